Context: an optimization exercise on an open-source flow, tuned for small area. The choices shown serve that exercise and are no tape-out recipe.
Function was checked by simulation only, so behaviour that the tests miss may differ from the original.
The runs stand in the order in which they began. Some may have run side by side, so a run need not build on the results above it, and the first need not be the original design.
The series may have gaps, and a smaller design here may also do less where the tests do not look.
Power and IR drop assume default switching activity.

`run.sh`:
```
#!/bin/bash
# synth_recipe.tcl (not shown) runs the flow's synth.tcl, then flattens the netlist and writes it again
# the make line also repeats each setting of config.mk as NAME=value (left out here)
make -C /OpenROAD-flow-scripts/flow DESIGN_CONFIG=/design/flow/config.mk WORK_HOME=/design/flow/orfs CLKGATE_MAP_FILE= SYNTH_SCRIPT=/design/flow/synth_recipe.tcl finish
```
`config.mk`:
```
export PLATFORM = sky130hd
export DESIGN_NAME = pa_rf_scoreboard
export DESIGN_NICKNAME = pa_rf_scoreboard
export VERILOG_FILES = /design/flow/design.v
export SDC_FILE = /design/flow/constraint.sdc
export NUM_CORES = 4
export LEC_CHECK = 0
export CAP_MARGIN = 20
export CORE_MARGIN = 2
export CORE_UTILIZATION = 40
export SLEW_MARGIN = 20
```
`constraint.sdc`:
```
create_clock -name core_clock -period 6.0 [get_ports {clk}]
set_input_delay 1.2000 -clock core_clock [delete_from_list [all_inputs] [get_ports {clk}]]
set_output_delay 1.2000 -clock core_clock [all_outputs]
set_load 0.01 [all_outputs]
```
`design.v`:
```
`default_nettype none
package pa_pipe_pkg;
    localparam int DATA_W = 32;
    localparam int ADDR_W = 5;
    typedef logic [ADDR_W-1:0] reg_idx_t;
    typedef logic [DATA_W-1:0] word_t;
    localparam reg_idx_t REG_ZERO = '0;
endpackage
`default_nettype wire
`default_nettype none
module pa_regfile_array #(
    parameter int DATA_W = 32,
    parameter int ADDR_W = 5,
    parameter int NREGS  = 32
) (
    input  logic              clk,
    input  logic              rst_n,
    input  logic              we,
    input  logic [ADDR_W-1:0] waddr,
    input  logic [DATA_W-1:0] wdata,
    input  logic [ADDR_W-1:0] raddr_a,
    input  logic [ADDR_W-1:0] raddr_b,
    output logic [DATA_W-1:0] rdata_a,
    output logic [DATA_W-1:0] rdata_b
);
    logic [DATA_W-1:0] r_regs [NREGS];
    always_ff @(posedge clk or negedge rst_n) begin
        if (!rst_n) begin
            for (int i = 0; i < NREGS; i++) begin
                r_regs[i] <= '0;
            end
        end else if (we && (waddr != pa_pipe_pkg::REG_ZERO)) begin
            r_regs[waddr] <= wdata;
        end
    end
    always_comb begin
        rdata_a = r_regs[raddr_a];
        if (raddr_a == pa_pipe_pkg::REG_ZERO) begin
            rdata_a = '0;
        end else if (we && (waddr == raddr_a)) begin
            rdata_a = wdata;
        end
    end
    always_comb begin
        rdata_b = r_regs[raddr_b];
        if (raddr_b == pa_pipe_pkg::REG_ZERO) begin
            rdata_b = '0;
        end else if (we && (waddr == raddr_b)) begin
            rdata_b = wdata;
        end
    end
endmodule
`default_nettype wire
`default_nettype none
module pa_rf_scoreboard #(
    parameter int DATA_W = 32,
    parameter int ADDR_W = 5,
    parameter int NREGS  = 32
) (
    input  logic              clk,
    input  logic              rst_n,
    input  logic              issue_valid,
    output logic              issue_ready,
    input  logic [ADDR_W-1:0] issue_rs,
    input  logic [ADDR_W-1:0] issue_rt,
    input  logic [ADDR_W-1:0] issue_rd,
    input  logic              issue_wen,
    output logic              op_valid,
    output logic [DATA_W-1:0] rs_data,
    output logic [DATA_W-1:0] rt_data,
    output logic [ADDR_W-1:0] op_rd,
    input  logic              wb_valid,
    input  logic [ADDR_W-1:0] wb_rd,
    input  logic [DATA_W-1:0] wb_data,
    output logic [ADDR_W:0]   pending_cnt,
    output logic              wb_err
);
    localparam logic [NREGS-1:0] c_one = {{(NREGS-1){1'b0}}, 1'b1};
    logic [NREGS-1:0]  r_busy;
    logic [NREGS-1:0]  w_wb_clr;
    logic [NREGS-1:0]  w_iss_set;
    logic [NREGS-1:0]  w_busy_eff;
    logic              w_wb_active;
    logic              w_accept;
    logic              w_set_en;
    logic              w_clr_busy;
    logic [DATA_W-1:0] w_rd_a;
    logic [DATA_W-1:0] w_rd_b;
    logic              r_op_valid;
    logic [DATA_W-1:0] r_rs_data;
    logic [DATA_W-1:0] r_rt_data;
    logic [ADDR_W-1:0] r_op_rd;
    logic [ADDR_W:0]   r_pending_cnt;
    logic              r_wb_err;
    pa_regfile_array #(
        .DATA_W (DATA_W),
        .ADDR_W (ADDR_W),
        .NREGS  (NREGS)
    ) u_regs (
        .clk     (clk),
        .rst_n   (rst_n),
        .we      (wb_valid),
        .waddr   (wb_rd),
        .wdata   (wb_data),
        .raddr_a (issue_rs),
        .raddr_b (issue_rt),
        .rdata_a (w_rd_a),
        .rdata_b (w_rd_b)
    );
    assign w_wb_active = wb_valid && (wb_rd != pa_pipe_pkg::REG_ZERO);
    assign w_wb_clr    = w_wb_active ? (c_one << wb_rd) : '0;
    assign w_busy_eff  = r_busy & ~w_wb_clr;
    assign issue_ready = ~w_busy_eff[issue_rs] & ~w_busy_eff[issue_rt]
                       & ~(issue_wen & w_busy_eff[issue_rd]);
    assign w_accept    = issue_valid & issue_ready;
    assign w_set_en    = w_accept & issue_wen & (issue_rd != pa_pipe_pkg::REG_ZERO);
    assign w_iss_set   = w_set_en ? (c_one << issue_rd) : '0;
    assign w_clr_busy  = w_wb_active & r_busy[wb_rd];
    always_ff @(posedge clk or negedge rst_n) begin
        if (!rst_n) begin
            r_busy        <= '0;
            r_pending_cnt <= '0;
            r_wb_err      <= 1'b0;
        end else begin
            r_busy <= (r_busy & ~w_wb_clr) | w_iss_set;
            case ({w_set_en, w_clr_busy})
                2'b10:   r_pending_cnt <= r_pending_cnt + (ADDR_W+1)'(1);
                2'b01:   r_pending_cnt <= r_pending_cnt - (ADDR_W+1)'(1);
                default: r_pending_cnt <= r_pending_cnt;
            endcase
            if (w_wb_active && !r_busy[wb_rd]) begin
                r_wb_err <= 1'b1;
            end
        end
    end
    always_ff @(posedge clk or negedge rst_n) begin
        if (!rst_n) begin
            r_op_valid <= 1'b0;
            r_rs_data  <= '0;
            r_rt_data  <= '0;
            r_op_rd    <= '0;
        end else begin
            r_op_valid <= w_accept;
            if (w_accept) begin
                r_rs_data <= w_rd_a;
                r_rt_data <= w_rd_b;
                r_op_rd   <= issue_rd;
            end
        end
    end
    assign op_valid    = r_op_valid;
    assign rs_data     = r_rs_data;
    assign rt_data     = r_rt_data;
    assign op_rd       = r_op_rd;
    assign pending_cnt = r_pending_cnt;
    assign wb_err      = r_wb_err;
endmodule
`default_nettype wire
```
==> reports/metrics.cfg, run 1 <==
[outcome]
status=finished clean

[clock_tree]
numCtsBuffers=118
insertion_delay_ns=0.79
cts_sinks=1101
cts_tree=built
cts_setup_buffers=0
path_clk_slew_ns=0.06
htreeDepth=3
post_cts_resized=1
postCtsHoldBufs=0
cts_root_buffer=clkbuf_16
clockBufferDepth=3

[timing]
max_slew_margin_pct=10.6
fin_crit_ns=5.78
max_freq_mhz=173
worst_slew_pin_slew_ns=1.34
setup_ws_ns=0.218
finClkSkew_ns=0.0292
hold_viol=0
rsz0062_at_grt=false
fin_crit_sh_pct=96.4
finalSetupViolCount=0
slew_violations=0

[grt]
met1_usage_pct=49.5
top_usage_layer=met2
grt_pass1_wl_um=380000
grt_pass1_vias=46900
met2_usage_pct=52.2
overflow=0
grt.total_usage_pct=38.1
antenna_found_initial=18
grt_max_degree=139
met3_usage_pct=15.5

[setup_path]
slowest_stage=or4b_1
reg2reg_depth=16
worstReg2RegStart=r_busy[30]
worstPathCellList=clkdlybuf4s50_1 -> buf_4 -> or4b_1 -> o21ai_1 -> buf_4 -> o21ai_1 -> a21oi_1 -> a2111oi_2 -> a221oi_4 -> buf_4 -> clkdlybuf4s50_1
max_stage_delay_ns=0.64
cp_num_buf_inv=5
rrSetupSlack_ns=1.72
critPathMostFrequentCell=buf_4
arrival_ns=4.58
timing.rr.end=r_pending_cnt[5]
critPathKind=in2out
startpoint_type=input port
end_kind=output pin
cpLargestDelayFamily=buffers and inverters
cp.required_ns=4.80
crit_cells=11
crit_fanout=7
cp-endpoint=issue_ready
crit_path_start=wb_rd[3]

[logic_synthesis]
ys_seq_area_share_pct=49.7
synth_commonest_cells=1101 x dfrtp_1, 995 x mux2_2, 752 x a22oi_1
avgSynthCellArea_um2=11.8
synth_seq_cells=1101
syn-instance-count=4689
synth_edf_count=0
synth_fp_nets=4752
synth.top_cell.area_share_pct=49.7
yosysTopAreaCell=dfrtp_1
synth_area_um2=55500
yosysMostFrequentCell=dfrtp_1
synth_top_cells_by_area=dfrtp_1 50%, mux2_2 20%, a22oi_1 10%
ys.warnings.count=3
ys_types=76
synth_ff_type=dfrtp_1
synth_async_sr_flop_share_pct=100

[final_layout]
drive_gt1_share_pct=35.5
syn_to_final_growth_pct=16.9
finalNetCount=4842
final_util_pct=47.1

[job]
drv_cap=0

[placement]
portBuffers=134
gp_congestion=0.980
dp_slack_ns=-0.0529
hpwl_um=165000

[pwr]
p_leak_nw=28.4
combPwrFrac_pct=16.9
seqPwrFrac_pct=47.3
finalPower_mw=22.0
intPower_mw=15.5
sw_frac_of_total_pct=29.5
peakVddDrop_uv=255
p_sw_mw=6.48
clockPowerShare_pct=35.8
power_density_nw_per_um2=339

[routing]
first_pass_iters=12
drtAntennaViolNets=0
drcViolationCount=0
vias=49400
wl_per_cell_um=41.2
viasPerCell=7.39
drt_iter0_markers=10400
wl_um=276000

[die]
dieArea_um2=142000
initial_core_util_pct=40.3
die_h_um=376
dieWidth_um=376
row_count=136
core_um2=138000
ioPinCount=135

[hold_path]
min_path_type=in2async

==> cells in the final DEF (no fill, tap or decap), types with 14 or more instances in the layout <==
cell type / instances
dfrtp_1: 1101
mux2_2: 995
a22oi_1: 752
buf_4: 276
and3_1: 139
nand2_1: 136
nand4_1: 130
clkbuf_16: 118
clkdlybuf4s50_1: 115
a21oi_1: 104
nand3_1: 91
nor2_4: 64
o21ai_0: 61
mux2_4: 58
a2111oi_0: 46
o211ai_1: 45
buf_12: 44
a221oi_1: 41
a222oi_1: 41
nor2_1: 39
or4_1: 31
o31ai_1: 30
clkbuf_8: 29
nor4_1: 24
or3_1: 23
clkinv_2: 23
mux4_2: 21
clkbuf_1: 21
inv_1: 19
nor3_1: 17
buf_2: 17
diode_2: 16
and4_1: 14
==> flip-flops by register name (all words and copies together), names as in the netlist <==
| signal | cells |
|---|---|
| r_busy | 32 |
| r_op_rd | 5 |
| r_op_valid | 1 |
| r_pending_cnt | 6 |
| r_rs_data | 32 |
| r_rt_data | 32 |
| r_wb_err | 1 |
| u_regs.r_regs | 992 |
==> kinds of logic after synthesis <==
| group | count (synthesis) | share of synthesized area (%) |
|---|---|---|
| AO/OA/AOI/OAI | 1180 | 15.7 |
| XOR/XNOR | 18 | 0.284 |
| adder cells (fa/ha/maj) | 6 | 0.149 |
| buffers and inverters | 502 | 3.52 |
| flip-flops | 1101 | 49.7 |
| multiplexers | 1091 | 22.9 |
| AND/OR/NAND/NOR | 791 | 7.77 |
==> power by group through the flow <==
stage | sequential [mW] | combinational (mW) | clock, mW
3_5_place_dp | 10.4 | 3.65 | 0
2_1_floorplan | 9.98 | 2.17 | 0
4_1_cts | 10.3 | 3.67 | 7.87
5_1_grt | 10.5 | 3.93 | 8.17
6_report | 10.4 | 3.71 | 7.86
3_3_place_gp | 10.4 | 3.57 | 0
==> stage by stage <==
step | hold slack, ns | instances | instance area, um2 | setup TNS [ns]
6_report | 0.462 | 6692 | 64900 | 0
5_1_grt | 0.495 | 6680 | 64800 | 0
4_1_cts | 0.481 | 6675 | 64900 | 0
3_5_place_dp | 0.468 | 6452 | 60800 | -0.269
3_3_place_gp | 0.470 | 6452 | 60800 | -0.0617
2_1_floorplan | 0.460 | 4689 | 55500 | 0
==> metal layers <==
metal	vias to the layer above	routed length, um
met5	-	145
met4	20	21900
met3	1465	41700
met2	4816	110000
met1	24800	103000
li1	18400	-
==> worst min-delay path by stage <==
stage | start | endpoint | slack (ns)
finish | rst_n | u_regs.r_regs[16][10] | 0.46
detailed placement | r_wb_err | r_wb_err | 0.47
CTS | rst_n | u_regs.r_regs[27][8] | 0.48
global route | rst_n | u_regs.r_regs[16][10] | 0.49
floorplan | r_busy[24] | r_busy[24] | 0.46
global placement | r_pending_cnt[5] | r_pending_cnt[5] | 0.47
==> cell type report <==
| class | instances | area, um2 |
|---|---|---|
| Timing Repair Buffer | 453 | 4200 |
| Sequential cell | 1101 | 27600 |
| Fill cell | 12400 | 72800 |
| Clock buffer | 168 | 3430 |
| Inverter | 19 | 71.3 |
| Antenna cell | 16 | 40.0 |
| Multi-Input combinational cell | 3086 | 26600 |
| Tap cell | 1794 | 2240 |
| Clock inverter | 55 | 677 |
==> inputs of run 2 (changes only) <==
==> design.v (replaced) <==
`default_nettype none
package pa_pipe_pkg;
    localparam int DATA_W = 32;
    localparam int ADDR_W = 5;
    typedef logic [ADDR_W-1:0] reg_idx_t;
    typedef logic [DATA_W-1:0] word_t;
    localparam reg_idx_t REG_ZERO = '0;
endpackage
`default_nettype wire
`default_nettype none
module pa_rf_aoi3 (
    input  logic [2:0] s,
    input  logic [2:0] d,
    output logic       y
);
    assign y = ~|(s & d);
endmodule
module pa_regfile_array #(
    parameter int NTERMS = 33
) (
    input  logic [NTERMS-1:0] sel,
    input  logic [NTERMS-1:0] data,
    output logic              y
);
    localparam int NG = NTERMS / 3;
    logic [NG-1:0] w_g_n;
    for (genvar g = 0; g < NG; g++) begin : g_grp
        pa_rf_aoi3 u_aoi (
            .s (sel[3*g +: 3]),
            .d (data[3*g +: 3]),
            .y (w_g_n[g])
        );
    end
    assign y = ~&w_g_n;
endmodule
`default_nettype wire
`default_nettype none
module pa_rf_scoreboard #(
    parameter int DATA_W = 32,
    parameter int ADDR_W = 5,
    parameter int NREGS  = 32
) (
    input  logic              clk,
    input  logic              rst_n,
    input  logic              issue_valid,
    output logic              issue_ready,
    input  logic [ADDR_W-1:0] issue_rs,
    input  logic [ADDR_W-1:0] issue_rt,
    input  logic [ADDR_W-1:0] issue_rd,
    input  logic              issue_wen,
    output logic              op_valid,
    output logic [DATA_W-1:0] rs_data,
    output logic [DATA_W-1:0] rt_data,
    output logic [ADDR_W-1:0] op_rd,
    input  logic              wb_valid,
    input  logic [ADDR_W-1:0] wb_rd,
    input  logic [DATA_W-1:0] wb_data,
    output logic [ADDR_W:0]   pending_cnt,
    output logic              wb_err
);
    localparam int NTERMS = NREGS + 1;    
    logic [DATA_W-1:0] r_regs [NREGS];
    logic [NREGS-1:0]  r_valid;
    logic [NREGS-1:0]  r_busy;
    logic [NREGS-1:0]  w_wb_clr;
    logic [NREGS-1:0]  w_iss_set;
    logic [NREGS-1:0]  w_busy_eff;
    logic [NREGS-1:0]  w_dec_a, w_dec_b;
    logic [NTERMS-1:0] w_sel_a, w_sel_b;
    logic              w_wb_active;
    logic              w_accept;
    logic              w_set_en;
    logic              w_clr_busy;
    logic              w_byp_a, w_byp_b;
    logic [DATA_W-1:0] w_rd_a, w_rd_b;
    logic              r_op_valid;
    logic [DATA_W-1:0] r_rs_data;
    logic [DATA_W-1:0] r_rt_data;
    logic [ADDR_W-1:0] r_op_rd;
    logic [ADDR_W:0]   r_pending_cnt;
    logic              r_wb_err;
    assign w_wb_active = wb_valid && (wb_rd != '0);
    always_comb begin
        for (int i = 0; i < NREGS; i++) begin
            w_wb_clr[i] = w_wb_active && (wb_rd == ADDR_W'(i));
            w_dec_a[i]  = (issue_rs == ADDR_W'(i));
            w_dec_b[i]  = (issue_rt == ADDR_W'(i));
        end
    end
    assign w_busy_eff  = r_busy & ~w_wb_clr;
    assign issue_ready = ~w_busy_eff[issue_rs] & ~w_busy_eff[issue_rt]
                       & ~(issue_wen & w_busy_eff[issue_rd]);
    assign w_accept    = issue_valid & issue_ready;
    assign w_set_en    = w_accept & issue_wen & (issue_rd != '0);
    assign w_iss_set   = w_set_en ? (NREGS'(1) << issue_rd) : '0;
    assign w_clr_busy  = w_wb_active & r_busy[wb_rd];
    always_ff @(posedge clk or negedge rst_n) begin
        if (!rst_n) begin
            r_valid <= '0;
        end else begin
            r_valid <= r_valid | {w_wb_clr[NREGS-1:1], 1'b0};
        end
    end
    for (genvar i = 1; i < NREGS; i++) begin : g_word
        always_ff @(posedge clk) begin
            if (w_wb_clr[i]) begin
                r_regs[i] <= wb_data;
            end
        end
    end
    assign w_byp_a = w_wb_active && (wb_rd == issue_rs);
    assign w_byp_b = w_wb_active && (wb_rd == issue_rt);
    assign w_sel_a = {(w_accept && !w_byp_a) ? (w_dec_a[NREGS-1:1] & r_valid[NREGS-1:1]) : '0,
                      w_accept && w_byp_a, !w_accept};
    assign w_sel_b = {(w_accept && !w_byp_b) ? (w_dec_b[NREGS-1:1] & r_valid[NREGS-1:1]) : '0,
                      w_accept && w_byp_b, !w_accept};
    for (genvar j = 0; j < DATA_W; j++) begin : g_bit
        logic [NTERMS-1:0] w_col_a, w_col_b;
        assign w_col_a[1:0] = {wb_data[j], r_rs_data[j]};
        assign w_col_b[1:0] = {wb_data[j], r_rt_data[j]};
        for (genvar i = 1; i < NREGS; i++) begin : g_reg
            assign w_col_a[i+1] = r_regs[i][j];
            assign w_col_b[i+1] = r_regs[i][j];
        end
        pa_regfile_array #(.NTERMS(NTERMS)) u_rd_a (.sel(w_sel_a), .data(w_col_a), .y(w_rd_a[j]));
        pa_regfile_array #(.NTERMS(NTERMS)) u_rd_b (.sel(w_sel_b), .data(w_col_b), .y(w_rd_b[j]));
    end
    always_ff @(posedge clk or negedge rst_n) begin
        if (!rst_n) begin
            r_busy        <= '0;
            r_pending_cnt <= '0;
            r_wb_err      <= 1'b0;
        end else begin
            r_busy <= (r_busy & ~w_wb_clr) | w_iss_set;
            case ({w_set_en, w_clr_busy})
                2'b10:   r_pending_cnt <= r_pending_cnt + (ADDR_W+1)'(1);
                2'b01:   r_pending_cnt <= r_pending_cnt - (ADDR_W+1)'(1);
                default: r_pending_cnt <= r_pending_cnt;
            endcase
            if (w_wb_active && !r_busy[wb_rd]) begin
                r_wb_err <= 1'b1;
            end
        end
    end
    always_ff @(posedge clk or negedge rst_n) begin
        if (!rst_n) begin
            r_op_valid <= 1'b0;
            r_rs_data  <= '0;
            r_rt_data  <= '0;
            r_op_rd    <= '0;
        end else begin
            r_op_valid <= w_accept;
            r_rs_data  <= w_rd_a;
            r_rt_data  <= w_rd_b;
            if (w_accept) begin
                r_op_rd <= issue_rd;
            end
        end
    end
    assign op_valid    = r_op_valid;
    assign rs_data     = r_rs_data;
    assign rt_data     = r_rt_data;
    assign op_rd       = r_op_rd;
    assign pending_cnt = r_pending_cnt;
    assign wb_err      = r_wb_err;
endmodule
`default_nettype wire
--- a/config.mk
+++ b/config.mk
@@ -7,5 +7,7 @@
 export LEC_CHECK = 0
 export CAP_MARGIN = 20
 export CORE_MARGIN = 2
-export CORE_UTILIZATION = 40
+export CORE_UTILIZATION = 60
 export SLEW_MARGIN = 20
+export SYNTH_HIERARCHICAL = 1
+export SYNTH_MINIMUM_KEEP_SIZE = 0
==> reports/metrics.cfg, run 2 <==
[hold_path]
min_path_type=in2async

[timing]
hold_viol=0  ; unchanged
slew_violations=0  ; unchanged
finalSetupViolCount=0  ; unchanged
worst_slew_pin_slew_ns=1.19  ; -0.144 ns
whs_ns=0.442  ; -0.0205 ns
fin_crit_sh_pct=98.5  ; +2.2 points
max_freq_mhz=169  ; -2.2%
fin_crit_ns=5.91  ; +0.130 ns
setup_tns_ns=0  ; unchanged
max_slew_margin_pct=19.8  ; +9.2 points
rsz0062_at_grt=false
finClkSkew_ns=0.0391  ; +0.00991 ns

[final_layout]
layout_commonest_cell=edfxtp_1
multi_input_area_um2=13100  ; -51%
regArea_um2=33300  ; +21%
regMostFlops=r_regs
fillCellCount=4422  ; -64%
final_cell_mix=992 x edfxtp_1, 704 x a222oi_1, 441 x buf_4
largest_reg_flops=992  ; unchanged
syn_to_final_growth_pct=26.0
drive_gt1_share_pct=24.3  ; -11 points
finalNetCount=3468  ; -28%

[logic_synthesis]
avgSynthCellArea_um2=16.8  ; +42%
yosysMostFrequentCell=edfxtp_1
ys_seq_area_share_pct=72.6  ; +23 points
synth_async_sr_flop_share_pct=12.4  ; -88 points
synth_fp_nets=2791  ; -41%
synth_ff_type=edfxtp_1
synth_edf_count=992  ; +992
syn-instance-count=2731  ; -42%
ys.warnings.count=8  ; +5
yosysTopAreaCell=edfxtp_1
synth_seq_cells=1132  ; +2.8%
synth.top_cell.area_share_pct=65.0  ; +15 points
synth_area_um2=45800  ; -17%
ys_types=71  ; -6.6%
synth_commonest_cells=992 x edfxtp_1, 704 x a222oi_1, 140 x dfrtp_1
synth_top_cells_by_area=edfxtp_1 65%, a222oi_1 15%, dfrtp_1 7.6%

[clock_tree]
numCtsBuffers=111  ; -5.9%
htreeDepth=3  ; unchanged
cts_setup_buffers=0  ; unchanged
cts_tree=built
cts_sinks=1132  ; +2.8%
path_clk_slew_ns=0.06  ; about the same
cts_root_buffer=clkbuf_16
clockBufferDepth=3  ; unchanged
insertion_delay_ns=0.70  ; -0.09 ns

[routing]
drtAntennaViolNets=0  ; unchanged
wl_um=183000  ; -34%
drcViolationCount=0  ; unchanged
drt_iter0_markers=10400  ; -0.058%
wl_per_cell_um=40.8  ; -1.1%
viasPerCell=8.41  ; +14%
first_pass_iters=17  ; +5
vias=37800  ; -24%

[die]
dieArea_um2=78600  ; -45%
row_count=101  ; -26%
dieWidth_um=280  ; -26%
ioPinCount=135  ; unchanged
core_um2=75800  ; -45%
initial_core_util_pct=60.5  ; +20 points
die_h_um=280  ; -26%

[setup_path]
cp_num_buf_inv=4  ; -1
worstPathCellList=clkdlybuf4s50_1 -> xor2_1 -> or2_1 -> or4_1 -> a311o_1 -> or4_1 -> a41oi_2 -> buf_4 -> nand3_1 -> inv_1 -> clkdlybuf4s50_1
startpoint_type=input port
arrival_ns=4.71  ; +0.13 ns
end_kind=output pin
rrSetupSlack_ns=1.06  ; -0.66 ns
timing.rr.end=r_rt_data[22]
reg2reg_depth=15  ; -1
max_stage_delay_ns=0.54  ; -0.10 ns
critPathKind=in2out
cpLargestDelayFamily=buffers and inverters
slowest_stage=clkdlybuf4s50_1
crit_fanout=6  ; -1
cp.required_ns=4.80  ; about the same
worstReg2RegStart=r_busy[23]

[grt]
grt_pass1_vias=36700  ; -22%
overflow=0  ; unchanged
antenna_found_initial=11  ; -7
grt.total_usage_pct=46.2  ; +8.1 points
grt_pass1_wl_um=258000  ; -32%
grt_max_degree=50  ; -64%

[pwr]
sw_frac_of_total_pct=24.2  ; -5.3 points
peakVddDrop_uv=423  ; +66%
power_density_nw_per_um2=319  ; -5.8%
seqPwrFrac_pct=50.3  ; +3.0 points
intPower_mw=14.0  ; -9.8%
combPwrFrac_pct=10.0  ; -6.9 points
finalPower_mw=18.4  ; -16%
clockPowerShare_pct=39.7  ; +3.9 points
p_leak_nw=19.5  ; -31%
p_sw_mw=4.47  ; -31%

[outcome]
status=finished clean

[placement]
portBuffers=134  ; unchanged
gp_congestion=1.06  ; +8.0%
hpwl_um=121000  ; -27%

[job]
drv_cap=0  ; unchanged

## run 2: cell types whose count changed in the layout (fill, tap and decap cells not counted), sizes merged, moves of 44 or more
cell and delta:
mux2 -1054, edfxtp +992, dfrtp -961, a22oi -751
a222oi +663, buf +187, and3 -141, a21oi -95
a2111oi -46, nor2 -46, or3 +44
## run 2: logic make-up (layout without fill, tap and decap cells)
kind of cell	Yosys count	count (layout)	share of synthesized area, %
simple gates	602	602	7.17
xor+xnor	20	20	0.382
compound gates	829	829	17.3
buf+inv	115	889	1.35
fa+ha+maj	3	3	0.0819
mux	30	30	1.11
other cells	0	6	0
flops	1132	1132	72.6
## run 2: cell type report
type	instances	area share, %
Tap cell	978	2.12
Sequential cell	1132	57.7
Antenna cell	6	0.0260
Clock buffer	156	5.33
Multi-Input combinational cell	1484	22.7
Clock inverter	54	1.33
Timing Repair Buffer	656	10.7
Inverter	23	0.150
## run 2: layer usage
layer,track usage (%),wire length [um],vias up
met3,18.1,32700,884
met2,67.1,78800,4148
met1,59.4,58900,18400
li1,-,-,14400
met5,0,113,-
met4,26.6,12600,12
## run 2: metrics by stage
| stage | utilization (%) | worst slack [ns] | area, um2 | std cells |
|---|---|---|---|---|
| floorplan | - | 0.0258 | 46300 | 2731 |
| detailed placement | 71.0 | -0.329 | 53800 | 4268 |
| CTS | 76.0 | 0.0356 | 57700 | 4478 |
| global placement | 70.8 | -0.498 | 53700 | 4255 |
| finish | 76.2 | 0.0874 | 57700 | 4489 |
| global route | 76.1 | 0.00244 | 57700 | 4484 |
## run 2: how the worst max path moves through the flow
stage	startpoint	end	slack (ns)	cells past startpoint
global route	wb_rd[0]	issue_ready	0.002	11
CTS	wb_rd[2]	issue_ready	0.04	11
global placement	wb_rd[2]	r_rs_data[22]	-0.50	15
floorplan	wb_rd[0]	r_rs_data[0]	0.03	14
detailed placement	wb_rd[2]	r_rt_data[22]	-0.33	18
finish	wb_rd[0]	issue_ready	0.09	11
## run 2: repair_timing
action                                  4_1_cts  5_1_grt
hold buffers                                  0        0
endpoints found under the setup margin        0        1
endpoints found under the hold margin         0        0
resized for setup                             0        3
## run 2: Yosys stat by module, one instance, submodules excluded, excerpt
module / copies in the design / flops+latches
pa_rf_scoreboard: 1 / 1132
pa_rf_aoi3: 704 / 0
## run 2: power by group through the flow
stage | logic [mW] | clock network [mW] | registers (mW)
4_1_cts | 1.78 | 7.31 | 9.24
2_1_floorplan | 0.787 | 0 | 9.24
5_1_grt | 1.91 | 7.61 | 9.27
3_3_place_gp | 1.74 | 0 | 9.38
3_5_place_dp | 1.76 | 0 | 9.40
6_report | 1.83 | 7.31 | 9.27
==> inputs of run 3 (changes only) <==
==> design.v (replaced) <==
`default_nettype none
package pa_pipe_pkg;
    localparam int DATA_W = 32;
    localparam int ADDR_W = 5;
    typedef logic [ADDR_W-1:0] reg_idx_t;
    typedef logic [DATA_W-1:0] word_t;
    localparam reg_idx_t REG_ZERO = '0;
endpackage
`default_nettype wire
`default_nettype none
module pa_rf_aoi3 (
    input  logic [2:0] s,
    input  logic [2:0] d,
    output logic       y
);
    assign y = ~|(s & d);
endmodule
module pa_rf_ao22 (
    input  logic [1:0] s,
    input  logic [1:0] d,
    output logic       y
);
    assign y = |(s & d);
endmodule
module pa_rf_dec #(
    parameter bit HAS_EN = 1'b0
) (
    input  logic        en,
    input  logic [4:0]  a,
    output logic [31:1] y
);
    logic [3:0] w_lo;
    logic [7:0] w_hi;
    for (genvar k = 0; k < 4; k++) begin : g_lo
        assign w_lo[k] = (HAS_EN ? en : 1'b1) & (a[1:0] == 2'(k));
    end
    for (genvar k = 0; k < 8; k++) begin : g_hi
        assign w_hi[k] = (a[4:2] == 3'(k));
    end
    for (genvar i = 1; i < 32; i++) begin : g_y
        assign y[i] = w_lo[i % 4] & w_hi[i / 4];
    end
endmodule
module pa_rf_cnt_step #(
    parameter int W = 6
) (
    input  logic [W-1:0] cnt,
    input  logic         clr,
    output logic [W-1:0] up,
    output logic [W-1:0] dn
);
    assign up = clr ? cnt : cnt + W'(1);
    assign dn = clr ? cnt - W'(1) : cnt;
endmodule
module pa_regfile_array #(
    parameter int NTERMS = 32
) (
    input  logic [NTERMS-1:0] sel,
    input  logic [NTERMS-1:0] data,
    output logic              y
);
    localparam int N3 = NTERMS / 3;
    localparam int NL = NTERMS % 3;
    logic [N3-1:0] w_g_n;
    for (genvar g = 0; g < N3; g++) begin : g_grp
        pa_rf_aoi3 u_aoi (
            .s (sel[3*g +: 3]),
            .d (data[3*g +: 3]),
            .y (w_g_n[g])
        );
    end
    if (NL == 0) begin : g_even
        assign y = ~&w_g_n;
    end else begin : g_left
        assign y = ~&w_g_n | |(sel[NTERMS-1 -: NL] & data[NTERMS-1 -: NL]);
    end
endmodule
`default_nettype wire
`default_nettype none
module pa_rf_scoreboard #(
    parameter int DATA_W = 32,
    parameter int ADDR_W = 5,
    parameter int NREGS  = 32
) (
    input  logic              clk,
    input  logic              rst_n,
    input  logic              issue_valid,
    output logic              issue_ready,
    input  logic [ADDR_W-1:0] issue_rs,
    input  logic [ADDR_W-1:0] issue_rt,
    input  logic [ADDR_W-1:0] issue_rd,
    input  logic              issue_wen,
    output logic              op_valid,
    output logic [DATA_W-1:0] rs_data,
    output logic [DATA_W-1:0] rt_data,
    output logic [ADDR_W-1:0] op_rd,
    input  logic              wb_valid,
    input  logic [ADDR_W-1:0] wb_rd,
    input  logic [DATA_W-1:0] wb_data,
    output logic [ADDR_W:0]   pending_cnt,
    output logic              wb_err
);
    localparam int NTERMS = NREGS;        
    logic [DATA_W-1:0] r_regs [NREGS];
    logic [NREGS-1:1]  r_valid;
    logic [NREGS-1:1]  r_busy;
    logic [NREGS-1:1]  w_wsel;            
    logic [NREGS-1:1]  w_wsel_l;          
    logic [NREGS-1:1]  w_dec_a, w_dec_b, w_dec_d;
    logic [NREGS-1:1]  w_rd_ok;           
    logic [NTERMS-1:0] w_sel_a, w_sel_b;
    logic              w_wb_act;
    logic              w_byp_a, w_byp_b, w_byp_d;
    logic              w_lk_a, w_lk_b, w_lk_d, w_busy_w;
    logic              w_accept;
    logic              w_hold;
    logic              w_set_en;
    logic [DATA_W-1:0] w_rd_a, w_rd_b;
    logic [DATA_W-1:0] w_rs_nxt, w_rt_nxt;
    logic [ADDR_W:0]   w_cnt_up, w_cnt_dn, w_cnt_nxt;
    logic              r_op_valid;
    logic [DATA_W-1:0] r_rs_data;
    logic [DATA_W-1:0] r_rt_data;
    logic [ADDR_W-1:0] r_op_rd;
    logic [ADDR_W:0]   r_pending_cnt;
    logic              r_wb_err;
    pa_rf_dec #(.HAS_EN(1'b1)) u_dec_w (.en(wb_valid), .a(wb_rd),    .y(w_wsel));
    pa_rf_dec #(.HAS_EN(1'b1)) u_dec_l (.en(wb_valid), .a(wb_rd),    .y(w_wsel_l));
    pa_rf_dec #(.HAS_EN(1'b0)) u_dec_a (.en(1'b1),     .a(issue_rs), .y(w_dec_a));
    pa_rf_dec #(.HAS_EN(1'b0)) u_dec_b (.en(1'b1),     .a(issue_rt), .y(w_dec_b));
    pa_rf_dec #(.HAS_EN(1'b0)) u_dec_d (.en(1'b1),     .a(issue_rd), .y(w_dec_d));
    assign w_wb_act = wb_valid & (wb_rd != '0);
    pa_regfile_array #(.NTERMS(NREGS-1)) u_bz_a (.sel(w_dec_a), .data(r_busy), .y(w_lk_a));
    pa_regfile_array #(.NTERMS(NREGS-1)) u_bz_b (.sel(w_dec_b), .data(r_busy), .y(w_lk_b));
    pa_regfile_array #(.NTERMS(NREGS-1)) u_bz_d (.sel(w_dec_d), .data(r_busy), .y(w_lk_d));
    assign w_byp_a  = w_wb_act & (wb_rd == issue_rs);
    assign w_byp_b  = w_wb_act & (wb_rd == issue_rt);
    assign w_byp_d  = w_wb_act & (wb_rd == issue_rd);
    assign w_busy_w = |(w_wsel_l & r_busy);
    assign issue_ready = ~(w_lk_a & ~w_byp_a) & ~(w_lk_b & ~w_byp_b)
                       & ~(issue_wen & w_lk_d & ~w_byp_d);
    assign w_accept    = issue_valid & issue_ready;
    assign w_hold      = ~w_accept;
    assign w_set_en    = w_accept & issue_wen & (issue_rd != '0);
    always_ff @(posedge clk or negedge rst_n) begin
        if (!rst_n) begin
            r_valid <= '0;
        end else begin
            r_valid <= r_valid | w_wsel_l;
        end
    end
    for (genvar i = 1; i < NREGS; i++) begin : g_word
        always_ff @(posedge clk) begin
            if (w_wsel[i]) begin
                r_regs[i] <= wb_data;
            end
        end
    end
    assign w_rd_ok = r_valid & ~w_wsel_l;
    assign w_sel_a = {w_dec_a & w_rd_ok, w_byp_a};
    assign w_sel_b = {w_dec_b & w_rd_ok, w_byp_b};
    for (genvar j = 0; j < DATA_W; j++) begin : g_bit
        logic [NTERMS-1:0] w_col;
        assign w_col[0] = wb_data[j];
        for (genvar i = 1; i < NREGS; i++) begin : g_reg
            assign w_col[i] = r_regs[i][j];
        end
        pa_regfile_array #(.NTERMS(NTERMS)) u_rd_a (.sel(w_sel_a), .data(w_col), .y(w_rd_a[j]));
        pa_regfile_array #(.NTERMS(NTERMS)) u_rd_b (.sel(w_sel_b), .data(w_col), .y(w_rd_b[j]));
        pa_rf_ao22 u_hold_a (.s({w_accept, w_hold}), .d({w_rd_a[j], r_rs_data[j]}), .y(w_rs_nxt[j]));
        pa_rf_ao22 u_hold_b (.s({w_accept, w_hold}), .d({w_rd_b[j], r_rt_data[j]}), .y(w_rt_nxt[j]));
    end
    pa_rf_cnt_step #(.W(ADDR_W+1)) u_cnt (
        .cnt (r_pending_cnt),
        .clr (w_busy_w),
        .up  (w_cnt_up),
        .dn  (w_cnt_dn)
    );
    for (genvar k = 0; k <= ADDR_W; k++) begin : g_cnt
        pa_rf_ao22 u_cnt_sel (.s({w_set_en, ~w_set_en}), .d({w_cnt_up[k], w_cnt_dn[k]}), .y(w_cnt_nxt[k]));
    end
    always_ff @(posedge clk or negedge rst_n) begin
        if (!rst_n) begin
            r_busy        <= '0;
            r_pending_cnt <= '0;
            r_wb_err      <= 1'b0;
        end else begin
            r_busy        <= (r_busy & ~w_wsel_l) | ({(NREGS-1){w_set_en}} & w_dec_d);
            r_pending_cnt <= w_cnt_nxt;
            if (w_wb_act && !w_busy_w) begin
                r_wb_err <= 1'b1;
            end
        end
    end
    always_ff @(posedge clk or negedge rst_n) begin
        if (!rst_n) begin
            r_op_valid <= 1'b0;
            r_rs_data  <= '0;
            r_rt_data  <= '0;
            r_op_rd    <= '0;
        end else begin
            r_op_valid <= w_accept;
            r_rs_data  <= w_rs_nxt;
            r_rt_data  <= w_rt_nxt;
            if (w_accept) begin
                r_op_rd <= issue_rd;
            end
        end
    end
    assign op_valid    = r_op_valid;
    assign rs_data     = r_rs_data;
    assign rt_data     = r_rt_data;
    assign op_rd       = r_op_rd;
    assign pending_cnt = r_pending_cnt;
    assign wb_err      = r_wb_err;
endmodule
`default_nettype wire
--- a/config.mk
+++ b/config.mk
@@ -7,7 +7,10 @@
 export LEC_CHECK = 0
 export CAP_MARGIN = 20
 export CORE_MARGIN = 2
-export CORE_UTILIZATION = 60
+export CORE_UTILIZATION = 55
+export CTS_BUF_LIST = sky130_fd_sc_hd__clkbuf_16
+export CTS_CLUSTER_DIAMETER = 80
+export CTS_CLUSTER_SIZE = 30
 export SLEW_MARGIN = 20
 export SYNTH_HIERARCHICAL = 1
 export SYNTH_MINIMUM_KEEP_SIZE = 0
==> reports/metrics.cfg, run 3 <==
[final_layout]
final_cell_mix=992 x edfxtp_1, 671 x a222oi_1, 166 x buf_4
finalNetCount=3125  ; -9.9%
largest_reg_flops=992  ; unchanged
num_antenna_cells=0  ; -6
syn_to_final_growth_pct=13.3
regMostFlops=r_regs
reg.largest.list=r_regs: 992 flops, r_rs_data: 32 flops, r_rt_data: 32 flops
fillCellCount=6034  ; +36%
design_area_um2=52200  ; -9.5%
drive_gt1_share_pct=15.4  ; -8.9 points
layout_commonest_cell=edfxtp_1

[clock_tree]
postCtsHoldBufs=0  ; unchanged
cts_tree=built
cts_root_buffer=clkbuf_16
htreeDepth=2  ; -1
cts_setup_buffers=0  ; unchanged
numCtsBuffers=49  ; -56%
cts_sinks=1131  ; -0.088%
post_cts_resized=0  ; unchanged
insertion_delay_ns=0.67  ; -0.03 ns
clockBufferDepth=3  ; unchanged
path_clk_slew_ns=0.09  ; +0.03 ns

[setup_path]
cp-endpoint=issue_ready
crit_fanout=8  ; +2
crit_path_start=issue_rt[1]
cp.required_ns=4.80  ; about the same
critPathKind=in2out
rrSetupSlack_ns=2.81  ; +1.75 ns
end_kind=output pin
reg2reg_depth=8  ; -7
timing.rr.end=r_pending_cnt[0]
startpoint_type=input port
arrival_ns=4.37  ; -0.34 ns
worstReg2RegStart=r_busy[19]

[grt]
grt_max_degree=59  ; +18%
grt_pass1_vias=33900  ; -7.4%
antenna_found_initial=1  ; -10
grt.total_usage_pct=40.6  ; -5.6 points
overflow=0  ; unchanged
grt_pass1_wl_um=246000  ; -4.4%

[timing]
finClkSkew_ns=0.0577  ; +0.0186 ns
rsz0062_at_grt=false
max_slew_margin_pct=16.3  ; -3.5 points
hold_viol=0  ; unchanged
fin_crit_ns=5.57  ; -0.341 ns
slew_violations=0  ; unchanged
setup_tns_ns=0  ; unchanged
max_freq_mhz=179  ; +6.1%
worst_slew_pin_slew_ns=1.25  ; +0.0613 ns
finalSetupViolCount=0  ; unchanged
fin_crit_sh_pct=92.9  ; -5.7 points
setup_ws_ns=0.429  ; +0.341 ns

[routing]
viasPerCell=8.26  ; -1.8%
drtAntennaViolNets=0  ; unchanged
wl_per_cell_um=42.5  ; +4.3%
drt_iter0_markers=8137  ; -22%
first_pass_iters=12  ; -5
vias=34600  ; -8.5%
wl_um=178000  ; -2.8%
drcViolationCount=0  ; unchanged

[die]
die_h_um=294  ; +4.7%
dieWidth_um=294  ; +4.7%
initial_core_util_pct=55.4  ; -5.1 points
core_um2=83300  ; +9.8%
dieArea_um2=86200  ; +9.6%
ioPinCount=135  ; unchanged
row_count=106  ; +5.0%

[pwr]
power_density_nw_per_um2=297  ; -6.8%
finalPower_mw=15.5  ; -16%
p_leak_nw=17.2  ; -12%
peakVddDrop_uv=376  ; -11%

[job]
drv_cap=0  ; unchanged

[outcome]
status=finished clean

[logic_synthesis]
syn-instance-count=2718  ; -0.48%
avgSynthCellArea_um2=17.0  ; +1.1%
synth_fp_nets=2777  ; -0.50%
ys.warnings.count=8  ; unchanged
synth_area_um2=46100  ; +0.63%

[placement]
portBuffers=134  ; unchanged
hpwl_um=107000  ; -12%
placed_area_um2=50700  ; -5.8%
gp_congestion=0.987  ; -6.8%
dp_slack_ns=0.509  ; +0.838 ns

[hold_path]
min_path_type=in2async

==> run 3: worst max-delay path: stages <==
cell and delay, ns:
clkdlybuf4s50_1 0.56, nand2b_1 0.45, nor2_1 0.13, a222oi_1 0.58, nand4_1 0.16, a2111o_1 0.39, o31ai_2 0.11, nand3_2 0.15
inv_1 0.09, clkdlybuf4s50_1 0.54
==> run 3: report_power, final <==
| group | total [mW] | switching [mW] | internal, mW |
|---|---|---|---|
| registers | 9.37 | 0.428 | 8.95 |
| logic | 2.04 | 1.06 | 0.979 |
| clock network | 4.12 | 2.53 | 1.59 |
| total | 15.5 | 4.02 | 11.5 |
==> run 3: per-stage QoR <==
step | instances | hold slack, ns | utilization, %
detailed placement | 4095 | 0.461 | 60.9
global route | 4185 | 0.458 | 62.7
floorplan | 2718 | 0.444 | -
global placement | 4095 | 0.460 | 60.9
finish | 4185 | 0.448 | 62.7
CTS | 4185 | 0.437 | 62.7
==> run 3: per-layer routing <==
metal / vias up / wire (um) / global-route usage, %
li1: 13500 / - / -
met1: 17200 / 58400 / 51.8
met2: 3231 / 80200 / 63.2
met3: 609 / 25500 / 9.09
met4: 0 / 13900 / 26.3
met5: - / 0 / 0
==> run 3: layout make-up <==
class | count | area (um2) | area share, %
inverter | 36 | 135 | 0.259
clock buffer | 49 | 1230 | 2.35
timing repair buffer | 321 | 3010 | 5.76
tap | 1080 | 1350 | 2.59
sequential | 1131 | 33300 | 63.7
multi-input combinational | 1527 | 12900 | 24.7
clock inverter | 41 | 330 | 0.632
==> run 3: how the worst min path moves through the flow <==
stage / to / slack [ns] / from
after floorplan: r_valid[10] / 0.44 / r_valid[10]
after global placement: r_valid[3] / 0.46 / r_valid[3]
after detailed placement: r_valid[12] / 0.46 / r_valid[12]
after CTS: r_pending_cnt[5] / 0.44 / rst_n
after global routing: r_pending_cnt[5] / 0.46 / rst_n
final: r_pending_cnt[5] / 0.45 / rst_n
==> inputs of run 4 (changes only) <==
==> flow/run.sh (new file) <==
#!/bin/bash
# Layout flow: the standard ORFS flow (standard.sh, synthesis unchanged)
# with two settings passed to ORFS through its environment:
#  - port buffers use buf_2 instead of the default delay buffer;
#  - CTS without dummy loads, clkbuf_16 clusters of up to 30 sinks.
# ORFS's output goes to standard.log in this folder.
set -euo pipefail
export BUFFER_PORTS_ARGS="-buffer_cell sky130_fd_sc_hd__buf_2"
export CTS_ARGS="-sink_clustering_enable -repair_clock_nets -buf_list sky130_fd_sc_hd__clkbuf_16 -sink_clustering_size 30 -sink_clustering_max_diameter 80 -dont_use_dummy_load"
bash standard.sh > standard.log 2>&1
==> standard.sh (new file) <==
#!/bin/bash
# synth_recipe.tcl (not shown) runs the flow's synth.tcl, then flattens the netlist and writes it again
# the make line also repeats each setting of config.mk as NAME=value (left out here)
make -C /OpenROAD-flow-scripts/flow DESIGN_CONFIG=/design/flow/config.mk WORK_HOME=/design/flow/orfs CLKGATE_MAP_FILE= SYNTH_SCRIPT=/design/flow/synth_recipe.tcl "${@:-finish}"
removed: run.sh
==> reports/metrics.cfg, run 4 <==
[setup_path]
crit_fanout=34  ; +26
end_kind=output pin
cp_num_buf_inv=4  ; +1
worstPathCellList=buf_2 -> nand2b_1 -> nor2_1 -> a222oi_1 -> nand4_1 -> a2111o_1 -> o41ai_4 -> nand3_2 -> buf_4 -> inv_1 -> buf_2
arrival_ns=4.07  ; -0.30 ns
rrSetupSlack_ns=2.56  ; -0.25 ns
startpoint_type=input port
critPathMostFrequentCell=buf_2
slowest_stage=a222oi_1
critPathKind=in2out
max_stage_delay_ns=0.63  ; +0.05 ns
worstReg2RegStart=r_busy[19]
cp.required_ns=4.80  ; about the same
timing.rr.end=r_rt_data[18]
cpLargestDelayFamily=compound AO/OA/AOI/OAI gates
reg2reg_depth=9  ; +1

[hold_path]
hold_path_end=r_valid[4]
min_path_type=reg2reg
hold_depth=1
hold_start=r_valid[4]

[routing]
vias=33600  ; -2.7%
drcViolationCount=0  ; unchanged
wl_um=175000  ; -1.8%
drt_iter0_markers=8711  ; +7.1%
wl_per_cell_um=43.5  ; +2.4%
viasPerCell=8.38  ; +1.5%
drtAntennaViolNets=0  ; unchanged
first_pass_iters=13  ; +1

[timing]
max_freq_mhz=190  ; +5.6%
finClkSkew_ns=0.116  ; +0.0582 ns
max_slew_margin_pct=18.4  ; +2.0 points
fin_crit_sh_pct=87.9  ; -4.9 points
finalSetupViolCount=0  ; unchanged
rsz0062_at_grt=false
slew_violations=0  ; unchanged
hold_viol=0  ; unchanged
setup_tns_ns=0  ; unchanged
worst_slew_pin_slew_ns=1.22  ; -0.0302 ns
fin_crit_ns=5.27  ; -0.297 ns

[grt]
grt_pass1_vias=32000  ; -5.7%
grt.total_usage_pct=39.7  ; -0.96 points
grt_max_degree=70  ; +19%
top_usage_layer=met2
antenna_found_initial=2  ; +1
met2_usage_pct=63.6  ; +0.36 points
grt_pass1_wl_um=241000  ; -2.1%
met1_usage_pct=51.8  ; about the same
overflow=0  ; unchanged
met3_usage_pct=6.81  ; -2.3 points

[final_layout]
drive_gt1_share_pct=15.9  ; +0.50 points
fillCellCount=6204  ; +2.8%
final_util_pct=60.1  ; -2.7 points
regArea_um2=33300  ; unchanged
largest_reg_flops=992  ; unchanged
regMostFlops=r_regs
layout_commonest_cell=edfxtp_1
syn_to_final_growth_pct=8.44
design_area_um2=50000  ; -4.3%
reg.largest.list=r_regs: 992 flops, r_rs_data: 32 flops, r_rt_data: 32 flops
final_cell_mix=992 x edfxtp_1, 671 x a222oi_1, 139 x dfrtp_1
multi_input_area_um2=12900  ; about the same
finalNetCount=2993  ; -4.2%

[die]
dieWidth_um=294  ; unchanged
core_um2=83300  ; unchanged
initial_core_util_pct=55.4  ; unchanged
dieArea_um2=86200  ; unchanged
ioPinCount=135  ; unchanged
die_h_um=294  ; unchanged
row_count=106  ; unchanged

[logic_synthesis]
synth_area_um2=46100  ; unchanged
avgSynthCellArea_um2=17.0  ; unchanged
synth_fp_nets=2777  ; unchanged
ys.warnings.count=8  ; unchanged
syn-instance-count=2718  ; unchanged

[pwr]
power_density_nw_per_um2=299  ; +0.53%
p_sw_mw=3.84  ; -4.5%
p_leak_nw=16.3  ; -5.0%
intPower_mw=11.1  ; -3.5%
combPwrFrac_pct=11.4  ; -1.7 points
peakVddDrop_uv=311  ; -17%
finalPower_mw=15.0  ; -3.7%
sw_frac_of_total_pct=25.7  ; -0.21 points
clockPowerShare_pct=25.4  ; -1.1 points
seqPwrFrac_pct=63.2  ; +2.9 points

[placement]
hpwl_um=106000  ; -0.24%
portBuffers=134  ; unchanged
gp_congestion=1.00  ; +1.6%
placed_area_um2=48800  ; -3.7%

[clock_tree]
cts_sinks=1131  ; unchanged
postCtsHoldBufs=0  ; unchanged
insertion_delay_ns=0.68  ; about the same
htreeDepth=2  ; unchanged
cts_setup_buffers=0  ; unchanged
cts_root_buffer=clkbuf_16
cts_tree=built
post_cts_resized=0  ; unchanged
numCtsBuffers=49  ; unchanged
clockBufferDepth=3  ; unchanged
path_clk_slew_ns=0.06  ; -0.03 ns

[job]
drv_cap=0  ; unchanged

[outcome]
status=finished clean

==> run 4: changes by cell type in the layout (fill, tap and decap cells not counted), sizes merged <==
cell	previous run	this run
clkdlybuf4s50	133	0
clkinv	7	0
clkinvlp	1	0
diode	0	1
inv	69	36
buf	188	189
==> run 4: worst max-delay path by stage <==
stage                           start            to  depth (start not counted)
after floorplan              wb_rd[4]  r_rs_data[0]                          7
after global placement    issue_rs[0]   issue_ready                         11
after detailed placement  issue_rs[0]   issue_ready                         11
after CTS                 issue_rs[0]   issue_ready                         11
after global routing      issue_rs[1]   issue_ready                         11
final                     issue_rs[1]   issue_ready                         11
==> run 4: per-layer routing <==
metal | vias to the layer above | share of wire [%] | wire length [um]
met5 | - | 0.0063 | 11
met4 | 2 | 7.1 | 12500
met3 | 549 | 13 | 23400
met2 | 3166 | 46 | 81200
met1 | 16700 | 33 | 57600
li1 | 13200 | - | -
==> run 4: power by group through the flow <==
stage / combinational, mW / sequential (mW) / clock [mW]
6_report: 1.70 / 9.46 / 3.79
5_1_grt: 1.79 / 9.48 / 4.04
4_1_cts: 1.69 / 9.43 / 3.79
3_5_place_dp: 1.69 / 9.61 / 0
3_3_place_gp: 1.65 / 9.60 / 0
2_1_floorplan: 0.824 / 9.44 / 0
==> run 4: final cells by class <==
| type | instances | share of cell area (%) |
|---|---|---|
| Antenna cell | 1 | 0.00500 |
| Clock buffer | 49 | 2.45 |
| Inverter | 36 | 0.270 |
| Multi-Input combinational cell | 1527 | 25.9 |
| Sequential cell | 1131 | 66.5 |
| Tap cell | 1080 | 2.70 |
| Timing Repair Buffer | 189 | 2.22 |
==> run 4: through the flow <==
step | hold slack (ns) | worst slack, ns | instances
2_1_floorplan | 0.444 | 1.38 | 2718
3_3_place_gp | 0.458 | 0.768 | 3962
3_5_place_dp | 0.460 | 0.777 | 3963
4_1_cts | 0.473 | 0.760 | 4012
5_1_grt | 0.497 | 0.700 | 4012
6_report | 0.473 | 0.725 | 4013
==> run 4: worst reg2reg max path: stages, from the launching register on <==
cell and delay [ns]:
dfrtp_1 0.48, a222oi_1 0.64, nand4_1 0.25, a2111o_1 0.48
o41ai_4 0.11, nand4_4 0.35, buf_4 0.35, inv_2 0.07
buf_4 0.42, a22o_1 0.23
==> inputs of run 5 (changes only) <==
--- a/design.v
+++ b/design.v
@@ -104,7 +104,8 @@
     logic [DATA_W-1:0] r_regs [NREGS];
     logic [NREGS-1:1]  r_valid;
     logic [NREGS-1:1]  r_busy;
-    logic [NREGS-1:1]  w_wsel;            
+    logic [NREGS-1:1]  w_wsel_lo;         
+    logic [NREGS-1:1]  w_wsel_hi;         
     logic [NREGS-1:1]  w_wsel_l;          
     logic [NREGS-1:1]  w_dec_a, w_dec_b, w_dec_d;
     logic [NREGS-1:1]  w_rd_ok;           
@@ -124,7 +125,8 @@
     logic [ADDR_W-1:0] r_op_rd;
     logic [ADDR_W:0]   r_pending_cnt;
     logic              r_wb_err;
-    pa_rf_dec #(.HAS_EN(1'b1)) u_dec_w (.en(wb_valid), .a(wb_rd),    .y(w_wsel));
+    pa_rf_dec #(.HAS_EN(1'b1)) u_dec_wl (.en(wb_valid), .a(wb_rd),   .y(w_wsel_lo));
+    pa_rf_dec #(.HAS_EN(1'b1)) u_dec_wh (.en(wb_valid), .a(wb_rd),   .y(w_wsel_hi));
     pa_rf_dec #(.HAS_EN(1'b1)) u_dec_l (.en(wb_valid), .a(wb_rd),    .y(w_wsel_l));
     pa_rf_dec #(.HAS_EN(1'b0)) u_dec_a (.en(1'b1),     .a(issue_rs), .y(w_dec_a));
     pa_rf_dec #(.HAS_EN(1'b0)) u_dec_b (.en(1'b1),     .a(issue_rt), .y(w_dec_b));
@@ -151,8 +153,13 @@
     end
     for (genvar i = 1; i < NREGS; i++) begin : g_word
         always_ff @(posedge clk) begin
-            if (w_wsel[i]) begin
-                r_regs[i] <= wb_data;
+            if (w_wsel_lo[i]) begin
+                r_regs[i][DATA_W/2-1:0] <= wb_data[DATA_W/2-1:0];
+            end
+        end
+        always_ff @(posedge clk) begin
+            if (w_wsel_hi[i]) begin
+                r_regs[i][DATA_W-1:DATA_W/2] <= wb_data[DATA_W-1:DATA_W/2];
             end
         end
     end
==> run.sh (new file) <==
#!/bin/bash
# synth_recipe.tcl (not shown) runs the flow's synth.tcl, then flattens the netlist and writes it again
# the make line also repeats each setting of config.mk as NAME=value (left out here)
make -C /OpenROAD-flow-scripts/flow DESIGN_CONFIG=/design/flow/config.mk WORK_HOME=/design/flow/orfs CLKGATE_MAP_FILE= SYNTH_SCRIPT=/design/flow/synth_recipe.tcl finish
--- a/config.mk
+++ b/config.mk
@@ -7,7 +7,7 @@
 export LEC_CHECK = 0
 export CAP_MARGIN = 20
 export CORE_MARGIN = 2
-export CORE_UTILIZATION = 55
+export CORE_UTILIZATION = 60
 export CTS_BUF_LIST = sky130_fd_sc_hd__clkbuf_16
 export CTS_CLUSTER_DIAMETER = 80
 export CTS_CLUSTER_SIZE = 30
removed: flow/run.sh
removed: standard.sh
==> reports/metrics.cfg, run 5 <==
[routing]
wl_um=170000  ; -2.9%
drcViolationCount=0  ; unchanged
drtAntennaViolNets=0  ; unchanged
drt_iter0_markers=8631  ; -0.92%
viasPerCell=8.38  ; about the same
first_pass_iters=15  ; +2
vias=34900  ; +3.6%
wl_per_cell_um=40.8  ; -6.3%

[clock_tree]
cts_setup_buffers=0  ; unchanged
htreeDepth=2  ; unchanged
cts_root_buffer=clkbuf_16
numCtsBuffers=47  ; -4.1%
insertion_delay_ns=0.68  ; about the same
postCtsHoldBufs=0  ; unchanged
cts_tree=built
cts_sinks=1131  ; unchanged
clockBufferDepth=3  ; unchanged
post_cts_resized=0  ; unchanged
path_clk_slew_ns=0.11  ; +0.05 ns

[logic_synthesis]
synth_fp_nets=2823  ; +1.7%
syn-instance-count=2764  ; +1.7%
synth_area_um2=46400  ; +0.49%
ys.warnings.count=8  ; unchanged
avgSynthCellArea_um2=16.8  ; -1.2%

[pwr]
power_density_nw_per_um2=297  ; -0.50%
peakVddDrop_uv=365  ; +17%
p_leak_nw=17.1  ; +4.7%

[final_layout]
layout.cells.non_filler=4159  ; +3.6%
num_antenna_cells=0  ; -1
syn_to_final_growth_pct=11.7
design_area_um2=51800  ; +3.5%
final_cell_mix=992 x edfxtp_1, 671 x a222oi_1, 165 x buf_4
largest_reg_flops=992  ; unchanged
multi_input_area_um2=13000  ; +0.46%
drive_gt1_share_pct=13.4  ; -2.5 points
finalNetCount=3150  ; +5.2%
reg.largest.list=r_regs: 992 flops, r_rs_data: 32 flops, r_rt_data: 32 flops
regMostFlops=r_regs
final_util_pct=68.0  ; +7.9 points
regArea_um2=33300  ; unchanged
layout_commonest_cell=edfxtp_1
fillCellCount=5217  ; -16%

[die]
ioPinCount=135  ; unchanged
row_count=101  ; -4.7%
initial_core_util_pct=60.8  ; +5.4 points
core_um2=76200  ; -8.5%
dieWidth_um=282  ; -4.0%
dieArea_um2=79500  ; -7.8%
die_h_um=282  ; -4.0%

[timing]
worst_slew_pin_slew_ns=1.21  ; -0.0143 ns
fin_crit_sh_pct=95.1  ; +7.2 points
setup_tns_ns=0  ; unchanged
finalSetupViolCount=0  ; unchanged
fin_crit_ns=5.70  ; +0.429 ns
max_slew_margin_pct=19.3  ; +0.95 points
whs_ns=0.496  ; +0.0234 ns
rsz0062_at_grt=false
finClkSkew_ns=0.0410  ; -0.0749 ns
hold_viol=0  ; unchanged
slew_violations=0  ; unchanged
max_freq_mhz=175  ; -7.5%

[job]
drv_cap=0  ; unchanged

[setup_path]
arrival_ns=4.50  ; +0.43 ns
startpoint_type=input port
crit_fanout=8  ; -76%
cp.required_ns=4.80  ; about the same
critPathKind=in2out
rrSetupSlack_ns=2.90  ; +0.34 ns
end_kind=output pin

[grt]
overflow=0  ; unchanged
grt_max_degree=85  ; +21%
grt_pass1_vias=33100  ; +3.2%
grt_pass1_wl_um=235000  ; -2.4%
grt.total_usage_pct=42.1  ; +2.4 points
antenna_found_initial=2  ; unchanged

[placement]
dp.cells=4069  ; +2.7%
hpwl_um=107000  ; +0.99%
placed_area_um2=50300  ; +3.1%
portBuffers=134  ; unchanged
gp_congestion=1.05  ; +5.2%

[outcome]
status=finished clean

[hold_path]
min_path_type=reg2reg

==> run 5: layer usage <==
layer | global-route usage (%) | vias up | wire length (um)
met3 | 8.68 | 713 | 25000
met4 | 29.9 | 2 | 14800
met5 | 0.183 | - | 10
met2 | 64.0 | 3500 | 75300
met1 | 54.5 | 17000 | 54500
li1 | - | 13600 | -
==> run 5: path summary, 6_finish.rpt <==
kind                                   from               end  depth (start not counted)
worst max-delay path            issue_rd[1]       issue_ready                         10
worst min-delay path            r_valid[22]       r_valid[22]                          1
worst max register to register   r_busy[19]  r_pending_cnt[3]                          8
worst min register to register  r_valid[22]       r_valid[22]                          1
max in group asynchronous             rst_n     r_rt_data[10]                          2
min in group asynchronous             rst_n  r_pending_cnt[2]                          1
==> run 5: critical path, cell delays in order <==
cell and delay [ns]:
clkdlybuf4s50_1 0.63, nand2b_1 0.43, nor2_1 0.15, a222oi_1 0.63, nand4_1 0.15, a2111o_1 0.43
o311ai_4 0.11, nand3_2 0.16, inv_1 0.08, clkdlybuf4s50_1 0.54
==> run 5: stage by stage <==
| step | power, mW | setup slack (ns) |
|---|---|---|
| 3_5_place_dp | 11.5 | 0.346 |
| 3_3_place_gp | 11.5 | 0.280 |
| 5_1_grt | 15.8 | 0.222 |
| 2_1_floorplan | 10.3 | 1.38 |
| 6_report | 15.4 | 0.296 |
| 4_1_cts | 15.3 | 0.338 |
==> run 5: final cells by class <==
cell class | count | area share [%]
Sequential cell | 1131 | 64.2
Multi-Input combinational cell | 1570 | 25.1
Timing Repair Buffer | 305 | 5.14
Tap cell | 1030 | 2.49
Clock buffer | 47 | 2.27
Clock inverter | 40 | 0.519
Inverter | 36 | 0.261
==> run 5: report_power, final <==
| part | switching, mW | internal, mW |
|---|---|---|
| Clock | 2.46 | 1.51 |
| Sequential | 0.486 | 8.94 |
| Combinational | 1.05 | 0.959 |
| Total | 4.00 | 11.4 |
==> inputs of run 6 (changes only) <==
==> flow/run.sh (new file) <==
#!/bin/bash
# Layout flow: the standard ORFS flow (standard.sh, synthesis unchanged)
# with two settings passed to ORFS through its environment:
#  - port buffers use buf_2 instead of the default delay buffer;
#  - CTS without dummy loads, clkbuf_16 clusters of up to 30 sinks.
# ORFS's output goes to standard.log in this folder.
set -euo pipefail
export BUFFER_PORTS_ARGS="-buffer_cell sky130_fd_sc_hd__buf_2"
export CTS_ARGS="-sink_clustering_enable -repair_clock_nets -buf_list sky130_fd_sc_hd__clkbuf_16 -sink_clustering_size 30 -sink_clustering_max_diameter 80 -dont_use_dummy_load"
bash standard.sh > standard.log 2>&1
==> standard.sh (new file) <==
#!/bin/bash
# synth_recipe.tcl (not shown) runs the flow's synth.tcl, then flattens the netlist and writes it again
# the make line also repeats each setting of config.mk as NAME=value (left out here)
make -C /OpenROAD-flow-scripts/flow DESIGN_CONFIG=/design/flow/config.mk WORK_HOME=/design/flow/orfs CLKGATE_MAP_FILE= SYNTH_SCRIPT=/design/flow/synth_recipe.tcl "${@:-finish}"
removed: run.sh
==> reports/metrics.cfg, run 6 <==
[placement]
gp_congestion=1.10  ; +4.1%
portBuffers=134  ; unchanged
hpwl_um=105000  ; -2.3%

[final_layout]
fillCellCount=5314  ; +1.9%
multi_input_area_um2=13000  ; about the same
final_cell_mix=992 x edfxtp_1, 671 x a222oi_1, 159 x nor2_1
syn_to_final_growth_pct=8.70
final_util_pct=66.1  ; -1.8 points
regArea_um2=33300  ; unchanged
reg.largest.list=r_regs: 992 flops, r_rs_data: 32 flops, r_rt_data: 32 flops
regMostFlops=r_regs
largest_reg_flops=992  ; unchanged
finalNetCount=3088  ; -2.0%
layout_commonest_cell=edfxtp_1
drive_gt1_share_pct=16.0  ; +2.6 points

[clock_tree]
cts_sinks=1131  ; unchanged
htreeDepth=2  ; unchanged
cts_root_buffer=clkbuf_16
cts_setup_buffers=0  ; unchanged
post_cts_resized=0  ; unchanged
postCtsHoldBufs=0  ; unchanged
cts_tree=built
insertion_delay_ns=0.67  ; about the same
clockBufferDepth=3  ; unchanged
numCtsBuffers=48  ; +2.1%
path_clk_slew_ns=0.11  ; about the same

[pwr]
clockPowerShare_pct=25.1  ; -0.7 points
p_leak_nw=16.7  ; -2.5%
sw_frac_of_total_pct=25.3  ; -0.60 points
power_density_nw_per_um2=295  ; -0.86%
combPwrFrac_pct=11.7  ; -1.3 points
peakVddDrop_uv=336  ; -8.0%
p_sw_mw=3.76  ; -5.8%
intPower_mw=11.1  ; -2.8%
seqPwrFrac_pct=63.2  ; +2.0 points

[grt]
grt_max_degree=70  ; -18%
antenna_found_initial=5  ; +3
grt_pass1_wl_um=238000  ; +1.2%
grt_pass1_vias=33000  ; -0.19%
overflow=0  ; unchanged
grt.total_usage_pct=42.7  ; +0.58 points

[setup_path]
critPathKind=in2out
arrival_ns=4.27  ; -0.23 ns
crit_path_start=issue_rd[1]
rrSetupSlack_ns=2.53  ; -0.37 ns
crit_fanout=8  ; unchanged
worstReg2RegStart=r_busy[19]
reg2reg_depth=8  ; unchanged
cp-endpoint=issue_ready
end_kind=output pin
timing.rr.end=r_pending_cnt[1]
startpoint_type=input port
cp.required_ns=4.80  ; about the same

[logic_synthesis]
syn-instance-count=2764  ; unchanged
synth_area_um2=46400  ; unchanged
synth_fp_nets=2823  ; unchanged
avgSynthCellArea_um2=16.8  ; unchanged
ys.warnings.count=8  ; unchanged

[timing]
fin_crit_sh_pct=91.2  ; -3.8 points
max_slew_margin_pct=12.4  ; -6.9 points
finClkSkew_ns=0.0845  ; +0.0436 ns
max_freq_mhz=183  ; +4.2%
fin_crit_ns=5.47  ; -0.229 ns
slew_violations=0  ; unchanged
rsz0062_at_grt=false
hold_viol=0  ; unchanged
worst_slew_pin_slew_ns=1.31  ; +0.103 ns
setup_tns_ns=0  ; unchanged
finalSetupViolCount=0  ; unchanged

[routing]
wl_met2_um=76000  ; +0.90%
wl_met3_um=25600  ; +2.5%
drt_iter0_markers=9028  ; +4.6%
first_pass_iters=12  ; -3
maxUsedRoutingLayer=met5
wl_per_cell_um=42.2  ; +3.6%
vias=34700  ; -0.43%
drcViolationCount=0  ; unchanged
met1_length_um=54500  ; +0.11%
drtAntennaViolNets=0  ; unchanged
wl_um=172000  ; +1.1%
viasPerCell=8.55  ; +2.0%

[die]
ioPinCount=135  ; unchanged
core_um2=76200  ; unchanged
die_h_um=282  ; unchanged
dieArea_um2=79500  ; unchanged
dieWidth_um=282  ; unchanged
row_count=101  ; unchanged
initial_core_util_pct=60.8  ; unchanged

[hold_path]
min_path_type=in2async

[outcome]
status=finished clean

[job]
drv_cap=0  ; unchanged

[run 6: worst min path at each step]
stage / from / to / slack (ns) / depth (start not counted)
2_1_floorplan: r_valid[10] / r_valid[10] / 0.44 / 1
3_3_place_gp: r_valid[18] / r_valid[18] / 0.45 / 1
3_5_place_dp: r_wb_err / r_wb_err / 0.46 / 1
4_1_cts: rst_n / r_pending_cnt[4] / 0.48 / 1
5_1_grt: rst_n / r_pending_cnt[5] / 0.50 / 1
6_report: rst_n / r_pending_cnt[4] / 0.47 / 1
[run 6: cell type report]
class | count | share of cell area, %
multi-input combinational | 1570 | 25.8
sequential | 1131 | 66.0
clock buffer | 48 | 2.38
inverter | 36 | 0.268
tap | 1030 | 2.56
antenna | 4 | 0.0199
timing repair buffer | 242 | 3.00
[run 6: metal layers]
metal  vias up  global-route usage, %
met2      3572                   65.0
met3       716                   8.92
li1      13400                      -
met5         -                      0
met4         2                   30.2
met1     17000                   55.2
[run 6: power by group through the flow]
stage / logic, mW / clock network [mW] / registers (mW)
3_5_place_dp: 1.70 / 0 / 9.53
3_3_place_gp: 1.66 / 0 / 9.52
6_report: 1.75 / 3.72 / 9.39
5_1_grt: 1.83 / 3.96 / 9.41
4_1_cts: 1.71 / 3.73 / 9.36
2_1_floorplan: 0.830 / 0 / 9.44
[run 6: critical path, stage by stage]
cell      delay [ns]
buf_2           0.16
nand2b_1        0.62
nor2_1          0.16
a222oi_1        0.81
nand4_1         0.38
a2111o_1        0.46
o311ai_4        0.12
nand3_2         0.14
inv_1           0.08
buf_2           0.12
[run 6: per-stage QoR]
stage	cell area, um2	hold slack, ns	total power [mW]	instances	setup slack (ns)
floorplan	46400	0.444	10.3	2764	1.38
global placement	49100	0.455	11.2	4005	0.660
global route	50400	0.498	15.2	4058	0.560
CTS	50300	0.480	14.8	4055	0.702
detailed placement	49100	0.458	11.2	4007	0.708
finish	50400	0.471	14.9	4061	0.526
==> inputs of run 7 (changes only) <==
--- a/config.mk
+++ b/config.mk
@@ -7,10 +7,11 @@
 export LEC_CHECK = 0
 export CAP_MARGIN = 20
 export CORE_MARGIN = 2
-export CORE_UTILIZATION = 60
+export CORE_UTILIZATION = 65
 export CTS_BUF_LIST = sky130_fd_sc_hd__clkbuf_16
 export CTS_CLUSTER_DIAMETER = 80
 export CTS_CLUSTER_SIZE = 30
+export GPL_TIMING_DRIVEN = 0
 export SLEW_MARGIN = 20
 export SYNTH_HIERARCHICAL = 1
 export SYNTH_MINIMUM_KEEP_SIZE = 0
==> reports/metrics.cfg, run 7 <==
[routing]
drtAntennaViolNets=0  ; unchanged
wl_um=162000  ; -5.6%
vias=35000  ; +0.98%
first_pass_iters=12  ; unchanged
drt_iter0_markers=9060  ; +0.35%
wl_per_cell_um=40.3  ; -4.5%
drcViolationCount=0  ; unchanged
viasPerCell=8.73  ; +2.2%

[setup_path]
crit_cells=12  ; +2
max_stage_delay_ns=0.70  ; -0.11 ns
end_kind=output pin
reg2reg_depth=8  ; unchanged
cp_num_buf_inv=5  ; +2
slowest_stage=a222oi_1
cpLargestDelayFamily=compound AO/OA/AOI/OAI gates
startpoint_type=input port
worstPathCellList=buf_2 -> nand2b_1 -> clkbuf_1 -> nor2_1 -> a222oi_1 -> nand4_1 -> a2111o_1 -> o41ai_4 -> nand3_2 -> buf_6 -> inv_1 -> buf_2
cp.required_ns=4.80  ; about the same
arrival_ns=4.59  ; +0.32 ns
critPathKind=in2out
critPathMostFrequentCell=buf_2
crit_fanout=10  ; +2

[logic_synthesis]
synth_fp_nets=2823  ; unchanged
synth_area_um2=46400  ; unchanged
avgSynthCellArea_um2=16.8  ; unchanged
syn-instance-count=2764  ; unchanged
ys.warnings.count=8  ; unchanged

[timing]
finClkSkew_ns=0.0492  ; -0.0353 ns
worst_slew_pin_slew_ns=0.921  ; -0.393 ns
max_slew_margin_pct=38.5  ; +26 points
rsz0062_at_grt=false
fin_crit_ns=5.79  ; +0.319 ns
hold_viol=0  ; unchanged
whs_ns=0.479  ; +0.00838 ns
fin_crit_sh_pct=96.6  ; +5.3 points
finalSetupViolCount=0  ; unchanged
max_freq_mhz=173  ; -5.5%
slew_violations=0  ; unchanged

[placement]
hpwl_um=109000  ; +3.5%
placed_area_um2=50700  ; +3.1%
gp_congestion=0.997  ; -9.2%
portBuffers=134  ; unchanged

[job]
drv_cap=0  ; unchanged

[clock_tree]
clockBufferDepth=3  ; unchanged
post_cts_resized=0  ; unchanged
cts_sinks=1131  ; unchanged
cts_root_buffer=clkbuf_16
cts_setup_buffers=0  ; unchanged
postCtsHoldBufs=0  ; unchanged
cts_tree=built
insertion_delay_ns=0.66  ; about the same
path_clk_slew_ns=0.07  ; -0.04 ns
numCtsBuffers=47  ; -2.1%
htreeDepth=2  ; unchanged

[die]
ioPinCount=135  ; unchanged
row_count=97  ; -4.0%
initial_core_util_pct=66.0  ; +5.1 points
dieArea_um2=73500  ; -7.6%
dieWidth_um=271  ; -3.9%
die_h_um=271  ; -3.9%
core_um2=70300  ; -7.8%

[pwr]
peakVddDrop_uv=295  ; -12%
p_leak_nw=17.1  ; +2.7%
power_density_nw_per_um2=285  ; -3.4%

[final_layout]
reg.largest.list=r_regs: 992 flops, r_rs_data: 32 flops, r_rt_data: 32 flops
num_antenna_cells=0  ; -4
finalNetCount=3135  ; +1.5%
largest_reg_flops=992  ; unchanged
regArea_um2=33300  ; unchanged
drive_gt1_share_pct=18.7  ; +2.7 points
regMostFlops=r_regs
final_cell_mix=992 x edfxtp_1, 671 x a222oi_1, 139 x nand4_1, 139 x dfrtp_1, 137 x buf_2
design_area_um2=51900  ; +2.9%
multi_input_area_um2=13100  ; +0.89%
layout_commonest_cell=edfxtp_1
fillCellCount=4248  ; -20%
syn_to_final_growth_pct=11.9

[grt]
grt_pass1_wl_um=230000  ; -3.5%
overflow=0  ; unchanged
grt.total_usage_pct=43.5  ; +0.82 points
grt_pass1_vias=33600  ; +1.9%
grt_max_degree=74  ; +5.7%
antenna_found_initial=5  ; unchanged

[outcome]
status=finished clean

[hold_path]
min_path_type=reg2reg
hold_depth=1

run 7: routing by layer:
metal	up-vias	wire (um)	global-route usage, %
li1	13600	-	-
met5	-	39	0
met4	6	13900	29.6
met3	721	25600	11.5
met1	17000	49700	54.6
met2	3819	72600	66.9
run 7: worst paths after layout:
| kind | slack (ns) | start | end |
|---|---|---|---|
| max | 0.21 | issue_rs[1] | issue_ready |
| max in group asynchronous | 4.65 | rst_n | r_valid[29] |
| min in group asynchronous | 0.53 | rst_n | r_busy[24] |
| max reg2reg | 1.80 | r_busy[1] | r_rt_data[29] |
| min | 0.48 | r_wb_err | r_wb_err |
| min reg2reg | 0.48 | r_wb_err | r_wb_err |
run 7: cell type report:
type	instances	share of cell area [%]
Multi-Input combinational cell	1570	25.2
Buffer	27	0.268
Timing Repair Buffer	263	5.55
Tap cell	940	2.27
Inverter	36	0.265
Sequential cell	1131	64.1
Clock buffer	47	2.27
run 7: stage by stage:
step / util (%) / std cells / setup TNS, ns / worst slack, ns / power, mW
floorplan: - / 2764 / 0 / 1.38 / 10.3
global route: 73.8 / 4014 / 0 / 0.336 / 15.1
global placement: 68.6 / 3838 / -133.59 / -2.97 / 11.1
finish: 73.8 / 4014 / 0 / 0.206 / 14.8
detailed placement: 72.1 / 3967 / 0 / 0.408 / 11.2
CTS: 73.8 / 4014 / 0 / 0.397 / 14.7
run 7: worst register-to-register path, cell delays in order, from the launching register on:
cell and delay [ns]:
dfrtp_1 0.48, a222oi_1 0.69, nand4_1 0.42, a2111o_1 0.49, o41ai_4 0.11, nand4_4 0.57
buf_12 0.42, inv_4 0.69, a22o_1 0.27
run 7: power breakdown:
group	switching, mW	total, mW	internal (mW)
Clock	2.26	3.66	1.41
Sequential	0.338	9.29	8.95
Combinational	1.08	1.83	0.755
==> inputs of run 8 (changes only) <==
--- a/design.v
+++ b/design.v
@@ -104,8 +104,7 @@
     logic [DATA_W-1:0] r_regs [NREGS];
     logic [NREGS-1:1]  r_valid;
     logic [NREGS-1:1]  r_busy;
-    logic [NREGS-1:1]  w_wsel_lo;         
-    logic [NREGS-1:1]  w_wsel_hi;         
+    logic [NREGS-1:1]  w_wsel;            
     logic [NREGS-1:1]  w_wsel_l;          
     logic [NREGS-1:1]  w_dec_a, w_dec_b, w_dec_d;
     logic [NREGS-1:1]  w_rd_ok;           
@@ -125,8 +124,7 @@
     logic [ADDR_W-1:0] r_op_rd;
     logic [ADDR_W:0]   r_pending_cnt;
     logic              r_wb_err;
-    pa_rf_dec #(.HAS_EN(1'b1)) u_dec_wl (.en(wb_valid), .a(wb_rd),   .y(w_wsel_lo));
-    pa_rf_dec #(.HAS_EN(1'b1)) u_dec_wh (.en(wb_valid), .a(wb_rd),   .y(w_wsel_hi));
+    pa_rf_dec #(.HAS_EN(1'b1)) u_dec_w (.en(wb_valid), .a(wb_rd),    .y(w_wsel));
     pa_rf_dec #(.HAS_EN(1'b1)) u_dec_l (.en(wb_valid), .a(wb_rd),    .y(w_wsel_l));
     pa_rf_dec #(.HAS_EN(1'b0)) u_dec_a (.en(1'b1),     .a(issue_rs), .y(w_dec_a));
     pa_rf_dec #(.HAS_EN(1'b0)) u_dec_b (.en(1'b1),     .a(issue_rt), .y(w_dec_b));
@@ -153,13 +151,8 @@
     end
     for (genvar i = 1; i < NREGS; i++) begin : g_word
         always_ff @(posedge clk) begin
-            if (w_wsel_lo[i]) begin
-                r_regs[i][DATA_W/2-1:0] <= wb_data[DATA_W/2-1:0];
-            end
-        end
-        always_ff @(posedge clk) begin
-            if (w_wsel_hi[i]) begin
-                r_regs[i][DATA_W-1:DATA_W/2] <= wb_data[DATA_W-1:DATA_W/2];
+            if (w_wsel[i]) begin
+                r_regs[i] <= wb_data;
             end
         end
     end
--- a/config.mk
+++ b/config.mk
@@ -7,11 +7,10 @@
 export LEC_CHECK = 0
 export CAP_MARGIN = 20
 export CORE_MARGIN = 2
-export CORE_UTILIZATION = 65
+export CORE_UTILIZATION = 50
 export CTS_BUF_LIST = sky130_fd_sc_hd__clkbuf_16
 export CTS_CLUSTER_DIAMETER = 80
 export CTS_CLUSTER_SIZE = 30
-export GPL_TIMING_DRIVEN = 0
 export SLEW_MARGIN = 20
 export SYNTH_HIERARCHICAL = 1
 export SYNTH_MINIMUM_KEEP_SIZE = 0
==> reports/metrics.cfg, run 8 <==
[setup_path]
critPathKind=in2out
crit_fanout=34  ; +24
end_kind=output pin
max_stage_delay_ns=0.52  ; -0.18 ns
worstPathCellList=buf_2 -> nand2b_1 -> nor2_1 -> a222oi_1 -> nand4_1 -> a2111o_1 -> o31ai_2 -> nand3_2 -> buf_4 -> inv_1 -> buf_2
slowest_stage=a222oi_1
cp_num_buf_inv=4  ; -1
cpLargestDelayFamily=simple AND/OR/NAND/NOR gates
arrival_ns=4.04  ; -0.55 ns
startpoint_type=input port
cp.required_ns=4.80  ; about the same
critPathMostFrequentCell=buf_2

[grt]
grt.total_usage_pct=37.7  ; -5.8 points
antenna_found_initial=4  ; -1
overflow=0  ; unchanged
grt_max_degree=70  ; -5.4%
grt_pass1_wl_um=251000  ; +9.2%
grt_pass1_vias=32300  ; -3.8%

[clock_tree]
cts_root_buffer=clkbuf_16
cts_setup_buffers=0  ; unchanged
insertion_delay_ns=0.69  ; +0.03 ns
post_cts_resized=0  ; unchanged
clockBufferDepth=3  ; unchanged
numCtsBuffers=51  ; +8.5%
cts_tree=built
cts_sinks=1131  ; unchanged
postCtsHoldBufs=0  ; unchanged
path_clk_slew_ns=0.08  ; about the same
htreeDepth=2  ; unchanged

[routing]
viasPerCell=8.21  ; -6.0%
drtAntennaViolNets=0  ; unchanged
vias=34200  ; -2.4%
first_pass_iters=13  ; +1
wl_um=182000  ; +12%
wl_per_cell_um=43.6  ; +8.1%
drt_iter0_markers=8887  ; -1.9%
drcViolationCount=0  ; unchanged

[pwr]
power_density_nw_per_um2=298  ; +4.6%
peakVddDrop_uv=314  ; +6.2%
p_leak_nw=16.6  ; -3.0%
finalPower_mw=15.1  ; +1.9%

[final_layout]
syn_to_final_growth_pct=9.54
drive_gt1_share_pct=16.7  ; -2.0 points
final_cell_mix=992 x edfxtp_1, 671 x a222oi_1, 139 x dfrtp_1
final_util_pct=55.2  ; -19 points
layout_commonest_cell=edfxtp_1
reg.largest.list=r_regs: 992 flops, r_rs_data: 32 flops, r_rt_data: 32 flops
largest_reg_flops=992  ; unchanged
regMostFlops=r_regs
finalNetCount=3040  ; -3.0%
layout.cells.non_filler=4166  ; +3.8%

[timing]
max_freq_mhz=191  ; +11%
worst_slew_pin_slew_ns=1.24  ; +0.317 ns
max_slew_margin_pct=17.4  ; -21 points
finalSetupViolCount=0  ; unchanged
rsz0062_at_grt=false
finClkSkew_ns=0.0853  ; +0.0361 ns
setup_tns_ns=0  ; unchanged
whs_ns=0.476  ; -0.00248 ns
hold_viol=0  ; unchanged
fin_crit_sh_pct=87.3  ; -9.2 points
slew_violations=0  ; unchanged
fin_crit_ns=5.24  ; -0.554 ns

[die]
ioPinCount=135  ; unchanged
dieWidth_um=308  ; +14%
die_h_um=308  ; +14%
dieArea_um2=94700  ; +29%
core_um2=91500  ; +30%
initial_core_util_pct=50.4  ; -16 points
row_count=111  ; +14%

[logic_synthesis]
synth_area_um2=46100  ; -0.49%
syn-instance-count=2718  ; -1.7%
ys.warnings.count=8  ; unchanged
synth_fp_nets=2777  ; -1.6%
avgSynthCellArea_um2=17.0  ; +1.2%

[outcome]
status=finished clean

[placement]
dp.cells=4113  ; +3.7%
hpwl_um=111000  ; +2.7%
portBuffers=134  ; unchanged
gp_congestion=1.01  ; +0.98%

[hold_path]
min_path_type=reg2reg

[job]
drv_cap=0  ; unchanged

## run 8: final timing paths
path,slack [ns],depth (start not counted),to,start
worst min register to register,0.48,1,r_wb_err,r_wb_err
worst max register to register,2.65,8,r_pending_cnt[1],r_busy[16]
worst min-delay path,0.48,1,r_wb_err,r_wb_err
min in group asynchronous,0.49,1,r_busy[15],rst_n
max in group asynchronous,4.11,2,r_rt_data[25],rst_n
worst max-delay path,0.76,11,issue_ready,issue_rt[1]
## run 8: where the power goes
group / internal (mW) / switching [mW]
Combinational: 0.707 / 1.05
Sequential: 8.95 / 0.490
Clock: 1.52 / 2.35
## run 8: layout make-up
class,count,area (um2)
Fill cell,7199,41000
Sequential cell,1131,33300
Multi-Input combinational cell,1527,12900
Tap cell,1186,1480
Timing Repair Buffer,234,1450
Clock buffer,51,1280
Inverter,36,135
Antenna cell,1,2.50
## run 8: stage by stage
stage          cell area (um2)  setup WS (ns)
3_3_place_gp             49200          0.794
5_1_grt                  50500          0.685
6_report                 50500          0.760
2_1_floorplan            46100           1.38
4_1_cts                  50500          0.855
3_5_place_dp             49200          0.861
## run 8: per-layer routing
metal	wire length (um)	global-route usage (%)	up-vias
met4	12500	21.7	4
li1	-	-	13300
met1	62700	50.0	17200
met3	25100	7.39	541
met2	81200	58.3	3164
met5	27	0	-
==> inputs of run 9 (changes only) <==
--- a/config.mk
+++ b/config.mk
@@ -5,12 +5,12 @@
 export SDC_FILE = /design/flow/constraint.sdc
 export NUM_CORES = 4
 export LEC_CHECK = 0
-export CAP_MARGIN = 20
+export CAP_MARGIN = 10
 export CORE_MARGIN = 2
-export CORE_UTILIZATION = 50
+export CORE_UTILIZATION = 55
 export CTS_BUF_LIST = sky130_fd_sc_hd__clkbuf_16
 export CTS_CLUSTER_DIAMETER = 80
 export CTS_CLUSTER_SIZE = 30
-export SLEW_MARGIN = 20
+export SLEW_MARGIN = 10
 export SYNTH_HIERARCHICAL = 1
 export SYNTH_MINIMUM_KEEP_SIZE = 0
==> reports/metrics.cfg, run 9 <==
[outcome]
status=finished clean

[timing]
worst_slew_pin_slew_ns=1.29  ; +0.0513 ns
slew_violations=0  ; unchanged
finalSetupViolCount=0  ; unchanged
fin_crit_ns=5.21  ; -0.0324 ns
max_freq_mhz=192  ; +0.62%
max_slew_margin_pct=14.0  ; -3.4 points
setup_tns_ns=0  ; unchanged
fin_crit_sh_pct=86.8  ; -0.54 points
finClkSkew_ns=0.0965  ; +0.0112 ns
hold_viol=0  ; unchanged
rsz0062_at_grt=false

[grt]
grt.total_usage_pct=39.7  ; +2.0 points
antenna_found_initial=2  ; -2
overflow=0  ; unchanged
grt_max_degree=70  ; unchanged
grt_pass1_wl_um=241000  ; -3.9%
grt_pass1_vias=32000  ; -0.90%

[clock_tree]
cts_sinks=1131  ; unchanged
postCtsHoldBufs=0  ; unchanged
path_clk_slew_ns=0.04  ; -0.04 ns
clockBufferDepth=3  ; unchanged
cts_tree=built
numCtsBuffers=50  ; -2.0%
cts_root_buffer=clkbuf_16
post_cts_resized=0  ; unchanged
insertion_delay_ns=0.67  ; -0.02 ns
cts_setup_buffers=0  ; unchanged
htreeDepth=2  ; unchanged

[final_layout]
reg.largest.list=r_regs: 992 flops, r_rs_data: 32 flops, r_rt_data: 32 flops
syn_to_final_growth_pct=8.42
layout_commonest_cell=edfxtp_1
regMostFlops=r_regs
num_antenna_cells=0  ; -1
design_area_um2=50000  ; -1.0%
largest_reg_flops=992  ; unchanged
drive_gt1_share_pct=15.9  ; -0.82 points
finalNetCount=2993  ; -1.5%
fillCellCount=6196  ; -14%
final_cell_mix=992 x edfxtp_1, 671 x a222oi_1, 139 x dfrtp_1

[die]
core_um2=83300  ; -9.0%
initial_core_util_pct=55.4  ; +5.0 points
row_count=106  ; -4.5%
die_h_um=294  ; -4.6%
dieWidth_um=294  ; -4.6%
dieArea_um2=86200  ; -9.0%
ioPinCount=135  ; unchanged

[placement]
gp_congestion=1.00  ; -0.44%
portBuffers=134  ; unchanged
hpwl_um=106000  ; -4.8%
placed_area_um2=48800  ; -0.96%

[logic_synthesis]
synth_area_um2=46100  ; unchanged
avgSynthCellArea_um2=17.0  ; unchanged
ys.warnings.count=8  ; unchanged
synth_fp_nets=2777  ; unchanged
syn-instance-count=2718  ; unchanged

[hold_path]
min_path_type=reg2reg

[setup_path]
worstPathCellList=buf_2 -> nand2b_1 -> nor2_1 -> a222oi_1 -> nand4_1 -> a2111o_1 -> o41ai_4 -> nand3_2 -> buf_4 -> inv_1 -> buf_2
arrival_ns=4.01  ; -0.03 ns
critPathMostFrequentCell=buf_2
slowest_stage=a222oi_1
crit_fanout=34  ; unchanged
cp_num_buf_inv=4  ; unchanged
max_stage_delay_ns=0.57  ; +0.05 ns
cp.required_ns=4.80  ; about the same
critPathKind=in2out
startpoint_type=input port
cpLargestDelayFamily=compound AO/OA/AOI/OAI gates
end_kind=output pin

[pwr]
combPwrFrac_pct=11.4  ; -0.3 points
seqPwrFrac_pct=63.2  ; +0.6 points
peakVddDrop_uv=356  ; +13%
sw_frac_of_total_pct=25.6  ; -0.24 points
p_sw_mw=3.83  ; -1.6%
power_density_nw_per_um2=299  ; +0.37%
clockPowerShare_pct=25.5  ; -0.2 points
p_leak_nw=16.3  ; -1.7%
intPower_mw=11.1  ; -0.33%

[routing]
viasPerCell=8.40  ; +2.3%
vias=33700  ; -1.4%
drtAntennaViolNets=0  ; unchanged
first_pass_iters=15  ; +2
drt_iter0_markers=8813  ; -0.83%
wl_um=175000  ; -3.8%
wl_per_cell_um=43.5  ; -0.13%
drcViolationCount=0  ; unchanged

[job]
drv_cap=0  ; unchanged

run 9: layer usage:
| layer | global-route usage (%) | share of wire (%) | vias to the layer above |
|---|---|---|---|
| met5 | 0 | 0.013 | - |
| met4 | 22.3 | 7.0 | 4 |
| met3 | 6.87 | 14 | 553 |
| met2 | 63.8 | 47 | 3207 |
| met1 | 51.5 | 33 | 16700 |
| li1 | - | - | 13200 |
run 9: layout make-up:
| cell class | count | area, um2 | share of cell area, % |
|---|---|---|---|
| clock buffer | 50 | 1250 | 2.50 |
| multi-input combinational | 1527 | 12900 | 25.9 |
| timing repair buffer | 188 | 1080 | 2.16 |
| inverter | 36 | 135 | 0.270 |
| tap | 1080 | 1350 | 2.70 |
| sequential | 1131 | 33300 | 66.5 |
run 9: final timing paths:
kind	start	endpoint	slack [ns]	cells past startpoint
setup / recovery	issue_rs[0]	issue_ready	0.79	11
hold / removal	r_valid[31]	r_valid[31]	0.48	1
setup reg to reg	r_busy[16]	r_rs_data[11]	2.65	9
hold reg to reg	r_valid[31]	r_valid[31]	0.48	1
max in group asynchronous	rst_n	r_rt_data[13]	4.07	2
min in group asynchronous	rst_n	r_busy[1]	0.60	1
run 9: power by group through the flow:
| stage | sequential, mW | clock, mW | combinational [mW] |
|---|---|---|---|
| floorplan | 9.44 | 0 | 0.824 |
| global placement | 9.60 | 0 | 1.65 |
| detailed placement | 9.61 | 0 | 1.69 |
| CTS | 9.43 | 3.83 | 1.69 |
| global route | 9.47 | 4.06 | 1.79 |
| finish | 9.46 | 3.81 | 1.70 |
run 9: stage by stage:
step | utilization [%] | setup slack, ns | hold slack (ns) | std cells | total power, mW
6_report | 60.1 | 0.792 | 0.479 | 4012 | 15.0
3_5_place_dp | 58.5 | 0.832 | 0.462 | 3962 | 11.3
3_3_place_gp | 58.5 | 0.768 | 0.458 | 3962 | 11.3
2_1_floorplan | - | 1.38 | 0.444 | 2718 | 10.3
5_1_grt | 60.1 | 0.724 | 0.489 | 4012 | 15.3
4_1_cts | 60.0 | 0.816 | 0.473 | 4012 | 15.0
==> inputs of run 10 (changes only) <==
==> flow/run.sh (replaced) <==
#!/bin/bash
# Layout flow: the standard ORFS flow (standard.sh, synthesis unchanged)
# with two settings passed to ORFS through its environment:
#  - port buffers use buf_1 instead of the default delay buffer;
#  - CTS without dummy loads, clkbuf_16 clusters of up to 30 sinks.
# ORFS's output goes to standard.log in this folder.
set -euo pipefail
export BUFFER_PORTS_ARGS="-buffer_cell sky130_fd_sc_hd__buf_1"
export CTS_ARGS="-sink_clustering_enable -repair_clock_nets -buf_list sky130_fd_sc_hd__clkbuf_16 -sink_clustering_size 30 -sink_clustering_max_diameter 80 -dont_use_dummy_load"
bash standard.sh > standard.log 2>&1
==> reports/metrics.cfg, run 10 <==
[outcome]
status=finished clean

[die]
ioPinCount=135  ; unchanged
dieWidth_um=294  ; unchanged
row_count=106  ; unchanged
dieArea_um2=86200  ; unchanged
die_h_um=294  ; unchanged
initial_core_util_pct=55.4  ; unchanged
core_um2=83300  ; unchanged

[setup_path]
cp.required_ns=4.80  ; about the same
cp_num_buf_inv=3  ; -1
startpoint_type=input port
worstPathCellList=buf_1 -> nand2b_1 -> nor2_1 -> a222oi_1 -> nand4_1 -> a2111o_1 -> o311ai_4 -> nand3_2 -> inv_1 -> buf_1
crit_fanout=8  ; -76%
cpLargestDelayFamily=compound AO/OA/AOI/OAI gates
max_stage_delay_ns=0.68  ; +0.11 ns
slowest_stage=a222oi_1
end_kind=output pin
arrival_ns=4.05  ; +0.04 ns
critPathKind=in2out
critPathMostFrequentCell=buf_1

[placement]
portBuffers=134  ; unchanged
dp.cells=4008  ; +1.2%
hpwl_um=108000  ; +1.8%
dp_slack_ns=0.815  ; -0.0167 ns
gp_congestion=1.04  ; +3.7%

[pwr]
sw_frac_of_total_pct=25.7  ; +0.12 points
intPower_mw=11.1  ; -0.64%
p_leak_nw=16.1  ; -1.3%
power_density_nw_per_um2=297  ; -0.83%
combPwrFrac_pct=11.6  ; +0.2 points
finalPower_mw=14.9  ; -0.47%
peakVddDrop_uv=282  ; -21%
p_sw_mw=3.83  ; about the same
seqPwrFrac_pct=63.0  ; -0.2 points
clockPowerShare_pct=25.4  ; about the same

[routing]
vias=33900  ; +0.67%
viasPerCell=8.36  ; -0.49%
drtAntennaViolNets=0  ; unchanged
drcViolationCount=0  ; unchanged
wl_um=176000  ; +0.53%
drt_iter0_markers=7952  ; -9.8%
wl_per_cell_um=43.3  ; -0.63%
first_pass_iters=13  ; -2

[logic_synthesis]
avgSynthCellArea_um2=17.0  ; unchanged
syn-instance-count=2718  ; unchanged
synth_fp_nets=2777  ; unchanged
ys.warnings.count=8  ; unchanged
synth_area_um2=46100  ; unchanged

[timing]
slew_violations=0  ; unchanged
hold_viol=0  ; unchanged
setup_tns_ns=0  ; unchanged
worst_slew_pin_slew_ns=1.33  ; +0.0418 ns
fin_crit_ns=5.25  ; +0.0384 ns
finalSetupViolCount=0  ; unchanged
fin_crit_sh_pct=87.4  ; +0.64 points
max_freq_mhz=191  ; -0.73%
rsz0062_at_grt=false
setup_ws_ns=0.754  ; -0.0384 ns
max_slew_margin_pct=11.0  ; -3.0 points
finClkSkew_ns=0.0946  ; -0.00192 ns

[hold_path]
min_path_type=reg2reg

[clock_tree]
cts_tree=built
cts_sinks=1131  ; unchanged
clockBufferDepth=3  ; unchanged
insertion_delay_ns=0.67  ; about the same
numCtsBuffers=49  ; -2.0%
postCtsHoldBufs=0  ; unchanged
path_clk_slew_ns=0.05  ; about the same
cts_setup_buffers=0  ; unchanged
post_cts_resized=0  ; unchanged
htreeDepth=2  ; unchanged
cts_root_buffer=clkbuf_16

[grt]
grt_pass1_vias=32700  ; +2.2%
grt_pass1_wl_um=243000  ; +0.85%
overflow=0  ; unchanged
grt_max_degree=140  ; +100%
antenna_found_initial=2  ; unchanged
grt.total_usage_pct=39.9  ; +0.22 points

[final_layout]
layout_commonest_cell=edfxtp_1
final_cell_mix=992 x edfxtp_1, 671 x a222oi_1, 139 x dfrtp_1
finalNetCount=3039  ; +1.5%
regMostFlops=r_regs
layout.cells.non_filler=4059  ; +1.2%
drive_gt1_share_pct=12.7  ; -3.2 points
reg.largest.list=r_regs: 992 flops, r_rs_data: 32 flops, r_rt_data: 32 flops
syn_to_final_growth_pct=8.82
final_util_pct=60.3  ; +0.22 points
largest_reg_flops=992  ; unchanged

[job]
drv_cap=0  ; unchanged

==> run 10: final timing paths <==
kind | to | slack (ns) | cells after the start | start
max in group asynchronous | r_busy[31] | 4.45 | 2 | rst_n
hold reg to reg | r_valid[2] | 0.48 | 1 | r_valid[2]
min in group asynchronous | r_pending_cnt[3] | 0.60 | 2 | rst_n
hold / removal | r_valid[2] | 0.48 | 1 | r_valid[2]
setup / recovery | issue_ready | 0.75 | 10 | issue_rd[1]
setup reg to reg | r_pending_cnt[5] | 2.51 | 8 | r_busy[21]
==> run 10: power by group through the flow <==
stage          Combinational, mW  Sequential [mW]  Clock [mW]
2_1_floorplan              0.824             9.44           0
3_3_place_gp                1.67             9.53           0
3_5_place_dp                1.70             9.53           0
4_1_cts                     1.70             9.36        3.81
5_1_grt                     1.80             9.41        4.06
6_report                    1.72             9.39        3.79
==> run 10: metal layers <==
metal	wire length, um	GRT usage, %	up-vias
li1	-	-	13300
met1	59300	52.9	17000
met2	80300	62.2	3160
met3	24000	7.21	474
met4	12000	23.4	2
met5	13	0	-
==> run 10: layout make-up <==
class	count	area, um2
Antenna cell	1	2.50
Clock buffer	49	1230
Fill cell	6194	33100
Inverter	36	135
Multi-Input combinational cell	1527	12900
Sequential cell	1131	33300
Tap cell	1080	1350
Timing Repair Buffer	235	1290
==> run 10: stage by stage <==
stage / area [um2] / hold slack, ns
2_1_floorplan: 46100 / 0.444
3_3_place_gp: 48900 / 0.461
3_5_place_dp: 48900 / 0.462
4_1_cts: 50200 / 0.480
5_1_grt: 50200 / 0.498
6_report: 50200 / 0.485
==> inputs of run 11 (changes only) <==
--- a/config.mk
+++ b/config.mk
@@ -7,7 +7,7 @@
 export LEC_CHECK = 0
 export CAP_MARGIN = 10
 export CORE_MARGIN = 2
-export CORE_UTILIZATION = 55
+export CORE_UTILIZATION = 58
 export CTS_BUF_LIST = sky130_fd_sc_hd__clkbuf_16
 export CTS_CLUSTER_DIAMETER = 80
 export CTS_CLUSTER_SIZE = 30
==> reports/metrics.cfg, run 11 <==
[clock_tree]
numCtsBuffers=49  ; unchanged
path_clk_slew_ns=0.04  ; about the same
post_cts_resized=0  ; unchanged
insertion_delay_ns=0.68  ; about the same
cts_tree=built
cts_root_buffer=clkbuf_16
htreeDepth=2  ; unchanged
clockBufferDepth=3  ; unchanged
cts_setup_buffers=0  ; unchanged
postCtsHoldBufs=0  ; unchanged
cts_sinks=1131  ; unchanged

[grt]
met2_usage_pct=65.3  ; +3.1 points
top_usage_layer=met2
grt_pass1_wl_um=245000  ; +0.52%
antenna_found_initial=3  ; +1
grt_max_degree=140  ; unchanged
overflow=0  ; unchanged
grt.total_usage_pct=42.1  ; +2.2 points
grt_pass1_vias=33200  ; +1.4%
met1_usage_pct=55.1  ; +2.2 points
met3_usage_pct=9.55  ; +2.3 points

[logic_synthesis]
synth_fp_nets=2777  ; unchanged
ys.warnings.count=8  ; unchanged
avgSynthCellArea_um2=17.0  ; unchanged
synth_area_um2=46100  ; unchanged
syn-instance-count=2718  ; unchanged

[final_layout]
regMostFlops=r_regs
layout_commonest_cell=edfxtp_1
design_area_um2=50100  ; -0.17%
num_antenna_cells=0  ; -1
reg.largest.list=r_regs: 992 flops, r_rs_data: 32 flops, r_rt_data: 32 flops
finalNetCount=3035  ; -0.13%
syn_to_final_growth_pct=8.63
final_cell_mix=992 x edfxtp_1, 671 x a222oi_1, 139 x dfrtp_1
drive_gt1_share_pct=12.6  ; -0.15 points
largest_reg_flops=992  ; unchanged

[outcome]
status=finished clean

[routing]
drcViolationCount=0  ; unchanged
drtAntennaViolNets=0  ; unchanged
viasPerCell=8.60  ; +2.9%
vias=34600  ; +2.0%
drt_iter0_markers=8897  ; +12%
wl_um=175000  ; -0.38%
wl_per_cell_um=43.5  ; +0.48%
first_pass_iters=11  ; -2

[setup_path]
critPathMostFrequentCell=buf_1
startpoint_type=input port
arrival_ns=4.09  ; +0.04 ns
end_kind=output pin
worstPathCellList=buf_1 -> nand2b_1 -> nor2_1 -> a222oi_1 -> nand4_1 -> a2111o_1 -> o31ai_2 -> nand3_2 -> inv_1 -> buf_1
max_stage_delay_ns=0.68  ; about the same
cp.required_ns=4.80  ; about the same
critPathKind=in2out
slowest_stage=nand2b_1
crit_fanout=8  ; unchanged

[pwr]
finalPower_mw=14.9  ; about the same
p_leak_nw=16.1  ; -0.11%
peakVddDrop_uv=381  ; +35%
power_density_nw_per_um2=297  ; +0.12%

[die]
dieArea_um2=81800  ; -5.1%
dieWidth_um=286  ; -2.6%
ioPinCount=135  ; unchanged
core_um2=78900  ; -5.3%
die_h_um=286  ; -2.6%
initial_core_util_pct=58.5  ; +3.1 points
row_count=103  ; -2.8%

[placement]
portBuffers=134  ; unchanged
gp_congestion=1.02  ; -2.1%
placed_area_um2=48900  ; -0.13%
hpwl_um=107000  ; -1.4%

[timing]
max_freq_mhz=189  ; -0.78%
max_slew_margin_pct=12.2  ; +1.1 points
fin_crit_sh_pct=88.1  ; +0.69 points
fin_crit_ns=5.29  ; +0.0414 ns
setup_tns_ns=0  ; unchanged
rsz0062_at_grt=false
slew_violations=0  ; unchanged
finClkSkew_ns=0.117  ; +0.0226 ns
hold_viol=0  ; unchanged
worst_slew_pin_slew_ns=1.32  ; -0.0138 ns
finalSetupViolCount=0  ; unchanged

[hold_path]
min_path_type=reg2reg

[job]
drv_cap=0  ; unchanged

run 11: cell types whose count changed in the layout (fill, tap and decap cells not counted), sizes merged:
cell / previous run / this run
buf: 234 / 229
diode: 1 / 0
clkbuf: 50 / 51
run 11: final timing paths:
path | slack, ns | endpoint | startpoint | depth (start not counted)
setup reg to reg | 2.49 | r_pending_cnt[3] | r_busy[1] | 8
setup / recovery | 0.71 | issue_ready | issue_rt[1] | 10
min in group asynchronous | 0.72 | r_pending_cnt[4] | rst_n | 2
hold / removal | 0.48 | r_valid[31] | r_valid[31] | 1
hold reg to reg | 0.48 | r_valid[31] | r_valid[31] | 1
max in group asynchronous | 4.52 | r_valid[1] | rst_n | 2
run 11: through the flow:
stage | util, % | setup slack (ns) | std cells | hold slack (ns)
detailed placement | 62.0 | 0.768 | 3975 | 0.466
finish | 63.5 | 0.712 | 4024 | 0.483
floorplan | - | 1.38 | 2718 | 0.444
CTS | 63.5 | 0.887 | 4024 | 0.477
global route | 63.5 | 0.788 | 4024 | 0.501
global placement | 62.0 | 0.807 | 3975 | 0.455
run 11: area by class of cell:
class                      count  area, um2
timing repair buffer         231       1250
fill                        5693      28800
multi-input combinational   1527      12900
sequential                  1131      33300
inverter                      36        135
tap                         1050       1310
clock buffer                  49       1230
run 11: report_power, final:
| part | total, mW | internal [mW] | switching (mW) |
|---|---|---|---|
| sequential | 9.41 | 8.95 | 0.466 |
| clock | 3.79 | 1.46 | 2.32 |
| combinational | 1.69 | 0.652 | 1.04 |
| total | 14.9 | 11.1 | 3.83 |
run 11: per-layer routing:
layer / vias up / wire length, um
met3: 636 / 27200
met2: 3602 / 78800
li1: 13300 / -
met1: 17100 / 56200
met4: 6 / 12700
met5: - / 39
run 11: critical path, delay by kind of cell:
family,cells,cell delay [ns]
AO/OA/AOI/OAI,3,1.15
buffers and inverters,3,0.45
AND/OR/NAND/NOR,4,1.29

-- afterwards: timing with drivers on the ports --
In the flow no input, the clock included, has a driving cell. The finished layouts below were timed again as built, in two steps.
Step 1: set_driving_cell puts a clkbuf_16 on clk and a buf_2 on each other input, an assumption about the parent block.
Step 2, shift: input delay + t, output delay - t, t = (earliest + latest rising clock arrival at the registers) / 2. This alone moves slack from input paths to output paths.
Slacks: ideal ports / drivers / drivers and shift; pairs: ideal ports / drivers.
| run | shift t [ns] | slack for setup (ns) | clock arrival spread, ns |
|---|---|---|---|
| run 1 | 0.856 | 0.218 / 0.189 / -0.007 | 0.035 / 0.034 |
| run 2 | 0.748 | 0.087 / 0.058 / -0.593 | 0.041 / 0.041 |
| run 3 | 0.715 | 0.429 / 0.393 / 0.233 | 0.061 / 0.062 |
| run 4 | 0.701 | 0.725 / 0.699 / 0.699 | 0.122 / 0.121 |
| run 5 | 0.730 | 0.296 / 0.271 / 0.167 | 0.041 / 0.041 |
| run 6 | 0.700 | 0.526 / 0.502 / 0.502 | 0.091 / 0.091 |
| run 7 | 0.703 | 0.206 / 0.171 / 0.084 | 0.052 / 0.052 |
| run 8 | 0.718 | 0.760 / 0.729 / 0.696 | 0.085 / 0.085 |
| run 9 | 0.699 | 0.792 / 0.766 / 0.766 | 0.100 / 0.100 |
| run 10 | 0.692 | 0.754 / 0.731 / 0.634 | 0.095 / 0.095 |
| run 11 | 0.692 | 0.712 / 0.687 / 0.474 | 0.119 / 0.119 |
Met with ideal ports but missed after step 2: setup timing in run 1 and run 2. The setup slack of run 2, which loses most, moves by -0.029 ns with the drivers and by -0.680 ns with both steps.
